This design comes from an exercise in tuning for small area, a short achievable clock period and few clock cycles per item on the open sky130 flow, not from production work. The RTL was checked by simulation tests, not by an equivalence proof against the original design. The runs stand in the order in which they began. Some may have run side by side, so a run need not build on the results above it, and the first need not be the original design. Some runs may be left out. An edit can pass the tests and still lose a function that they never use.

==> design.v <==
`default_nettype none
package uecpmu_pkg;
    localparam int DATA_W    = 32;
    localparam int OFF_W     = 8;
    localparam int PULSE_W   = 8;
    localparam int MASK_W    = 4;
    localparam int IDX_W     = 2;
    localparam int CODE_W    = 8;
    localparam int CMD_W     = 4 + IDX_W + DATA_W + PULSE_W;
    localparam int RES_W     = DATA_W + 2;
    localparam logic [1:0] MODE_RD    = 2'd0;
    localparam logic [1:0] MODE_WR    = 2'd1;
    localparam logic [1:0] MODE_EVENT = 2'd2;
    localparam logic [OFF_W-1:0] OFF_CNT0   = 8'h30;
    localparam logic [OFF_W-1:0] OFF_CTRL   = 8'h40;
    localparam logic [OFF_W-1:0] OFF_EVTYPE = 8'h48;
    localparam logic [OFF_W-1:0] OFF_INTM   = 8'h60;
    localparam logic [OFF_W-1:0] OFF_INTS   = 8'h68;
    localparam logic [OFF_W-1:0] OFF_INTC   = 8'h6C;
    localparam logic [CODE_W-1:0] EVT_NONE = 8'hFF;
    localparam int                CTRL_EN  = 0;
    typedef enum logic [3:0] {
        OP_IDLE,
        OP_EVENT,
        OP_CNT_RD,
        OP_CNT_WR,
        OP_CTRL_RD,
        OP_CTRL_WR,
        OP_EVT_RD,
        OP_EVT_WR,
        OP_MASK_RD,
        OP_MASK_WR,
        OP_STAT_RD,
        OP_CLR_WR,
        OP_NOP,
        OP_ERR
    } t_op;
    typedef struct packed {
        t_op                op;
        logic [IDX_W-1:0]   idx;
        logic [DATA_W-1:0]  data;
        logic [PULSE_W-1:0] pulses;
    } t_cmd;
    typedef struct packed {
        logic [DATA_W-1:0] read_data;
        logic              access_error;
        logic              irq;
    } t_res;
endpackage
`default_nettype wire
`default_nettype none
import uecpmu_pkg::*;
module uecpmu_front
#(
    parameter int NUM_CTRS = 4
) (
    input  wire logic               i_clk,
    input  wire logic               i_rst_n,
    input  wire logic               i_push,
    input  wire logic [1:0]         i_mode,
    input  wire logic [uecpmu_pkg::OFF_W-1:0]   i_reg_offset,
    input  wire logic [uecpmu_pkg::DATA_W-1:0]  i_write_data,
    input  wire logic [uecpmu_pkg::PULSE_W-1:0] i_event_pulses,
    output logic                    o_full,
    output logic                    o_valid,
    output uecpmu_pkg::t_cmd                    o_cmd,
    input  wire logic               i_take
);
    localparam int QD = 2;
    uecpmu_pkg::t_cmd             w_cmd;
    logic [OFF_W-1:0] w_rel;
    logic             w_is_cnt;
    logic             w_wr;
    logic             w_push;
    logic             w_pop;
    logic [uecpmu_pkg::CMD_W-1:0] r_mem [QD];
    logic             r_wp, n_wp;
    logic             r_rp, n_rp;
    logic [1:0]       r_cnt, n_cnt;
    always_comb begin
        w_rel    = i_reg_offset - OFF_CNT0;
        w_is_cnt = (i_reg_offset >= OFF_CNT0) && (w_rel[1:0] == 2'b00) &&
                   ({2'b00, w_rel[7:2]} < OFF_W'(NUM_CTRS));
        w_wr     = (i_mode == MODE_WR);
        w_cmd.idx    = w_rel[3:2];
        w_cmd.data   = i_write_data;
        w_cmd.pulses = i_event_pulses;
        if (i_mode == MODE_EVENT) begin
            w_cmd.op = OP_EVENT;
        end else if (i_mode != MODE_RD && i_mode != MODE_WR) begin
            w_cmd.op = OP_IDLE;
        end else if (w_is_cnt) begin
            w_cmd.op = w_wr ? OP_CNT_WR : OP_CNT_RD;
        end else begin
            case (i_reg_offset)
                OFF_CTRL:   w_cmd.op = w_wr ? OP_CTRL_WR : OP_CTRL_RD;
                OFF_EVTYPE: w_cmd.op = w_wr ? OP_EVT_WR : OP_EVT_RD;
                OFF_INTM:   w_cmd.op = w_wr ? OP_MASK_WR : OP_MASK_RD;
                OFF_INTS:   w_cmd.op = w_wr ? OP_NOP : OP_STAT_RD;
                OFF_INTC:   w_cmd.op = w_wr ? OP_CLR_WR : OP_NOP;
                default:    w_cmd.op = OP_ERR;
            endcase
        end
    end
    assign o_full  = (r_cnt == 2'(QD));
    assign o_valid = (r_cnt != 2'd0);
    assign o_cmd   = r_mem[r_rp];
    assign w_push  = i_push && !o_full;
    assign w_pop   = i_take && o_valid;
    always_comb begin
        n_wp  = w_push ? ~r_wp : r_wp;
        n_rp  = w_pop ? ~r_rp : r_rp;
        n_cnt = r_cnt + 2'(w_push) - 2'(w_pop);
    end
    always_ff @(posedge i_clk) begin
        if (!i_rst_n) begin
            r_wp  <= 1'b0;
            r_rp  <= 1'b0;
            r_cnt <= 2'd0;
        end else begin
            r_wp  <= n_wp;
            r_rp  <= n_rp;
            r_cnt <= n_cnt;
        end
    end
    always_ff @(posedge i_clk) begin
        if (w_push) begin
            r_mem[r_wp] <= w_cmd;
        end
    end
endmodule
`default_nettype wire
`default_nettype none
import uecpmu_pkg::*;
module uecpmu_back
#(
    parameter int NUM_CTRS        = 4,
    parameter int NUM_EVENT_CODES = 8
) (
    input  wire logic i_clk,
    input  wire logic i_rst_n,
    input  wire logic i_valid,
    input  wire uecpmu_pkg::t_cmd i_cmd,
    output logic      o_take,
    output logic      o_empty,
    output uecpmu_pkg::t_res      o_res,
    input  wire logic i_pop
);
    localparam int QD = 2;
    logic [NUM_CTRS-1:0][DATA_W-1:0] r_ctr;
    logic [NUM_CTRS-1:0][DATA_W-1:0] n_ctr;
    logic [DATA_W-1:0] r_evsel, n_evsel;
    logic              r_en, n_en;
    logic [MASK_W-1:0] r_mask, n_mask;
    logic [MASK_W-1:0] r_stat, n_stat;
    uecpmu_pkg::t_res              w_res;
    logic [CODE_W-1:0] w_code;
    logic              w_pop;
    logic [uecpmu_pkg::RES_W-1:0] r_q [QD];
    logic              r_wp, r_rp;
    logic [1:0]        r_qcnt;
    assign w_pop   = i_pop && !o_empty;
    assign o_empty = (r_qcnt == 2'd0);
    assign o_res   = r_q[r_rp];
    assign o_take  = i_valid && ((r_qcnt != 2'(QD)) || w_pop);
    always_comb begin
        n_ctr   = r_ctr;
        n_evsel = r_evsel;
        n_en    = r_en;
        n_mask  = r_mask;
        n_stat  = r_stat;
        w_code  = '0;
        w_res.read_data    = '0;
        w_res.access_error = 1'b0;
        case (i_cmd.op)
            OP_CNT_RD: begin
                for (int i = 0; i < NUM_CTRS; i++) begin
                    if (i_cmd.idx == IDX_W'(i)) begin
                        w_res.read_data = r_ctr[i];
                    end
                end
            end
            OP_CNT_WR: begin
                for (int i = 0; i < NUM_CTRS; i++) begin
                    if (i_cmd.idx == IDX_W'(i)) begin
                        n_ctr[i] = i_cmd.data;
                    end
                end
            end
            OP_CTRL_RD: w_res.read_data = DATA_W'(r_en);
            OP_CTRL_WR: n_en = i_cmd.data[CTRL_EN];
            OP_EVT_RD:  w_res.read_data = r_evsel;
            OP_EVT_WR:  n_evsel = i_cmd.data;
            OP_MASK_RD: w_res.read_data = DATA_W'(r_mask);
            OP_MASK_WR: n_mask = i_cmd.data[MASK_W-1:0];
            OP_STAT_RD: w_res.read_data = DATA_W'(r_stat);
            OP_CLR_WR:  n_stat = r_stat & ~i_cmd.data[MASK_W-1:0];
            OP_ERR:     w_res.access_error = 1'b1;
            OP_EVENT: begin
                if (r_en) begin
                    for (int i = 0; i < NUM_CTRS; i++) begin
                        w_code = r_evsel[8*i +: CODE_W];
                        if (w_code != EVT_NONE &&
                            w_code < CODE_W'(NUM_EVENT_CODES) &&
                            i_cmd.pulses[w_code[2:0]]) begin
                            n_ctr[i] = r_ctr[i] + DATA_W'(1);
                            if (&r_ctr[i]) begin
                                n_stat[i] = 1'b1;
                            end
                        end
                    end
                end
            end
            default: ;
        endcase
        w_res.irq = |(n_stat & ~n_mask);
    end
    always_ff @(posedge i_clk) begin
        if (!i_rst_n) begin
            for (int i = 0; i < NUM_CTRS; i++) begin
                r_ctr[i] <= '0;
            end
            r_evsel <= '1;
            r_en    <= 1'b0;
            r_mask  <= '1;
            r_stat  <= '0;
            r_wp    <= 1'b0;
            r_rp    <= 1'b0;
            r_qcnt  <= 2'd0;
        end else begin
            if (o_take) begin
                r_ctr   <= n_ctr;
                r_evsel <= n_evsel;
                r_en    <= n_en;
                r_mask  <= n_mask;
                r_stat  <= n_stat;
                r_wp    <= ~r_wp;
            end
            if (w_pop) begin
                r_rp <= ~r_rp;
            end
            r_qcnt <= r_qcnt + 2'(o_take) - 2'(w_pop);
        end
    end
    always_ff @(posedge i_clk) begin
        if (o_take) begin
            r_q[r_wp] <= w_res;
        end
    end
endmodule
`default_nettype wire
`default_nettype none
import uecpmu_pkg::*;
module uncore_event_counter_pmu
#(
    parameter int NUM_CTRS        = 4,
    parameter int NUM_EVENT_CODES = 8
) (
    input  wire logic               i_clk,
    input  wire logic               i_rst_n,
    input  wire logic               i_push,
    output logic                    o_full,
    input  wire logic [1:0]         i_mode,
    input  wire logic [uecpmu_pkg::OFF_W-1:0]   i_reg_offset,
    input  wire logic [uecpmu_pkg::DATA_W-1:0]  i_write_data,
    input  wire logic [uecpmu_pkg::PULSE_W-1:0] i_event_pulses,
    output logic                    o_empty,
    input  wire logic               i_pop,
    output logic [uecpmu_pkg::DATA_W-1:0]       o_read_data,
    output logic                    o_access_error,
    output logic                    o_irq
);
    logic w_valid;
    logic w_take;
    uecpmu_pkg::t_cmd w_cmd;
    uecpmu_pkg::t_res w_res;
    uecpmu_front #(
        .NUM_CTRS(NUM_CTRS)
    ) u_front (
        .i_clk         (i_clk),
        .i_rst_n       (i_rst_n),
        .i_push        (i_push),
        .i_mode        (i_mode),
        .i_reg_offset  (i_reg_offset),
        .i_write_data  (i_write_data),
        .i_event_pulses(i_event_pulses),
        .o_full        (o_full),
        .o_valid       (w_valid),
        .o_cmd         (w_cmd),
        .i_take        (w_take)
    );
    uecpmu_back #(
        .NUM_CTRS       (NUM_CTRS),
        .NUM_EVENT_CODES(NUM_EVENT_CODES)
    ) u_back (
        .i_clk  (i_clk),
        .i_rst_n(i_rst_n),
        .i_valid(w_valid),
        .i_cmd  (w_cmd),
        .o_take (w_take),
        .o_empty(o_empty),
        .o_res  (w_res),
        .i_pop  (i_pop)
    );
    assign o_read_data    = w_res.read_data;
    assign o_access_error = w_res.access_error;
    assign o_irq          = w_res.irq;
endmodule
`default_nettype wire
==> run.sh <==
#!/bin/bash
# synth_recipe.tcl (not shown) runs the flow's synth.tcl, then flattens the netlist and writes it again
# the make line also repeats each setting of config.mk as NAME=value (left out here)
make -C /OpenROAD-flow-scripts/flow DESIGN_CONFIG=/design/flow/config.mk WORK_HOME=/design/flow/orfs CLKGATE_MAP_FILE= SYNTH_SCRIPT=/design/flow/synth_recipe.tcl finish
==> config.mk <==
export PLATFORM = sky130hd
export DESIGN_NAME = uncore_event_counter_pmu
export DESIGN_NICKNAME = uncore_event_counter_pmu
export VERILOG_FILES = /design/flow/design.v
export SDC_FILE = /design/flow/constraint.sdc
export NUM_CORES = 4
export LEC_CHECK = 0
export CAP_MARGIN = 20
export CORE_MARGIN = 2
export CORE_UTILIZATION = 40
export SLEW_MARGIN = 20
==> constraint.sdc <==
create_clock -name core_clock -period 3.5 [get_ports {i_clk}]
set_input_delay 0.7000 -clock core_clock [delete_from_list [all_inputs] [get_ports {i_clk}]]
set_output_delay 0.7000 -clock core_clock [all_outputs]
set_load 0.01 [all_outputs]
==> results.sh, run 1 <==
export IMPL_syn_to_final_growth_pct=19.6
export IMPL_start_util_pct=40.4
export IMPL_htree_levels=2
export IMPL_cts_tree="done"
export IMPL_cts_hold_buf=0
export IMPL_grt_overflow=0
export IMPL_antenna_found_initial=1
export IMPL_die_area_um2=46200
export IMPL_hold_violations=0
export IMPL_slew_headroom_pct=37.4
export IMPL_grt_pass1_vias=15600
export IMPL_drc_errors=0
export IMPL_timing_final_max_slew_violations=0
export IMPL_grt_setup_unrepaired="no"
export IMPL_fin_crit_sh_pct=86.3
export IMPL_regArea_um2=8390
export IMPL_core_area_um2=44000
export IMPL_first_iter_violations=2456
export IMPL_min_path_cells=2
export IMPL_crit_path_cell_trace="or3b_1 > a221oi_4 > nand3_2 > buf_4 > nor2_1 > buf_4 > a311oi_1 > a211oi_1"
export IMPL_totalWireLength_mm=68.7
export IMPL_skew_ns=0.0237
export IMPL_cp_common_cell="buf_4"
export IMPL_synth_edf_count=160
export IMPL_min_period_ns=3.02
export IMPL_fin_setup_tns_ns=0
export IMPL_path_class="register to register"
export IMPL_r2r_cells=8
export IMPL_max_stage_delay_ns=0.55
export IMPL_track_usage_pct=29.3
export IMPL_crit_path_end_kind="register"
export IMPL_tightest_slew_ns=0.913
export IMPL_ys_flop_type="dfxtp_1"
export IMPL_vias=16600
export IMPL_grt_pass1_wl_mm=102
export IMPL_cp_top_family="simple AND/OR/NAND/NOR gates"
export IMPL_yosysTopAreaCellShare_pct=27.0
export IMPL_multi_input_area_um2=8920
export IMPL_via_per_inst=6.56
export IMPL_setup_viol=0
export IMPL_dp_hpwl_mm=51.2
export IMPL_fin_nets=1961
export IMPL_drive_gt1_share_pct=15.4
export IMPL_syn_area_um2=17800
export IMPL_hp_start="u_back.r_evsel[6]"
export IMPL_dr_pass1_iters=7
export IMPL_clk_pin_slew_ns=0.06
export IMPL_cts_root_buf="clkbuf_16"
export IMPL_gp_congestion=1.02
export IMPL_layout_common_cells="dfxtp_1, nand2_1, edfxtp_1, nor2_1, buf_4"
export IMPL_synth_cells=1782
export IMPL_num_antenna_cells=0
export IMPL_crit_required_ns=3.97
export IMPL_cp_slowest_cell="a221oi_4"
export IMPL_insertion_delay_ns=0.58
export IMPL_cts_sinks=339
export IMPL_rows=77
export IMPL_die_w_um=215
export IMPL_fmax_ghz=0.331
export IMPL_startpoint_type="register"
export IMPL_status="complete, no violations"
export IMPL_cp_max_fo=23
export IMPL_synth_async_reset_ratio_pct=0
export IMPL_drv_cap=0
export IMPL_numPortBuffers=89
export IMPL_clock_path_buffers=3
export IMPL_ys_types=83
export IMPL_io_pins=90
export IMPL_fill_cells=4151
export IMPL_ys_seq_area_share_pct=47.1
export IMPL_synth_nets=1843
export IMPL_cp_num_cells=8
export IMPL_cts_resized=0
export IMPL_hold_class="register to register"
export IMPL_crit_arrival_ns=3.49
export IMPL_post_cts_buffers=0
export IMPL_synth_area_leaders="edfxtp_1, dfxtp_1, mux4_2"
export IMPL_yosysTopAreaCell="edfxtp_1"
export IMPL_synth_warnings=2
export IMPL_wl_per_cell_um=27.2
export IMPL_grt_start_max_net_pins=120
export IMPL_synth_area_per_cell_um2=9.99
export IMPL_ys_ff_latch=339
export IMPL_final_common_cell="dfxtp_1"
export IMPL_worst_path_buf_inv=2
export IMPL_cts_buffers=40
export IMPL_ant_nets=0
export IMPL_die_h_um=215
routing by layer:
| metal | track usage (%) | vias up | routed length, um |
|---|---|---|---|
| met1 | 39.4 | 7964 | 27500 |
| met4 | 14.3 | 4 | 3450 |
| met5 | 0.833 | - | 70 |
| li1 | - | 7295 | - |
| met3 | 7.78 | 216 | 8240 |
| met2 | 43.6 | 1073 | 29400 |
synthesized netlist by cell type, types with 7 or more instances:
| cell type | instances |
|---|---|
| nand2_1 | 166 |
| dfxtp_1 | 179 |
| or3_1 | 17 |
| a21oi_1 | 74 |
| o2111ai_1 | 7 |
| nor3_1 | 60 |
| o31a_1 | 23 |
| o311a_1 | 11 |
| nor4_1 | 32 |
| o21ai_0 | 65 |
| ha_1 | 7 |
| edfxtp_1 | 160 |
| a211oi_1 | 21 |
| o22ai_1 | 29 |
| mux2i_1 | 38 |
| a311oi_1 | 19 |
| buf_2 | 15 |
| o221a_2 | 8 |
| and3_1 | 23 |
| and4_1 | 12 |
| inv_1 | 22 |
| nand2b_1 | 17 |
| nor2_1 | 128 |
| a31oi_1 | 28 |
| o31ai_1 | 8 |
| and2_1 | 16 |
| or4_1 | 17 |
| o21a_1 | 12 |
| o211ai_1 | 56 |
| mux4_2 | 32 |
| nand4_1 | 42 |
| clkbuf_1 | 99 |
| or2_2 | 17 |
| a22o_1 | 31 |
| mux2_2 | 49 |
| nand3_1 | 86 |
| a32o_1 | 15 |
| o311ai_0 | 18 |
registers in the layout (all words and copies together) (netlist names), named ones only:
signal	cells
u_back.r_stat	4
u_front.r_cnt	2
u_back.r_mask	4
u_back.r_evsel	32
u_back.r_en	1
u_back.r_qcnt	2
u_front.r_mem	92
u_back.r_rp	1
u_back.r_wp	1
u_front.r_wp	1
u_front.r_rp	1
u_back.r_ctr	128
u_back.r_q	68
stage by stage:
stage          util (%)  worst slack, ns  area, um^2  hold slack (ns)  instances
6_report           48.4            0.478       21300            0.504       2524
4_1_cts            48.4            0.510       21300            0.506       2524
5_1_grt            48.4            0.261       21300            0.527       2524
3_3_place_gp       45.2            0.255       19900            0.488       2450
3_5_place_dp       45.2            0.232       19900            0.491       2450
2_1_floorplan         -            0.326       17800            0.460       1782
worst paths after layout:
kind | end | slack, ns
min reg2reg | u_back.r_evsel[6] | 0.50
max reg2reg | u_back.r_ctr[46] | 0.48
min | u_back.r_evsel[6] | 0.50
max | u_back.r_ctr[46] | 0.48
final cells by class:
cell class	instances	area share (%)
multi-input combinational	1300	41.9
sequential	339	39.4
clock inverter	24	1.25
inverter	23	0.405
tap	592	3.48
timing repair buffer	196	8.36
clock buffer	50	5.22
cell families (layout without fill, tap and decap cells):
family                   Yosys count  after routing  share of synthesized area (%)
AND/OR/NAND/NOR                  661            661                           18.6
AO/OA/AOI/OAI                    502            502                           20.8
XOR/XNOR                          11             11                          0.541
multiplexers                     119            119                           9.29
buffers and inverters            143            293                           3.14
adder cells (fa/ha/maj)            7              7                          0.492
flip-flops                       339            339                           47.1
worst reg2reg max path: cells and delay by family (launching register included):
kind / cells / cell delay, ns
flip-flops: 1 / 0.51
AO/OA/AOI/OAI: 3 / 0.84
buffers and inverters: 2 / 0.53
AND/OR/NAND/NOR: 3 / 1.04
Testbench counts, summed over its fixed seeds: cycles 13,607, items 12,000.
Power of run 1 is not shown: the default activity estimate is doubtful for this run.
==> run 2, diff against run 1 <==
==> design.v (replaced) <==
`default_nettype none
package uecpmu_pkg;
    localparam int DATA_W    = 32;
    localparam int OFF_W     = 8;
    localparam int PULSE_W   = 8;
    localparam int MASK_W    = 4;
    localparam int IDX_W     = 2;
    localparam int CODE_W    = 8;
    localparam int CMD_W     = 4 + IDX_W + DATA_W + PULSE_W;
    localparam int RES_W     = DATA_W + 2;
    localparam logic [1:0] MODE_RD    = 2'd0;
    localparam logic [1:0] MODE_WR    = 2'd1;
    localparam logic [1:0] MODE_EVENT = 2'd2;
    localparam logic [OFF_W-1:0] OFF_CNT0   = 8'h30;
    localparam logic [OFF_W-1:0] OFF_CTRL   = 8'h40;
    localparam logic [OFF_W-1:0] OFF_EVTYPE = 8'h48;
    localparam logic [OFF_W-1:0] OFF_INTM   = 8'h60;
    localparam logic [OFF_W-1:0] OFF_INTS   = 8'h68;
    localparam logic [OFF_W-1:0] OFF_INTC   = 8'h6C;
    localparam logic [CODE_W-1:0] EVT_NONE = 8'hFF;
    localparam int                CTRL_EN  = 0;
    typedef enum logic [3:0] {
        OP_IDLE,
        OP_EVENT,
        OP_CNT_RD,
        OP_CNT_WR,
        OP_CTRL_RD,
        OP_CTRL_WR,
        OP_EVT_RD,
        OP_EVT_WR,
        OP_MASK_RD,
        OP_MASK_WR,
        OP_STAT_RD,
        OP_CLR_WR,
        OP_NOP,
        OP_ERR
    } t_op;
    typedef struct packed {
        t_op                op;
        logic [IDX_W-1:0]   idx;
        logic [DATA_W-1:0]  data;
        logic [PULSE_W-1:0] pulses;
    } t_cmd;
    typedef struct packed {
        logic [DATA_W-1:0] read_data;
        logic              access_error;
        logic              irq;
    } t_res;
endpackage
`default_nettype wire
`default_nettype none
module uncore_event_counter_pmu
#(
    parameter int NUM_CTRS        = 4,
    parameter int NUM_EVENT_CODES = 8
) (
    input  wire logic               i_clk,
    input  wire logic               i_rst_n,
    input  wire logic               i_push,
    output logic                    o_full,
    input  wire logic [1:0]         i_mode,
    input  wire logic [uecpmu_pkg::OFF_W-1:0]   i_reg_offset,
    input  wire logic [uecpmu_pkg::DATA_W-1:0]  i_write_data,
    input  wire logic [uecpmu_pkg::PULSE_W-1:0] i_event_pulses,
    output logic                    o_empty,
    input  wire logic               i_pop,
    output logic [uecpmu_pkg::DATA_W-1:0]       o_read_data,
    output logic                    o_access_error,
    output logic                    o_irq
);
    logic [31:0] r_ctr [4];
    logic [31:0] r_evsel;
    logic        r_en;
    logic [3:0]  r_mask;
    logic [3:0]  r_stat;
    logic        r_valid;
    logic        r_err;
    logic [3:0]  r_rd_ctr;      
    logic        r_rd_ctrl;
    logic        r_rd_evt;
    logic        r_rd_mask;
    logic        r_rd_stat;
    logic        w_take;
    logic        w_rd, w_wr, w_ev;
    logic        w_is_cnt, w_is_ctrl, w_is_evt, w_is_mask, w_is_stat, w_is_clr;
    logic [3:0]  w_cnt_sel;
    logic [3:0]  w_inc;
    logic [3:0]  w_wrap;
    assign w_take  = i_push && (!r_valid || i_pop);
    assign o_full  = r_valid && !i_pop;
    assign o_empty = !r_valid;
    always_comb begin
        w_rd      = (i_mode == 2'd0);
        w_wr      = (i_mode == 2'd1);
        w_ev      = (i_mode == 2'd2);
        w_is_cnt  = (i_reg_offset[7:4] == 4'h3) && (i_reg_offset[1:0] == 2'b00);
        w_is_ctrl = (i_reg_offset == 8'h40);
        w_is_evt  = (i_reg_offset == 8'h48);
        w_is_mask = (i_reg_offset == 8'h60);
        w_is_stat = (i_reg_offset == 8'h68);
        w_is_clr  = (i_reg_offset == 8'h6C);
        for (int i = 0; i < 4; i++) begin
            w_cnt_sel[i] = w_is_cnt && (i_reg_offset[3:2] == 2'(i));
        end
        for (int i = 0; i < 4; i++) begin
            w_inc[i]  = w_ev && r_en && (r_evsel[8*i+3 +: 5] == 5'd0) &&
                        i_event_pulses[r_evsel[8*i +: 3]];
            w_wrap[i] = w_inc[i] && (&r_ctr[i]);
        end
    end
    always_ff @(posedge i_clk) begin
        if (!i_rst_n) begin
            for (int i = 0; i < 4; i++) begin
                r_ctr[i] <= '0;
            end
            r_evsel <= '1;
            r_en    <= 1'b0;
            r_mask  <= '1;
            r_stat  <= '0;
        end else if (w_take) begin
            for (int i = 0; i < 4; i++) begin
                if (w_wr && w_cnt_sel[i]) begin
                    r_ctr[i] <= i_write_data;
                end else if (w_inc[i]) begin
                    r_ctr[i] <= r_ctr[i] + 32'd1;
                end
            end
            if (w_wr && w_is_ctrl) r_en    <= i_write_data[0];
            if (w_wr && w_is_evt)  r_evsel <= i_write_data;
            if (w_wr && w_is_mask) r_mask  <= i_write_data[3:0];
            if (w_wr && w_is_clr) begin
                r_stat <= r_stat & ~i_write_data[3:0];
            end else begin
                r_stat <= r_stat | w_wrap;
            end
        end
    end
    always_ff @(posedge i_clk) begin
        if (!i_rst_n) begin
            r_valid <= 1'b0;
        end else if (w_take || i_pop) begin
            r_valid <= w_take;
        end
    end
    always_ff @(posedge i_clk) begin
        if (w_take) begin
            r_err     <= (w_rd || w_wr) && !(w_is_cnt || w_is_ctrl || w_is_evt ||
                                             w_is_mask || w_is_stat || w_is_clr);
            r_rd_ctr  <= w_rd ? w_cnt_sel : 4'd0;
            r_rd_ctrl <= w_rd && w_is_ctrl;
            r_rd_evt  <= w_rd && w_is_evt;
            r_rd_mask <= w_rd && w_is_mask;
            r_rd_stat <= w_rd && w_is_stat;
        end
    end
    always_comb begin
        o_read_data = ({32{r_rd_ctr[0]}} & r_ctr[0]) |
                      ({32{r_rd_ctr[1]}} & r_ctr[1]) |
                      ({32{r_rd_ctr[2]}} & r_ctr[2]) |
                      ({32{r_rd_ctr[3]}} & r_ctr[3]) |
                      ({32{r_rd_evt}}    & r_evsel)  |
                      {31'd0, r_rd_ctrl & r_en}      |
                      {28'd0, {4{r_rd_mask}} & r_mask} |
                      {28'd0, {4{r_rd_stat}} & r_stat};
    end
    assign o_access_error = r_err;
    assign o_irq          = |(r_stat & ~r_mask);
endmodule
`default_nettype wire
==> results.sh, run 2 <==
export IMPL_grt_pass1_vias=11900
export IMPL_vias=13200
export IMPL_cp_slowest_cell="a222oi_1"
export IMPL_cts_tree="done"
export IMPL_crit_required_ns=2.80
export IMPL_fill_cells=2799
export IMPL_timing_final_max_slew_violations=0
export IMPL_yosysTopAreaCellShare_pct=29.7
export IMPL_grt_setup_unrepaired="no"
export IMPL_largest_register_ffs=128
export IMPL_io_pins=90
export IMPL_die_h_um=173
export IMPL_clock_path_buffers=2
export IMPL_start_util_pct=40.9
export IMPL_htree_levels=4
export IMPL_dr_pass1_iters=10
export IMPL_core_area_um2=28000
export IMPL_gp_congestion=0.964
export IMPL_syn_to_final_growth_pct=17.1
export IMPL_largest_register="r_ctr"
export IMPL_crit_path_end_kind="output port"
export IMPL_post_cts_buffers=0
export IMPL_crit_arrival_ns=2.61
export IMPL_via_per_inst=6.62
export IMPL_ys_flop_type="dfxtp_1"
export IMPL_ys_ff_latch=179
export IMPL_synthMostInstantiatedCell="nand2_1"
export IMPL_synth_edf_count=9
export IMPL_syn_area_um2=11500
export IMPL_wl_per_cell_um=25.3
export IMPL_synth_area_leaders="dfxtp_1, nand2_1, a21oi_1"
export IMPL_crit_path_cell_trace="buf_4 > a222oi_1 > nand2_1 > clkdlybuf4s50_1"
export IMPL_numPortBuffers=89
export IMPL_track_usage_pct=32.6
export IMPL_ys_seq_area_share_pct=32.0
export IMPL_slew_headroom_pct=30.2
export IMPL_status="complete, no violations"
export IMPL_synth_cells=1561
export IMPL_tightest_slew_ns=1.04
export IMPL_synth_nets=1619
export IMPL_cts_root_buf="clkbuf_16"
export IMPL_synth_area_per_cell_um2=7.34
export IMPL_hold_violations=0
export IMPL_min_period_ns=3.31
export IMPL_cts_hold_buf=0
export IMPL_insertion_delay_ns=0.45
export IMPL_yosysTopAreaCell="dfxtp_1"
export IMPL_fin_setup_tns_ns=0
export IMPL_top_regs="r_ctr x128, r_evsel x32"
export IMPL_hold_class="register to register"
export IMPL_fin_crit_sh_pct=94.6
export IMPL_antenna_found_initial=0
export IMPL_max_stage_delay_ns=0.73
export IMPL_ant_nets=0
export IMPL_startpoint_type="register"
export IMPL_die_area_um2=30000
export IMPL_drive_gt1_share_pct=8.21
export IMPL_path_class="register to output port"
export IMPL_first_iter_violations=2045
export IMPL_final_common_cell="nand2_1"
export IMPL_num_antenna_cells=0
export IMPL_grt_pass1_wl_mm=75.1
export IMPL_layout_common_cells="nand2_1, dfxtp_1, a21oi_1, nand3_1, nor2_1"
export IMPL_cts_resized=0
export IMPL_synth_warnings=2
export IMPL_skew_ns=0.0152
export IMPL_dp_hpwl_mm=36.2
export IMPL_setup_viol=0
export IMPL_grt_start_max_net_pins=49
export IMPL_die_w_um=173
export IMPL_clk_pin_slew_ns=0.08
export IMPL_fmax_ghz=0.302
export IMPL_totalWireLength_mm=50.4
export IMPL_fin_nets=1664
export IMPL_ys_top_cells_by_count="nand2_1, dfxtp_1, a21oi_1, nor2_1, nand3_1"
export IMPL_drc_errors=0
export IMPL_utilization_pct=47.9
export IMPL_grt_overflow=0
export IMPL_rows=61
export IMPL_cts_buffers=17
export IMPL_ys_types=83
export IMPL_drv_cap=0
export IMPL_cts_sinks=179
export IMPL_cp_max_fo=32
export IMPL_synth_async_reset_ratio_pct=0
## run 2: cell types whose count changed after synthesis, moves of 26 or more
cell      before  now
mux4_2        32    3
o22ai_1       29    3
a222oi_1       1   31
a22o_1        31    2
clkbuf_1      99   73
mux2_2        49    4
nor2_1       128   95
o211ai_1      56   13
a21oi_1       74  140
nand2_1      166  310
edfxtp_1     160    9
a22oi_1        2   43
## run 2: critical path, delay by kind of cell, from the launching register on
| family | cells | cell delay (ns) |
|---|---|---|
| compound gates | 1 | 0.73 |
| buf+inv | 2 | 0.81 |
| flops | 1 | 0.37 |
| simple gates | 1 | 0.23 |
## run 2: cell type report
class                   instances  area (um^2)  share of cell area [%]
well taps                     378          473                    3.52
clock buffers                  20          468                    3.48
flip-flops and latches        179         3670                    27.4
multi-input cells            1244         7230                    53.9
repair buffers                142         1380                    10.3
inverters                      22         83.8                   0.624
clock inverters                12          115                   0.857
## run 2: path summary, 6_finish.rpt
check              start              end  slack (ns)  cells past startpoint
min reg2reg  r_evsel[27]      r_evsel[27]        0.49                      2
max reg2reg  r_evsel[25]     r_ctr[3][27]        0.89                      6
max          r_rd_ctr[0]  o_read_data[25]        0.19                      4
min          r_evsel[27]      r_evsel[27]        0.49                      2
## run 2: cells by family (layout without fill, tap and decap cells)
group           after synthesis  count (layout)  synth area share (%)
simple gates                723             723                  31.1
compound gates              493             493                  28.8
fa+ha+maj                     4               4                 0.437
buf+inv                     138             196                  5.17
mux                          24              24                  2.47
flops                       179             179                  32.0
## run 2: metal layers
metal / wire [um] / vias up / global-route usage, %
met5: 0 / - / 0
li1: - / 5954 / -
met2: 22300 / 860 / 50.6
met4: 1770 / 0 / 12.5
met3: 5500 / 120 / 6.49
met1: 20900 / 6291 / 44.5
## run 2: metrics by stage
stage,area [um^2],instances,setup WS (ns),hold slack (ns)
after global routing,13400,1997,0.236,0.506
after CTS,13400,1997,0.324,0.489
final,13400,1997,0.190,0.489
after global placement,12800,1965,0.289,0.468
after detailed placement,12800,1965,0.266,0.478
after floorplan,11500,1561,1.02,0.444
Testbench counts for the RTL of run 2, summed over its fixed seeds: cycles 13,603, items 12,000.
Power of run 2 is not shown: the default activity estimate is doubtful for this run.
==> run 3, diff against run 2 <==
--- a/design.v
+++ b/design.v
@@ -74,20 +74,26 @@
     logic [3:0]  r_mask;
     logic [3:0]  r_stat;
-    logic        r_valid;
+    logic [3:0]  r_act;
+    logic        r_empty;
+    logic [31:0] r_rdata;
     logic        r_err;
-    logic [3:0]  r_rd_ctr;      
-    logic        r_rd_ctrl;
-    logic        r_rd_evt;
-    logic        r_rd_mask;
-    logic        r_rd_stat;
     logic        w_take;
+    logic        w_res_ld;
     logic        w_rd, w_wr, w_ev;
     logic        w_is_cnt, w_is_ctrl, w_is_evt, w_is_mask, w_is_stat, w_is_clr;
     logic [3:0]  w_cnt_sel;
     logic [3:0]  w_inc;
-    logic [3:0]  w_wrap;
-    assign w_take  = i_push && (!r_valid || i_pop);
-    assign o_full  = r_valid && !i_pop;
-    assign o_empty = !r_valid;
+    logic [3:0]  w_ld;
+    logic [31:0] w_ld_data;
+    logic        n_en;
+    logic [31:0] n_evsel;
+    logic [3:0]  n_mask;
+    logic [3:0]  n_stat;
+    logic [31:0] w_rdata;
+    logic [31:0] w_ones [4];
+    assign w_res_ld = r_empty || i_pop;
+    assign w_take   = i_push && w_res_ld;
+    assign o_full   = !w_res_ld;
+    assign o_empty  = r_empty;
     always_comb begin
         w_rd      = (i_mode == 2'd0);
@@ -103,65 +109,82 @@
             w_cnt_sel[i] = w_is_cnt && (i_reg_offset[3:2] == 2'(i));
         end
+    end
+    always_comb begin
+        n_en    = r_en;
+        n_evsel = r_evsel;
+        n_mask  = r_mask;
+        n_stat  = r_stat;
         for (int i = 0; i < 4; i++) begin
-            w_inc[i]  = w_ev && r_en && (r_evsel[8*i+3 +: 5] == 5'd0) &&
-                        i_event_pulses[r_evsel[8*i +: 3]];
-            w_wrap[i] = w_inc[i] && (&r_ctr[i]);
+            w_inc[i] = w_take && w_ev && r_act[i] && i_event_pulses[r_evsel[8*i +: 3]];
+            if (w_inc[i] && w_ones[i][31] && r_ctr[i][31]) begin
+                n_stat[i] = 1'b1;
+            end
+        end
+        if (w_take && w_wr) begin
+            if (w_is_ctrl) n_en    = i_write_data[0];
+            if (w_is_evt)  n_evsel = i_write_data;
+            if (w_is_mask) n_mask  = i_write_data[3:0];
+            if (w_is_clr)  n_stat  = r_stat & ~i_write_data[3:0];
+        end
+        if (!i_rst_n) begin
+            n_en    = 1'b0;
+            n_evsel = '1;
+            n_mask  = '1;
+            n_stat  = '0;
         end
     end
     always_ff @(posedge i_clk) begin
-        if (!i_rst_n) begin
-            for (int i = 0; i < 4; i++) begin
-                r_ctr[i] <= '0;
-            end
-            r_evsel <= '1;
-            r_en    <= 1'b0;
-            r_mask  <= '1;
-            r_stat  <= '0;
-        end else if (w_take) begin
-            for (int i = 0; i < 4; i++) begin
-                if (w_wr && w_cnt_sel[i]) begin
-                    r_ctr[i] <= i_write_data;
-                end else if (w_inc[i]) begin
-                    r_ctr[i] <= r_ctr[i] + 32'd1;
-                end
-            end
-            if (w_wr && w_is_ctrl) r_en    <= i_write_data[0];
-            if (w_wr && w_is_evt)  r_evsel <= i_write_data;
-            if (w_wr && w_is_mask) r_mask  <= i_write_data[3:0];
-            if (w_wr && w_is_clr) begin
-                r_stat <= r_stat & ~i_write_data[3:0];
-            end else begin
-                r_stat <= r_stat | w_wrap;
+        r_en    <= n_en;
+        r_evsel <= n_evsel;
+        r_mask  <= n_mask;
+        r_stat  <= n_stat;
+        for (int i = 0; i < 4; i++) begin
+            r_act[i] <= n_en && (n_evsel[8*i+3 +: 5] == 5'd0);
+        end
+    end
+    assign w_ld_data = i_rst_n ? i_write_data : 32'd0;
+    always_comb begin
+        for (int i = 0; i < 4; i++) begin
+            w_ld[i] = !i_rst_n || (w_take && w_wr && w_cnt_sel[i]);
+        end
+    end
+    always_comb begin
+        for (int i = 0; i < 4; i++) begin
+            w_ones[i][0] = 1'b1;
+            for (int b = 1; b < 32; b++) begin
+                w_ones[i][b] = w_ones[i][b-1] && r_ctr[i][b-1];
             end
         end
     end
     always_ff @(posedge i_clk) begin
+        for (int i = 0; i < 4; i++) begin
+            r_ctr[i] <= w_ld[i] ? w_ld_data : r_ctr[i] ^ ({32{w_inc[i]}} & w_ones[i]);
+        end
+    end
+    always_comb begin
+        w_rdata = ({32{w_cnt_sel[0]}} & r_ctr[0]) |
+                  ({32{w_cnt_sel[1]}} & r_ctr[1]) |
+                  ({32{w_cnt_sel[2]}} & r_ctr[2]) |
+                  ({32{w_cnt_sel[3]}} & r_ctr[3]) |
+                  ({32{w_is_evt}}     & r_evsel)  |
+                  {31'd0, w_is_ctrl & r_en}      |
+                  {28'd0, {4{w_is_mask}} & r_mask} |
+                  {28'd0, {4{w_is_stat}} & r_stat};
+    end
+    always_ff @(posedge i_clk) begin
         if (!i_rst_n) begin
-            r_valid <= 1'b0;
-        end else if (w_take || i_pop) begin
-            r_valid <= w_take;
+            r_empty <= 1'b1;
+        end else if (w_res_ld) begin
+            r_empty <= !i_push;
         end
     end
     always_ff @(posedge i_clk) begin
-        if (w_take) begin
-            r_err     <= (w_rd || w_wr) && !(w_is_cnt || w_is_ctrl || w_is_evt ||
-                                             w_is_mask || w_is_stat || w_is_clr);
-            r_rd_ctr  <= w_rd ? w_cnt_sel : 4'd0;
-            r_rd_ctrl <= w_rd && w_is_ctrl;
-            r_rd_evt  <= w_rd && w_is_evt;
-            r_rd_mask <= w_rd && w_is_mask;
-            r_rd_stat <= w_rd && w_is_stat;
+        if (w_res_ld) begin
+            r_rdata <= w_rd ? w_rdata : 32'd0;
+            r_err   <= (w_rd || w_wr) && !(w_is_cnt || w_is_ctrl || w_is_evt ||
+                                           w_is_mask || w_is_stat || w_is_clr);
         end
     end
-    always_comb begin
-        o_read_data = ({32{r_rd_ctr[0]}} & r_ctr[0]) |
-                      ({32{r_rd_ctr[1]}} & r_ctr[1]) |
-                      ({32{r_rd_ctr[2]}} & r_ctr[2]) |
-                      ({32{r_rd_ctr[3]}} & r_ctr[3]) |
-                      ({32{r_rd_evt}}    & r_evsel)  |
-                      {31'd0, r_rd_ctrl & r_en}      |
-                      {28'd0, {4{r_rd_mask}} & r_mask} |
-                      {28'd0, {4{r_rd_stat}} & r_stat};
-    end
+    assign o_read_data    = r_rdata;
     assign o_access_error = r_err;
     assign o_irq          = |(r_stat & ~r_mask);
--- a/config.mk
+++ b/config.mk
@@ -9,3 +9,4 @@
 export CORE_MARGIN = 2
 export CORE_UTILIZATION = 40
+export SETUP_SLACK_MARGIN = 0.8
 export SLEW_MARGIN = 20
==> results.sh, run 3 <==
export IMPL_synth_async_reset_ratio_pct=0
export IMPL_hp_start="r_evsel[21]"
export IMPL_yosysTopAreaCellShare_pct=31.7
export IMPL_gp_congestion=0.868
export IMPL_fin_setup_tns_ns=0
export IMPL_multi_input_area_um2=6120
export IMPL_dr_pass1_iters=6
export IMPL_hold_violations=0
export IMPL_startpoint_type="input pin"
export IMPL_crit_path_end_kind="register"
export IMPL_synth_warnings=3
export IMPL_wl_met3_mm=2.01
export IMPL_die_w_um=170
export IMPL_largest_register="r_ctr"
export IMPL_die_h_um=170
export IMPL_ys_types=61
export IMPL_regArea_um2=4470
export IMPL_grt_start_max_net_pins=89
export IMPL_ys_ff_latch=207
export IMPL_cp_max_fo=4
export IMPL_syn_to_final_growth_pct=18.6
export IMPL_fill_cells=2511
export IMPL_slew_headroom_pct=39.4
export IMPL_io_pins=90
export IMPL_fin_nets=1345
export IMPL_worstHoldEndpoint="r_evsel[21]"
export IMPL_top_layer_used="met4"
export IMPL_ant_nets=0
export IMPL_skew_ns=0.0192
export IMPL_num_antenna_cells=0
export IMPL_drt_met1_wl_mm=16.3
export IMPL_final_common_cell="dfxtp_1"
export IMPL_cts_buffers=22
export IMPL_cts_root_buf="clkbuf_16"
export IMPL_min_path_cells=2
export IMPL_drv_cap=0
export IMPL_largest_register_ffs=128
export IMPL_synth_cells=1226
export IMPL_synthMostInstantiatedCell="dfxtp_1"
export IMPL_first_iter_violations=1076
export IMPL_antenna_found_initial=0
export IMPL_rr_endpoint="r_ctr[0][31]"
export IMPL_yosysTopAreaCell="dfxtp_1"
export IMPL_ys_flop_type="dfxtp_1"
export IMPL_synth_edf_count=33
export IMPL_wl_per_cell_um=20.6
export IMPL_path_class="input pin to register"
export IMPL_met2_length_mm=15.0
export IMPL_crit_required_ns=3.92
export IMPL_synth_area_leaders="dfxtp_1, edfxtp_1, mux4_2"
export IMPL_drc_errors=0
export IMPL_grt_pass1_wl_mm=52.5
export IMPL_drive_gt1_share_pct=10.6
export IMPL_layout_common_cells="dfxtp_1, nand2_1, o21ai_0, a21oi_1, nor2_1"
export IMPL_syn_area_um2=11000
export IMPL_cts_sinks=207
export IMPL_r2r_cells=8
export IMPL_synth_nets=1288
export IMPL_htree_levels=1
export IMPL_ys_top_cells_by_count="dfxtp_1, nand2_1, o21ai_0, a21oi_1, nor2_1"
export IMPL_fin_crit_sh_pct=75.6
export IMPL_core_area_um2=27000
export IMPL_insertion_delay_ns=0.51
export IMPL_rows=60
export IMPL_rrSetupSlack_ns=0.95
export IMPL_status="complete, no violations"
export IMPL_grt_setup_unrepaired="no"
export IMPL_grt_pass1_vias=8851
export IMPL_clock_path_buffers=3
export IMPL_cts_tree="done"
export IMPL_grt_overflow=0
export IMPL_totalWireLength_mm=33.9
export IMPL_timing_final_max_slew_violations=0
export IMPL_ys_seq_area_share_pct=40.7
export IMPL_cts_hold_buf=0
export IMPL_die_area_um2=28800
export IMPL_setup_viol=0
export IMPL_fmax_ghz=0.378
export IMPL_min_period_ns=2.65
export IMPL_clk_pin_slew_ns=0.07
export IMPL_hold_class="register to register"
export IMPL_crit_arrival_ns=3.07
export IMPL_vias=9673
export IMPL_reg2reg_from="r_ctr[0][4]"
export IMPL_dp_hpwl_mm=23.7
export IMPL_tightest_slew_ns=0.895
export IMPL_via_per_inst=5.90
export IMPL_top_regs="r_ctr x128, r_evsel x32, r_rdata x32"
export IMPL_numPortBuffers=89
export IMPL_synth_area_per_cell_um2=8.97
export IMPL_track_usage_pct=23.3
export IMPL_start_util_pct=40.8
run 3: cell count changes after synthesis, sizes merged, moves of 24 or more:
| cell | before | now |
|---|---|---|
| xor2 | 0 | 67 |
| a21oi | 140 | 101 |
| o31ai | 29 | 1 |
| a31oi | 32 | 3 |
| nor3 | 48 | 21 |
| nand2 | 311 | 113 |
| a222oi | 31 | 0 |
| mux4 | 3 | 34 |
| edfxtp | 9 | 33 |
| xnor2 | 0 | 40 |
run 3: per-layer routing:
layer / GRT usage, % / vias to the layer above
met4: 5.02 / 0
met5: 0 / -
met2: 36.1 / 328
met3: 2.50 / 39
li1: - / 4619
met1: 35.0 / 4687
run 3: layout make-up:
type	instances	area share (%)
clock inverter	10	1.03
timing repair buffer	120	8.93
clock buffer	30	4.77
tap	341	3.27
sequential	207	34.3
inverter	24	0.691
multi-input combinational	908	47.0
run 3: how the worst max path moves through the flow:
stage                      start           end  slack, ns
3_5_place_dp   i_event_pulses[1]   r_ctr[1][3]       0.16
6_report       i_event_pulses[3]   r_ctr[1][3]       0.85
4_1_cts        i_event_pulses[6]  r_ctr[0][31]       0.81
3_3_place_gp   i_event_pulses[3]   r_ctr[1][3]       0.20
2_1_floorplan  i_event_pulses[4]  r_ctr[0][31]       0.87
5_1_grt             r_ctr[3][13]  r_ctr[3][31]       0.81
run 3: logic make-up after synthesis:
family,synth area share (%)
multiplexers,9.37
buffers and inverters,4.12
XOR/XNOR,8.52
AND/OR/NAND/NOR,20.3
flip-flops,40.7
AO/OA/AOI/OAI,16.0
adder cells (fa/ha/maj),0.911
run 3: critical path: stages:
cell and delay [ns]:
clkdlybuf4s50_1 0.48, mux2_2 0.30, o311ai_1 0.74, nor3_1 0.22, and4_1 0.29, xnor2_1 0.13
a211oi_1 0.21
run 3: timing repair:
item | 4_1_cts | 5_1_grt
setup buffers | 1 | 1
pin swaps | 1 | 1
resized for setup | 1 | 6
setup endpoints to repair | 11 | 10
run 3: metrics by stage:
stage | instance area [um^2] | util (%) | setup slack [ns] | cells | hold slack [ns]
after floorplan | 11000 | - | 0.868 | 1226 | 0.459
after global placement | 12200 | 45.4 | 0.203 | 1598 | 0.478
after detailed placement | 12200 | 45.4 | 0.158 | 1598 | 0.479
after CTS | 13000 | 48.2 | 0.808 | 1639 | 0.489
after global routing | 13000 | 48.4 | 0.808 | 1640 | 0.505
final | 13000 | 48.4 | 0.853 | 1640 | 0.487
Testbench counts for the RTL of run 3, summed over its fixed seeds: cycles 13,603, items 12,000.
Power of run 3 is not shown: the default activity estimate is doubtful for this run.
==> run 4, diff against run 3 <==
==> flow/run.sh (new file) <==
#!/bin/bash
# Standard layout, with slow wide OR/NOR cells kept out of synthesis and repair.
set -e
cp standard.sh standard_sh_copy.log
cp config.mk config_mk_orig.log
cat flow/dont_use.mk >> config.mk
bash standard.sh > standard_sh.log 2>&1
==> flow/dont_use.mk (new file) <==
export DONT_USE_CELLS += sky130_fd_sc_hd__or4_1 sky130_fd_sc_hd__or4_2 sky130_fd_sc_hd__or4_4 sky130_fd_sc_hd__or4b_1 sky130_fd_sc_hd__or4b_2 sky130_fd_sc_hd__or4b_4 sky130_fd_sc_hd__or4bb_1 sky130_fd_sc_hd__or4bb_2 sky130_fd_sc_hd__or4bb_4 sky130_fd_sc_hd__nor4_1 sky130_fd_sc_hd__nor4_2 sky130_fd_sc_hd__nor4_4 sky130_fd_sc_hd__nor4b_1 sky130_fd_sc_hd__nor4b_2 sky130_fd_sc_hd__nor4b_4 sky130_fd_sc_hd__nor4bb_1 sky130_fd_sc_hd__nor4bb_2 sky130_fd_sc_hd__nor4bb_4 sky130_fd_sc_hd__or3_1 sky130_fd_sc_hd__or3_2 sky130_fd_sc_hd__or3_4 sky130_fd_sc_hd__or3b_1 sky130_fd_sc_hd__or3b_2 sky130_fd_sc_hd__or3b_4 sky130_fd_sc_hd__a2111oi_0 sky130_fd_sc_hd__a2111oi_1 sky130_fd_sc_hd__a2111oi_2 sky130_fd_sc_hd__a2111oi_4 sky130_fd_sc_hd__a2111o_1 sky130_fd_sc_hd__a2111o_2 sky130_fd_sc_hd__a2111o_4 sky130_fd_sc_hd__o2111a_1 sky130_fd_sc_hd__o2111a_2 sky130_fd_sc_hd__o2111a_4 sky130_fd_sc_hd__o2111ai_1 sky130_fd_sc_hd__o2111ai_2 sky130_fd_sc_hd__o2111ai_4
==> standard.sh (new file) <==
#!/bin/bash
# synth_recipe.tcl (not shown) runs the flow's synth.tcl, then flattens the netlist and writes it again
# the make line also repeats each setting of config.mk as NAME=value (left out here)
make -C /OpenROAD-flow-scripts/flow DESIGN_CONFIG=/design/flow/config.mk WORK_HOME=/design/flow/orfs CLKGATE_MAP_FILE= SYNTH_SCRIPT=/design/flow/synth_recipe.tcl "${@:-finish}"
--- a/config.mk
+++ b/config.mk
@@ -11,2 +11,3 @@
 export SETUP_SLACK_MARGIN = 0.8
 export SLEW_MARGIN = 20
+export DONT_USE_CELLS += sky130_fd_sc_hd__or4_1 sky130_fd_sc_hd__or4_2 sky130_fd_sc_hd__or4_4 sky130_fd_sc_hd__or4b_1 sky130_fd_sc_hd__or4b_2 sky130_fd_sc_hd__or4b_4 sky130_fd_sc_hd__or4bb_1 sky130_fd_sc_hd__or4bb_2 sky130_fd_sc_hd__or4bb_4 sky130_fd_sc_hd__nor4_1 sky130_fd_sc_hd__nor4_2 sky130_fd_sc_hd__nor4_4 sky130_fd_sc_hd__nor4b_1 sky130_fd_sc_hd__nor4b_2 sky130_fd_sc_hd__nor4b_4 sky130_fd_sc_hd__nor4bb_1 sky130_fd_sc_hd__nor4bb_2 sky130_fd_sc_hd__nor4bb_4 sky130_fd_sc_hd__or3_1 sky130_fd_sc_hd__or3_2 sky130_fd_sc_hd__or3_4 sky130_fd_sc_hd__or3b_1 sky130_fd_sc_hd__or3b_2 sky130_fd_sc_hd__or3b_4 sky130_fd_sc_hd__a2111oi_0 sky130_fd_sc_hd__a2111oi_1 sky130_fd_sc_hd__a2111oi_2 sky130_fd_sc_hd__a2111oi_4 sky130_fd_sc_hd__a2111o_1 sky130_fd_sc_hd__a2111o_2 sky130_fd_sc_hd__a2111o_4 sky130_fd_sc_hd__o2111a_1 sky130_fd_sc_hd__o2111a_2 sky130_fd_sc_hd__o2111a_4 sky130_fd_sc_hd__o2111ai_1 sky130_fd_sc_hd__o2111ai_2 sky130_fd_sc_hd__o2111ai_4
removed: run.sh
==> results.sh, run 4 <==
export IMPL_insertion_delay_ns=0.52
export IMPL_die_w_um=169
export IMPL_via_per_inst=5.84
export IMPL_cp_num_cells=9
export IMPL_min_period_ns=2.60
export IMPL_fin_crit_sh_pct=74.4
export IMPL_syn_area_um2=10900
export IMPL_multi_input_area_um2=6020
export IMPL_top_regs="r_ctr x128, r_evsel x32, r_rdata x32"
export IMPL_cts_root_buf="clkbuf_16"
export IMPL_cp_slowest_cell="clkdlybuf4s50_1"
export IMPL_final_common_cell="dfxtp_1"
export IMPL_largest_register="r_ctr"
export IMPL_core_area_um2=26900
export IMPL_cp_top_family="simple AND/OR/NAND/NOR gates"
export IMPL_synth_edf_count=33
export IMPL_drive_gt1_share_pct=10.7
export IMPL_synth_warnings=3
export IMPL_drv_cap=0
export IMPL_vias=9595
export IMPL_die_area_um2=28600
export IMPL_synth_async_reset_ratio_pct=0
export IMPL_layout_cells_non_filler=1644
export IMPL_synthMostInstantiatedCell="dfxtp_1"
export IMPL_tightest_slew_ns=0.762
export IMPL_totalWireLength_mm=34.1
export IMPL_rrSetupSlack_ns=0.92
export IMPL_synth_area_leaders="dfxtp_1, edfxtp_1, mux4_2"
export IMPL_r2r_cells=8
export IMPL_cts_sinks=207
export IMPL_post_cts_buffers=0
export IMPL_grt_pass1_vias=9051
export IMPL_track_usage_pct=23.8
export IMPL_layout_common_cells="dfxtp_1, nand2_1, a21oi_1, o21ai_0, nor2_1"
export IMPL_crit_required_ns=3.89
export IMPL_cts_buffers=24
export IMPL_fin_nets=1347
export IMPL_ant_nets=0
export IMPL_io_pins=90
export IMPL_path_class="input pin to register"
export IMPL_clk_pin_slew_ns=0.06
export IMPL_grt_start_max_net_pins=108
export IMPL_fin_setup_tns_ns=0
export IMPL_cts_hold_buf=0
export IMPL_hold_violations=0
export IMPL_yosysTopAreaCell="dfxtp_1"
export IMPL_drc_errors=0
export IMPL_grt_setup_unrepaired="yes"
export IMPL_startpoint_type="input pin"
export IMPL_dr_pass1_iters=5
export IMPL_rr_endpoint="r_ctr[0][31]"
export IMPL_ys_ff_latch=207
export IMPL_synth_area_per_cell_um2=8.88
export IMPL_regArea_um2=4470
export IMPL_first_iter_violations=951
export IMPL_crit_start="i_mode[0]"
export IMPL_ys_flop_type="dfxtp_1"
export IMPL_ys_types=56
export IMPL_max_stage_delay_ns=0.49
export IMPL_place_area_um2=12200
export IMPL_cp_max_fo=4
export IMPL_wl_per_cell_um=20.7
export IMPL_cts_tree="done"
export IMPL_htree_levels=1
export IMPL_die_h_um=169
export IMPL_crit_path_end_kind="register"
export IMPL_reg2reg_from="r_ctr[0][4]"
export IMPL_status="complete, no violations"
export IMPL_dp_hpwl_mm=24.1
export IMPL_slew_headroom_pct=48.9
export IMPL_gp_congestion=0.859
export IMPL_clock_path_buffers=3
export IMPL_whs_ns=0.469
export IMPL_skew_ns=0.0121
export IMPL_yosysTopAreaCellShare_pct=31.9
export IMPL_synth_nets=1291
export IMPL_start_util_pct=40.6
export IMPL_final_area_um2=13000
export IMPL_worst_path_buf_inv=1
export IMPL_hold_class="register to register"
export IMPL_synth_cells=1229
export IMPL_grt_overflow=0
export IMPL_crit_arrival_ns=2.99
export IMPL_timing_final_max_slew_violations=0
export IMPL_numPortBuffers=89
export IMPL_crit_path_cell_trace="clkdlybuf4s50_1 > nand2b_1 > a311oi_2 > and3_1 > nand2_1 > nor3_1 > ha_1 > mux2i_1 > nor2_1"
export IMPL_antenna_found_initial=0
export IMPL_num_antenna_cells=0
export IMPL_placedCellCount=1600
export IMPL_rows=60
export IMPL_ys_top_cells_by_count="dfxtp_1, nand2_1, a21oi_1, o21ai_0, nor2_1"
export IMPL_grt_pass1_wl_mm=53.3
export IMPL_syn_to_final_growth_pct=18.8
export IMPL_worstSetupEndpoint="r_ctr[0][31]"
export IMPL_setup_viol=0
export IMPL_fill_cells=2559
export IMPL_largest_register_ffs=128
export IMPL_fmax_ghz=0.384
export IMPL_ys_seq_area_share_pct=41.0
-- run 4: layout make-up --
| cell class | count | area share [%] |
|---|---|---|
| clock buffers | 36 | 5.60 |
| well taps | 341 | 3.29 |
| repair buffers | 123 | 9.03 |
| flip-flops and latches | 207 | 34.5 |
| clock inverters | 8 | 0.559 |
| inverters | 22 | 0.637 |
| multi-input cells | 907 | 46.4 |
-- run 4: kinds of logic (layout without fill, tap and decap cells) --
logic type	count (synthesis)	after routing	share of synthesized area, %
simple gates	439	439	19.9
buf+inv	115	189	4.20
compound gates	296	296	16.2
mux	56	56	9.15
xor+xnor	108	108	8.67
flops	207	207	41.0
fa+ha+maj	8	8	0.917
-- run 4: stage by stage --
stage               setup WS, ns  utilization, %
CTS                        0.838            48.2
global route               0.768            48.3
finish                     0.897            48.3
floorplan                  0.932               -
detailed placement         0.235            45.2
global placement           0.202            45.2
-- run 4: layer usage --
| metal | track usage, % | vias to the layer above | part of all wire, % |
|---|---|---|---|
| met2 | 36.9 | 335 | 44 |
| met4 | 5.83 | 0 | 2.0 |
| met3 | 2.80 | 43 | 6.5 |
| met5 | 0 | - | 0 |
| li1 | - | 4611 | - |
| met1 | 35.3 | 4606 | 48 |
-- run 4: worst register-to-register path, stage by stage (launching register included) --
cell	delay, ns
dfxtp_1	0.43
and4_1	0.30
and3_1	0.23
and3_1	0.54
nand2_1	0.24
nor3_1	0.25
ha_1	0.26
mux2i_1	0.13
nor2_1	0.06
-- run 4: worst min path at each step --
stage	slack (ns)	depth (start not counted)	start	endpoint
global route	0.51	2	r_evsel[29]	r_evsel[29]
finish	0.47	2	r_mask[3]	r_mask[3]
CTS	0.47	2	r_mask[3]	r_mask[3]
global placement	0.45	2	r_mask[3]	r_mask[3]
detailed placement	0.46	2	r_mask[3]	r_mask[3]
floorplan	0.44	2	r_mask[3]	r_mask[3]
-- run 4: repair_timing --
action | in CTS | in global routing
endpoints found under the hold margin | 0 | 0
pin swaps | 0 | 1
setup endpoints to repair | 2 | 28
resized for setup | 2 | 3
Power of run 4 is not shown: the default activity estimate is doubtful for this run.
==> run 5, diff against run 4 <==
--- a/design.v
+++ b/design.v
@@ -74,8 +74,11 @@
     logic [3:0]  r_mask;
     logic [3:0]  r_stat;
-    logic [3:0]  r_act;
     logic        r_empty;
-    logic [31:0] r_rdata;
     logic        r_err;
+    logic [3:0]  r_rd_ctr;      
+    logic        r_rd_ctrl;
+    logic        r_rd_evt;
+    logic        r_rd_mask;
+    logic        r_rd_stat;
     logic        w_take;
     logic        w_res_ld;
@@ -86,10 +89,9 @@
     logic [3:0]  w_ld;
     logic [31:0] w_ld_data;
+    logic [31:0] w_ones [4];
     logic        n_en;
     logic [31:0] n_evsel;
     logic [3:0]  n_mask;
     logic [3:0]  n_stat;
-    logic [31:0] w_rdata;
-    logic [31:0] w_ones [4];
     assign w_res_ld = r_empty || i_pop;
     assign w_take   = i_push && w_res_ld;
@@ -111,4 +113,12 @@
     end
     always_comb begin
+        for (int i = 0; i < 4; i++) begin
+            w_ones[i][0] = 1'b1;
+            for (int b = 1; b < 32; b++) begin
+                w_ones[i][b] = w_ones[i][b-1] && r_ctr[i][b-1];
+            end
+        end
+    end
+    always_comb begin
         n_en    = r_en;
         n_evsel = r_evsel;
@@ -116,5 +126,6 @@
         n_stat  = r_stat;
         for (int i = 0; i < 4; i++) begin
-            w_inc[i] = w_take && w_ev && r_act[i] && i_event_pulses[r_evsel[8*i +: 3]];
+            w_inc[i] = w_take && w_ev && r_en && (r_evsel[8*i+3 +: 5] == 5'd0) &&
+                       i_event_pulses[r_evsel[8*i +: 3]];
             if (w_inc[i] && w_ones[i][31] && r_ctr[i][31]) begin
                 n_stat[i] = 1'b1;
@@ -139,7 +150,4 @@
         r_mask  <= n_mask;
         r_stat  <= n_stat;
-        for (int i = 0; i < 4; i++) begin
-            r_act[i] <= n_en && (n_evsel[8*i+3 +: 5] == 5'd0);
-        end
     end
     assign w_ld_data = i_rst_n ? i_write_data : 32'd0;
@@ -149,26 +157,8 @@
         end
     end
-    always_comb begin
-        for (int i = 0; i < 4; i++) begin
-            w_ones[i][0] = 1'b1;
-            for (int b = 1; b < 32; b++) begin
-                w_ones[i][b] = w_ones[i][b-1] && r_ctr[i][b-1];
-            end
-        end
-    end
     always_ff @(posedge i_clk) begin
         for (int i = 0; i < 4; i++) begin
             r_ctr[i] <= w_ld[i] ? w_ld_data : r_ctr[i] ^ ({32{w_inc[i]}} & w_ones[i]);
         end
-    end
-    always_comb begin
-        w_rdata = ({32{w_cnt_sel[0]}} & r_ctr[0]) |
-                  ({32{w_cnt_sel[1]}} & r_ctr[1]) |
-                  ({32{w_cnt_sel[2]}} & r_ctr[2]) |
-                  ({32{w_cnt_sel[3]}} & r_ctr[3]) |
-                  ({32{w_is_evt}}     & r_evsel)  |
-                  {31'd0, w_is_ctrl & r_en}      |
-                  {28'd0, {4{w_is_mask}} & r_mask} |
-                  {28'd0, {4{w_is_stat}} & r_stat};
     end
     always_ff @(posedge i_clk) begin
@@ -181,10 +171,23 @@
     always_ff @(posedge i_clk) begin
         if (w_res_ld) begin
-            r_rdata <= w_rd ? w_rdata : 32'd0;
-            r_err   <= (w_rd || w_wr) && !(w_is_cnt || w_is_ctrl || w_is_evt ||
-                                           w_is_mask || w_is_stat || w_is_clr);
+            r_err     <= (w_rd || w_wr) && !(w_is_cnt || w_is_ctrl || w_is_evt ||
+                                             w_is_mask || w_is_stat || w_is_clr);
+            r_rd_ctr  <= w_rd ? w_cnt_sel : 4'd0;
+            r_rd_ctrl <= w_rd && w_is_ctrl;
+            r_rd_evt  <= w_rd && w_is_evt;
+            r_rd_mask <= w_rd && w_is_mask;
+            r_rd_stat <= w_rd && w_is_stat;
         end
     end
-    assign o_read_data    = r_rdata;
+    always_comb begin
+        o_read_data = ({32{r_rd_ctr[0]}} & r_ctr[0]) |
+                      ({32{r_rd_ctr[1]}} & r_ctr[1]) |
+                      ({32{r_rd_ctr[2]}} & r_ctr[2]) |
+                      ({32{r_rd_ctr[3]}} & r_ctr[3]) |
+                      ({32{r_rd_evt}}    & r_evsel)  |
+                      {31'd0, r_rd_ctrl & r_en}      |
+                      {28'd0, {4{r_rd_mask}} & r_mask} |
+                      {28'd0, {4{r_rd_stat}} & r_stat};
+    end
     assign o_access_error = r_err;
     assign o_irq          = |(r_stat & ~r_mask);
==> flow/run.sh (replaced) <==
#!/bin/bash
# Standard layout, with slow cells (wide OR/NOR, a2111/o2111, a222oi,
# clkdlybuf) kept out of synthesis and timing repair.
set -e
cp standard.sh standard_sh_copy.log
cp config.mk config_mk_orig.log
cat flow/dont_use.mk >> config.mk
bash standard.sh > standard_sh.log 2>&1
==> flow/dont_use.mk (replaced) <==
export DONT_USE_CELLS += sky130_fd_sc_hd__or4_1 sky130_fd_sc_hd__or4_2 sky130_fd_sc_hd__or4_4 sky130_fd_sc_hd__or4b_1 sky130_fd_sc_hd__or4b_2 sky130_fd_sc_hd__or4b_4 sky130_fd_sc_hd__or4bb_1 sky130_fd_sc_hd__or4bb_2 sky130_fd_sc_hd__or4bb_4 sky130_fd_sc_hd__nor4_1 sky130_fd_sc_hd__nor4_2 sky130_fd_sc_hd__nor4_4 sky130_fd_sc_hd__nor4b_1 sky130_fd_sc_hd__nor4b_2 sky130_fd_sc_hd__nor4b_4 sky130_fd_sc_hd__nor4bb_1 sky130_fd_sc_hd__nor4bb_2 sky130_fd_sc_hd__nor4bb_4 sky130_fd_sc_hd__or3_1 sky130_fd_sc_hd__or3_2 sky130_fd_sc_hd__or3_4 sky130_fd_sc_hd__or3b_1 sky130_fd_sc_hd__or3b_2 sky130_fd_sc_hd__or3b_4 sky130_fd_sc_hd__a2111oi_0 sky130_fd_sc_hd__a2111oi_1 sky130_fd_sc_hd__a2111oi_2 sky130_fd_sc_hd__a2111oi_4 sky130_fd_sc_hd__a2111o_1 sky130_fd_sc_hd__a2111o_2 sky130_fd_sc_hd__a2111o_4 sky130_fd_sc_hd__o2111a_1 sky130_fd_sc_hd__o2111a_2 sky130_fd_sc_hd__o2111a_4 sky130_fd_sc_hd__o2111ai_1 sky130_fd_sc_hd__o2111ai_2 sky130_fd_sc_hd__o2111ai_4 sky130_fd_sc_hd__a222oi_1 sky130_fd_sc_hd__clkdlybuf4s15_1 sky130_fd_sc_hd__clkdlybuf4s15_2 sky130_fd_sc_hd__clkdlybuf4s18_1 sky130_fd_sc_hd__clkdlybuf4s18_2 sky130_fd_sc_hd__clkdlybuf4s25_1 sky130_fd_sc_hd__clkdlybuf4s25_2 sky130_fd_sc_hd__clkdlybuf4s50_1 sky130_fd_sc_hd__clkdlybuf4s50_2
==> config.mk (replaced) <==
export PLATFORM = sky130hd
export DESIGN_NAME = uncore_event_counter_pmu
export DESIGN_NICKNAME = uncore_event_counter_pmu
export VERILOG_FILES = /design/flow/design.v
export SDC_FILE = /design/flow/constraint.sdc
export NUM_CORES = 4
export LEC_CHECK = 0
export CAP_MARGIN = 20
export CORE_MARGIN = 2
export CORE_UTILIZATION = 40
export SETUP_SLACK_MARGIN = 1.1
export SLEW_MARGIN = 20
export DONT_USE_CELLS += sky130_fd_sc_hd__or4_1 sky130_fd_sc_hd__or4_2 sky130_fd_sc_hd__or4_4 sky130_fd_sc_hd__or4b_1 sky130_fd_sc_hd__or4b_2 sky130_fd_sc_hd__or4b_4 sky130_fd_sc_hd__or4bb_1 sky130_fd_sc_hd__or4bb_2 sky130_fd_sc_hd__or4bb_4 sky130_fd_sc_hd__nor4_1 sky130_fd_sc_hd__nor4_2 sky130_fd_sc_hd__nor4_4 sky130_fd_sc_hd__nor4b_1 sky130_fd_sc_hd__nor4b_2 sky130_fd_sc_hd__nor4b_4 sky130_fd_sc_hd__nor4bb_1 sky130_fd_sc_hd__nor4bb_2 sky130_fd_sc_hd__nor4bb_4 sky130_fd_sc_hd__or3_1 sky130_fd_sc_hd__or3_2 sky130_fd_sc_hd__or3_4 sky130_fd_sc_hd__or3b_1 sky130_fd_sc_hd__or3b_2 sky130_fd_sc_hd__or3b_4 sky130_fd_sc_hd__a2111oi_0 sky130_fd_sc_hd__a2111oi_1 sky130_fd_sc_hd__a2111oi_2 sky130_fd_sc_hd__a2111oi_4 sky130_fd_sc_hd__a2111o_1 sky130_fd_sc_hd__a2111o_2 sky130_fd_sc_hd__a2111o_4 sky130_fd_sc_hd__o2111a_1 sky130_fd_sc_hd__o2111a_2 sky130_fd_sc_hd__o2111a_4 sky130_fd_sc_hd__o2111ai_1 sky130_fd_sc_hd__o2111ai_2 sky130_fd_sc_hd__o2111ai_4 sky130_fd_sc_hd__a222oi_1 sky130_fd_sc_hd__clkdlybuf4s15_1 sky130_fd_sc_hd__clkdlybuf4s15_2 sky130_fd_sc_hd__clkdlybuf4s18_1 sky130_fd_sc_hd__clkdlybuf4s18_2 sky130_fd_sc_hd__clkdlybuf4s25_1 sky130_fd_sc_hd__clkdlybuf4s25_2 sky130_fd_sc_hd__clkdlybuf4s50_1 sky130_fd_sc_hd__clkdlybuf4s50_2
==> results.sh, run 5 <==
export IMPL_hold_violations=0
export IMPL_fin_setup_tns_ns=0
export IMPL_dp_hpwl_mm=23.0
export IMPL_place_area_um2=10500
export IMPL_multi_input_area_um2=5900
export IMPL_timing_final_max_slew_violations=0
export IMPL_yosysTopAreaCell="dfxtp_1"
export IMPL_ys_types=56
export IMPL_htree_levels=4
export IMPL_yosysTopAreaCellShare_pct=34.3
export IMPL_ys_flop_type="dfxtp_1"
export IMPL_cts_root_buf="clkbuf_16"
export IMPL_synth_nets=1291
export IMPL_num_antenna_cells=0
export IMPL_vias=9655
export IMPL_track_usage_pct=25.4
export IMPL_cp_top_family="buffers and inverters"
export IMPL_grt_start_max_net_pins=63
export IMPL_grt_pass1_vias=8876
export IMPL_syn_area_um2=9930
export IMPL_crit_path_cell_trace="clkbuf_2 > buf_12 > a22oi_1 > nand3_1 > buf_1"
export IMPL_top_regs="r_ctr x128, r_evsel x32"
export IMPL_worst_path_buf_inv=3
export IMPL_fin_nets=1369
export IMPL_startpoint_type="register"
export IMPL_cp_slowest_cell="edfxtp_1"
export IMPL_first_iter_violations=1043
export IMPL_setup_ws_ns=1.11
export IMPL_synth_cells=1229
export IMPL_crit_required_ns=2.80
export IMPL_synth_warnings=3
export IMPL_slew_headroom_pct=38.3
export IMPL_die_area_um2=26100
export IMPL_antenna_found_initial=0
export IMPL_totalWireLength_mm=34.4
export IMPL_ys_ff_latch=179
export IMPL_crit_path_end_kind="output port"
export IMPL_cts_tree="done"
export IMPL_synth_area_leaders="dfxtp_1, xor2_1, a22oi_1"
export IMPL_max_stage_delay_ns=0.41
export IMPL_numPortBuffers=89
export IMPL_cp_max_fo=16
export IMPL_placedCellCount=1582
export IMPL_final_area_um2=11600
export IMPL_grt_overflow=0
export IMPL_core_area_um2=24300
export IMPL_min_period_ns=2.39
export IMPL_crit_arrival_ns=1.69
export IMPL_final_common_cell="dfxtp_1"
export IMPL_wl_per_cell_um=20.9
export IMPL_clk_pin_slew_ns=0.07
export IMPL_via_per_inst=5.87
export IMPL_drv_cap=0
export IMPL_ant_nets=0
export IMPL_clock_path_buffers=2
export IMPL_syn_to_final_growth_pct=16.6
export IMPL_layout_common_cells="dfxtp_1, nand2_1, nand3_1, o21ai_0, buf_1"
export IMPL_regArea_um2=3680
export IMPL_io_pins=90
export IMPL_ys_seq_area_share_pct=37.0
export IMPL_ys_top_cells_by_count="dfxtp_1, nand2_1, nand3_1, o21ai_0, a21oi_1"
export IMPL_dr_pass1_iters=5
export IMPL_dp_slack_ns=0.604
export IMPL_largest_register_ffs=128
export IMPL_largest_register="r_ctr"
export IMPL_hold_class="register to register"
export IMPL_grt_pass1_wl_mm=51.4
export IMPL_rows=57
export IMPL_fin_crit_sh_pct=68.4
export IMPL_synthMostInstantiatedCell="dfxtp_1"
export IMPL_setup_viol=0
export IMPL_drive_gt1_share_pct=10.8
export IMPL_drc_errors=0
export IMPL_gp_congestion=0.878
export IMPL_status="complete, no violations"
export IMPL_cts_sinks=179
export IMPL_cts_buffers=17
export IMPL_fmax_ghz=0.418
export IMPL_grt_setup_unrepaired="yes"
export IMPL_synth_async_reset_ratio_pct=0
export IMPL_die_w_um=162
export IMPL_fill_cells=2434
export IMPL_synth_area_per_cell_um2=8.08
export IMPL_skew_ns=0.0113
export IMPL_insertion_delay_ns=0.44
export IMPL_path_class="register to output port"
export IMPL_start_util_pct=40.8
export IMPL_tightest_slew_ns=0.925
export IMPL_die_h_um=162
export IMPL_layout_cells_non_filler=1644
export IMPL_synth_edf_count=9
-- run 5: timing repair --
| action | in CTS | in global routing |
|---|---|---|
| setup endpoints to repair | 55 | 104 |
| pin swaps | 0 | 11 |
| resized for setup | 10 | 46 |
| hold buffers | 0 | 0 |
| setup buffers | 10 | 16 |
| cloned | 0 | 4 |
-- run 5: final cells by class --
cell class / instances / share of cell area [%]
Multi-Input combinational cell: 939 / 51.0
Sequential cell: 179 / 31.8
Timing Repair Buffer: 147 / 7.32
Clock buffer: 17 / 3.67
Tap cell: 324 / 3.50
Clock inverter: 15 / 1.97
Inverter: 23 / 0.746
-- run 5: path summary, 6_finish.rpt --
kind	from	to	slack, ns	cells after the start
setup / recovery	r_rd_ctr[0]	o_read_data[30]	1.11	5
hold / removal	r_evsel[6]	r_evsel[6]	0.49	2
setup reg to reg	r_evsel[0]	r_ctr[0][31]	1.12	7
hold reg to reg	r_evsel[6]	r_evsel[6]	0.49	2
-- run 5: per-stage QoR --
stage	utilization (%)	hold WS, ns
2_1_floorplan	-	0.460
3_5_place_dp	43.3	0.481
6_report	47.6	0.489
5_1_grt	47.6	0.513
4_1_cts	46.3	0.487
3_3_place_gp	43.3	0.468
-- run 5: kinds of logic after synthesis --
| logic type | Yosys count | share of synthesized area [%] |
|---|---|---|
| multiplexers | 22 | 2.61 |
| buffers and inverters | 112 | 4.80 |
| AO/OA/AOI/OAI | 329 | 20.3 |
| AND/OR/NAND/NOR | 474 | 25.0 |
| XOR/XNOR | 105 | 9.26 |
| adder cells (fa/ha/maj) | 8 | 1.01 |
| flip-flops | 179 | 37.0 |
-- run 5: metal layers --
metal,share of wire [%],vias up,global-route usage [%]
met2,45,356,38.9
met4,2.0,0,7.39
met1,46,4622,36.0
li1,-,4640,-
met3,7.6,37,5.19
met5,0,-,0
-- run 5: worst reg2reg max path, cell delays in order, from the launching register on --
cell and delay (ns):
dfxtp_1 0.53, mux2_2 0.38, o311a_1 0.35, and4_4 0.29, and4_1 0.23, ha_1 0.27
mux2i_1 0.15, nor2_1 0.05
Testbench counts for the RTL of run 5, summed over its fixed seeds: cycles 13,603, items 12,000.
Power of run 5 is not shown: the default activity estimate is doubtful for this run.
==> run 6, diff against run 5 <==
--- a/design.v
+++ b/design.v
@@ -74,4 +74,5 @@
     logic [3:0]  r_mask;
     logic [3:0]  r_stat;
+    logic [3:0]  r_inc;         
     logic        r_empty;
     logic        r_err;
@@ -87,4 +88,5 @@
     logic [3:0]  w_cnt_sel;
     logic [3:0]  w_inc;
+    logic [3:0]  w_full;        
     logic [3:0]  w_ld;
     logic [31:0] w_ld_data;
@@ -118,4 +120,5 @@
                 w_ones[i][b] = w_ones[i][b-1] && r_ctr[i][b-1];
             end
+            w_full[i] = r_inc[i] ? (&r_ctr[i][31:1] && !r_ctr[i][0]) : (&r_ctr[i]);
         end
     end
@@ -128,5 +131,5 @@
             w_inc[i] = w_take && w_ev && r_en && (r_evsel[8*i+3 +: 5] == 5'd0) &&
                        i_event_pulses[r_evsel[8*i +: 3]];
-            if (w_inc[i] && w_ones[i][31] && r_ctr[i][31]) begin
+            if (w_inc[i] && w_full[i]) begin
                 n_stat[i] = 1'b1;
             end
@@ -150,4 +153,5 @@
         r_mask  <= n_mask;
         r_stat  <= n_stat;
+        r_inc   <= i_rst_n ? w_inc : 4'd0;
     end
     assign w_ld_data = i_rst_n ? i_write_data : 32'd0;
@@ -159,5 +163,5 @@
     always_ff @(posedge i_clk) begin
         for (int i = 0; i < 4; i++) begin
-            r_ctr[i] <= w_ld[i] ? w_ld_data : r_ctr[i] ^ ({32{w_inc[i]}} & w_ones[i]);
+            r_ctr[i] <= w_ld[i] ? w_ld_data : r_ctr[i] ^ ({32{r_inc[i]}} & w_ones[i]);
         end
     end
@@ -170,5 +174,5 @@
     end
     always_ff @(posedge i_clk) begin
-        if (w_res_ld) begin
+        if (w_take) begin
             r_err     <= (w_rd || w_wr) && !(w_is_cnt || w_is_ctrl || w_is_evt ||
                                              w_is_mask || w_is_stat || w_is_clr);
@@ -178,4 +182,11 @@
             r_rd_mask <= w_rd && w_is_mask;
             r_rd_stat <= w_rd && w_is_stat;
+        end else begin
+            r_err     <= r_err     && !r_empty;
+            r_rd_ctr  <= r_rd_ctr  & {4{!r_empty}};
+            r_rd_ctrl <= r_rd_ctrl && !r_empty;
+            r_rd_evt  <= r_rd_evt  && !r_empty;
+            r_rd_mask <= r_rd_mask && !r_empty;
+            r_rd_stat <= r_rd_stat && !r_empty;
         end
     end
--- a/config.mk
+++ b/config.mk
@@ -9,5 +9,5 @@
 export CORE_MARGIN = 2
 export CORE_UTILIZATION = 40
-export SETUP_SLACK_MARGIN = 1.1
+export SETUP_SLACK_MARGIN = 1.2
 export SLEW_MARGIN = 20
 export DONT_USE_CELLS += sky130_fd_sc_hd__or4_1 sky130_fd_sc_hd__or4_2 sky130_fd_sc_hd__or4_4 sky130_fd_sc_hd__or4b_1 sky130_fd_sc_hd__or4b_2 sky130_fd_sc_hd__or4b_4 sky130_fd_sc_hd__or4bb_1 sky130_fd_sc_hd__or4bb_2 sky130_fd_sc_hd__or4bb_4 sky130_fd_sc_hd__nor4_1 sky130_fd_sc_hd__nor4_2 sky130_fd_sc_hd__nor4_4 sky130_fd_sc_hd__nor4b_1 sky130_fd_sc_hd__nor4b_2 sky130_fd_sc_hd__nor4b_4 sky130_fd_sc_hd__nor4bb_1 sky130_fd_sc_hd__nor4bb_2 sky130_fd_sc_hd__nor4bb_4 sky130_fd_sc_hd__or3_1 sky130_fd_sc_hd__or3_2 sky130_fd_sc_hd__or3_4 sky130_fd_sc_hd__or3b_1 sky130_fd_sc_hd__or3b_2 sky130_fd_sc_hd__or3b_4 sky130_fd_sc_hd__a2111oi_0 sky130_fd_sc_hd__a2111oi_1 sky130_fd_sc_hd__a2111oi_2 sky130_fd_sc_hd__a2111oi_4 sky130_fd_sc_hd__a2111o_1 sky130_fd_sc_hd__a2111o_2 sky130_fd_sc_hd__a2111o_4 sky130_fd_sc_hd__o2111a_1 sky130_fd_sc_hd__o2111a_2 sky130_fd_sc_hd__o2111a_4 sky130_fd_sc_hd__o2111ai_1 sky130_fd_sc_hd__o2111ai_2 sky130_fd_sc_hd__o2111ai_4 sky130_fd_sc_hd__a222oi_1 sky130_fd_sc_hd__clkdlybuf4s15_1 sky130_fd_sc_hd__clkdlybuf4s15_2 sky130_fd_sc_hd__clkdlybuf4s18_1 sky130_fd_sc_hd__clkdlybuf4s18_2 sky130_fd_sc_hd__clkdlybuf4s25_1 sky130_fd_sc_hd__clkdlybuf4s25_2 sky130_fd_sc_hd__clkdlybuf4s50_1 sky130_fd_sc_hd__clkdlybuf4s50_2
==> results.sh, run 6 <==
export IMPL_dr_pass1_iters=6
export IMPL_drc_errors=0
export IMPL_clock_path_buffers=2
export IMPL_cp_top_family="flip-flops"
export IMPL_cp_max_fo=20
export IMPL_syn_to_final_growth_pct=11.6
export IMPL_synth_cells=1241
export IMPL_ys_types=57
export IMPL_clk_pin_slew_ns=0.07
export IMPL_rows=58
export IMPL_cp_slowest_cell="dfxtp_4"
export IMPL_synth_nets=1299
export IMPL_fin_setup_tns_ns=0
export IMPL_hold_violations=0
export IMPL_min_period_ns=2.26
export IMPL_utilization_pct=45.2
export IMPL_num_antenna_cells=0
export IMPL_ys_ff_latch=183
export IMPL_ys_flop_type="dfxtp_1"
export IMPL_synth_edf_count=0
export IMPL_synth_area_per_cell_um2=8.18
export IMPL_final_common_cell="dfxtp_1"
export IMPL_synthMostInstantiatedCell="dfxtp_1"
export IMPL_slew_headroom_pct=44.4
export IMPL_grt_overflow=0
export IMPL_drv_cap=0
export IMPL_numPortBuffers=89
export IMPL_wl_per_cell_um=20.4
export IMPL_gp_congestion=0.902
export IMPL_startpoint_type="register"
export IMPL_totalWireLength_mm=33.3
export IMPL_worst_path_buf_inv=2
export IMPL_cts_hold_buf=0
export IMPL_fmax_ghz=0.442
export IMPL_cts_root_buf="clkbuf_16"
export IMPL_path_class="register to output port"
export IMPL_ys_top_cells_by_count="dfxtp_1, nand2_1, nand3_1, xor2_1, o21ai_0"
export IMPL_timing_final_max_slew_violations=0
export IMPL_skew_ns=0.0111
export IMPL_layout_common_cells="dfxtp_1, nand2_1, nand3_1, buf_1, xor2_1"
export IMPL_max_stage_delay_ns=0.41
export IMPL_ys_seq_area_share_pct=36.1
export IMPL_largest_register="r_ctr"
export IMPL_die_area_um2=26700
export IMPL_antenna_found_initial=0
export IMPL_crit_path_cell_trace="buf_12 > a22oi_1 > nand3_1 > buf_1"
export IMPL_io_pins=90
export IMPL_via_per_inst=5.93
export IMPL_cts_buffers=17
export IMPL_grt_pass1_wl_mm=51.4
export IMPL_yosysTopAreaCellShare_pct=36.1
export IMPL_first_iter_violations=857
export IMPL_start_util_pct=40.5
export IMPL_cts_tree="done"
export IMPL_grt_start_max_net_pins=64
export IMPL_die_h_um=163
export IMPL_crit_required_ns=2.80
export IMPL_grt_setup_unrepaired="yes"
export IMPL_tightest_slew_ns=0.827
export IMPL_largest_register_ffs=128
export IMPL_crit_arrival_ns=1.56
export IMPL_syn_area_um2=10100
export IMPL_die_w_um=163
export IMPL_cts_sinks=183
export IMPL_track_usage_pct=25.0
export IMPL_yosysTopAreaCell="dfxtp_1"
export IMPL_setup_viol=0
export IMPL_drive_gt1_share_pct=8.85
export IMPL_crit_path_end_kind="output port"
export IMPL_core_area_um2=25000
export IMPL_top_regs="r_ctr x128, r_evsel x32"
export IMPL_fin_nets=1345
export IMPL_ant_nets=0
export IMPL_synth_area_leaders="dfxtp_1, xor2_1, nand2_1"
export IMPL_synth_async_reset_ratio_pct=0
export IMPL_insertion_delay_ns=0.44
export IMPL_fin_crit_sh_pct=64.6
export IMPL_htree_levels=4
export IMPL_fill_cells=2533
export IMPL_dp_hpwl_mm=23.0
export IMPL_status="complete, no violations"
export IMPL_grt_pass1_vias=8891
export IMPL_hold_class="register to register"
export IMPL_vias=9666
export IMPL_synth_warnings=3
run 6: cell types whose count changed after synthesis, moves of 9 or more:
cell,delta
buf_2,+18
nand2_1,+18
inv_1,-15
a21oi_1,-14
dfxtp_1,+13
o21ai_0,-13
nand4_1,+12
clkbuf_1,-11
and3_1,-10
a211oi_2,+9
edfxtp_1,-9
o22ai_1,+9
run 6: cell families (layout without fill, tap and decap cells):
logic type / count (synthesis) / count (layout) / synth area share (%)
AND/OR/NAND/NOR: 497 / 497 / 25.9
adder cells (fa/ha/maj): 4 / 4 / 0.493
AO/OA/AOI/OAI: 313 / 313 / 19.7
flip-flops: 183 / 183 / 36.1
XOR/XNOR: 111 / 111 / 9.58
buffers and inverters: 112 / 171 / 5.24
multiplexers: 21 / 21 / 2.98
run 6: worst min-delay path: stages, from the launching register on:
cell,delay (ns)
dfxtp_1,0.34
nand2_1,0.05
o41ai_1,0.05
run 6: worst paths after layout:
kind	startpoint	end	slack [ns]	depth (start not counted)
setup / recovery	r_rd_ctr[2]	o_read_data[31]	1.24	4
hold / removal	r_err	r_err	0.48	2
hold reg to reg	r_err	r_err	0.48	2
setup reg to reg	r_ctr[3][3]	r_ctr[3][31]	1.34	5
run 6: area by class of cell:
class | count | area (um^2) | share of cell area [%]
multi-input cells | 946 | 6010 | 53.1
flip-flops and latches | 183 | 3670 | 32.4
repair buffers | 131 | 624 | 5.51
clock buffers | 18 | 439 | 3.88
well taps | 330 | 413 | 3.65
clock inverters | 14 | 131 | 1.16
inverters | 8 | 30.0 | 0.265
run 6: per-stage QoR:
step	hold WS [ns]	cell area, um^2	worst slack [ns]	cells
floorplan	0.443	10100	1.57	1241
global placement	0.466	10600	0.850	1586
detailed placement	0.445	10600	0.781	1586
CTS	0.474	11200	1.20	1618
global route	0.511	11300	1.18	1630
finish	0.476	11300	1.24	1630
run 6: what timing repair did:
action / in CTS / in global routing
cloned: 0 / 0
endpoints found under the setup margin: 43 / 135
resized for setup: 14 / 21
setup buffers: 0 / 12
pin swaps: 0 / 2
run 6: routing by layer:
metal / up-vias / wire (um) / global-route usage (%)
li1: 4638 / - / -
met1: 4686 / 15700 / 35.0
met2: 299 / 15200 / 40.1
met3: 43 / 1720 / 3.58
met4: 0 / 666 / 7.28
met5: - / 0 / 0
Testbench counts for the RTL of run 6, summed over its fixed seeds: cycles 13,603, items 12,000.
Power of run 6 is not shown: the default activity estimate is doubtful for this run.
==> run 7, diff against run 6 <==
--- a/design.v
+++ b/design.v
@@ -78,6 +78,8 @@
     logic        r_err;
     logic [3:0]  r_rd_ctr;      
+    logic [3:0]  r_rd_ctr_hi;   
     logic        r_rd_ctrl;
     logic        r_rd_evt;
+    logic        r_rd_evt_hi;
     logic        r_rd_mask;
     logic        r_rd_stat;
@@ -180,4 +182,6 @@
             r_rd_ctrl <= w_rd && w_is_ctrl;
             r_rd_evt  <= w_rd && w_is_evt;
+            r_rd_ctr_hi <= w_rd ? w_cnt_sel : 4'd0;
+            r_rd_evt_hi <= w_rd && w_is_evt;
             r_rd_mask <= w_rd && w_is_mask;
             r_rd_stat <= w_rd && w_is_stat;
@@ -187,4 +191,6 @@
             r_rd_ctrl <= r_rd_ctrl && !r_empty;
             r_rd_evt  <= r_rd_evt  && !r_empty;
+            r_rd_ctr_hi <= r_rd_ctr_hi & {4{!r_empty}};
+            r_rd_evt_hi <= r_rd_evt_hi && !r_empty;
             r_rd_mask <= r_rd_mask && !r_empty;
             r_rd_stat <= r_rd_stat && !r_empty;
@@ -192,12 +198,17 @@
     end
     always_comb begin
-        o_read_data = ({32{r_rd_ctr[0]}} & r_ctr[0]) |
-                      ({32{r_rd_ctr[1]}} & r_ctr[1]) |
-                      ({32{r_rd_ctr[2]}} & r_ctr[2]) |
-                      ({32{r_rd_ctr[3]}} & r_ctr[3]) |
-                      ({32{r_rd_evt}}    & r_evsel)  |
-                      {31'd0, r_rd_ctrl & r_en}      |
-                      {28'd0, {4{r_rd_mask}} & r_mask} |
-                      {28'd0, {4{r_rd_stat}} & r_stat};
+        o_read_data[15:0] = ({16{r_rd_ctr[0]}} & r_ctr[0][15:0]) |
+                            ({16{r_rd_ctr[1]}} & r_ctr[1][15:0]) |
+                            ({16{r_rd_ctr[2]}} & r_ctr[2][15:0]) |
+                            ({16{r_rd_ctr[3]}} & r_ctr[3][15:0]) |
+                            ({16{r_rd_evt}}    & r_evsel[15:0])  |
+                            {15'd0, r_rd_ctrl & r_en}          |
+                            {12'd0, {4{r_rd_mask}} & r_mask}   |
+                            {12'd0, {4{r_rd_stat}} & r_stat};
+        o_read_data[31:16] = ({16{r_rd_ctr_hi[0]}} & r_ctr[0][31:16]) |
+                             ({16{r_rd_ctr_hi[1]}} & r_ctr[1][31:16]) |
+                             ({16{r_rd_ctr_hi[2]}} & r_ctr[2][31:16]) |
+                             ({16{r_rd_ctr_hi[3]}} & r_ctr[3][31:16]) |
+                             ({16{r_rd_evt_hi}}    & r_evsel[31:16]);
     end
     assign o_access_error = r_err;
--- a/config.mk
+++ b/config.mk
@@ -9,5 +9,5 @@
 export CORE_MARGIN = 2
 export CORE_UTILIZATION = 40
-export SETUP_SLACK_MARGIN = 1.2
+export SETUP_SLACK_MARGIN = 1.4
 export SLEW_MARGIN = 20
 export DONT_USE_CELLS += sky130_fd_sc_hd__or4_1 sky130_fd_sc_hd__or4_2 sky130_fd_sc_hd__or4_4 sky130_fd_sc_hd__or4b_1 sky130_fd_sc_hd__or4b_2 sky130_fd_sc_hd__or4b_4 sky130_fd_sc_hd__or4bb_1 sky130_fd_sc_hd__or4bb_2 sky130_fd_sc_hd__or4bb_4 sky130_fd_sc_hd__nor4_1 sky130_fd_sc_hd__nor4_2 sky130_fd_sc_hd__nor4_4 sky130_fd_sc_hd__nor4b_1 sky130_fd_sc_hd__nor4b_2 sky130_fd_sc_hd__nor4b_4 sky130_fd_sc_hd__nor4bb_1 sky130_fd_sc_hd__nor4bb_2 sky130_fd_sc_hd__nor4bb_4 sky130_fd_sc_hd__or3_1 sky130_fd_sc_hd__or3_2 sky130_fd_sc_hd__or3_4 sky130_fd_sc_hd__or3b_1 sky130_fd_sc_hd__or3b_2 sky130_fd_sc_hd__or3b_4 sky130_fd_sc_hd__a2111oi_0 sky130_fd_sc_hd__a2111oi_1 sky130_fd_sc_hd__a2111oi_2 sky130_fd_sc_hd__a2111oi_4 sky130_fd_sc_hd__a2111o_1 sky130_fd_sc_hd__a2111o_2 sky130_fd_sc_hd__a2111o_4 sky130_fd_sc_hd__o2111a_1 sky130_fd_sc_hd__o2111a_2 sky130_fd_sc_hd__o2111a_4 sky130_fd_sc_hd__o2111ai_1 sky130_fd_sc_hd__o2111ai_2 sky130_fd_sc_hd__o2111ai_4 sky130_fd_sc_hd__a222oi_1 sky130_fd_sc_hd__clkdlybuf4s15_1 sky130_fd_sc_hd__clkdlybuf4s15_2 sky130_fd_sc_hd__clkdlybuf4s18_1 sky130_fd_sc_hd__clkdlybuf4s18_2 sky130_fd_sc_hd__clkdlybuf4s25_1 sky130_fd_sc_hd__clkdlybuf4s25_2 sky130_fd_sc_hd__clkdlybuf4s50_1 sky130_fd_sc_hd__clkdlybuf4s50_2
==> results.sh, run 7 <==
export IMPL_min_path_cells=2
export IMPL_cp_slowest_cell="dfxtp_4"
export IMPL_ant_nets=0
export IMPL_grt_setup_unrepaired="yes"
export IMPL_grt_pass1_wl_mm=51.0
export IMPL_io_pins=90
export IMPL_startpoint_type="register"
export IMPL_status="complete, no violations"
export IMPL_synth_warnings=3
export IMPL_crit_path_cell_trace="buf_6 > a22oi_2 > nand3_1 > buf_1"
export IMPL_ys_flop_type="dfxtp_1"
export IMPL_cp_num_cells=4
export IMPL_hold_violations=0
export IMPL_final_common_cell="dfxtp_1"
export IMPL_skew_ns=0.0109
export IMPL_num_antenna_cells=0
export IMPL_die_w_um=162
export IMPL_r2r_cells=5
export IMPL_grt_overflow=0
export IMPL_top_regs="r_ctr x128, r_evsel x32"
export IMPL_cts_hold_buf=0
export IMPL_fin_crit_sh_pct=61.9
export IMPL_crit_required_ns=2.80
export IMPL_track_usage_pct=25.0
export IMPL_slew_headroom_pct=30.5
export IMPL_synth_nets=1288
export IMPL_die_area_um2=26400
export IMPL_largest_register="r_ctr"
export IMPL_die_h_um=162
export IMPL_start_util_pct=41.0
export IMPL_drive_gt1_share_pct=11.4
export IMPL_worst_path_buf_inv=2
export IMPL_ys_types=55
export IMPL_synth_cells=1230
export IMPL_fmax_ghz=0.461
export IMPL_insertion_delay_ns=0.44
export IMPL_numPortBuffers=89
export IMPL_min_period_ns=2.17
export IMPL_totalWireLength_mm=33.9
export IMPL_dp_hpwl_mm=22.7
export IMPL_synth_area_leaders="dfxtp_1, xor2_1, nand2_1"
export IMPL_crit_path_end_kind="output port"
export IMPL_max_stage_delay_ns=0.37
export IMPL_ys_seq_area_share_pct=37.5
export IMPL_synth_edf_count=0
export IMPL_hold_class="register to register"
export IMPL_cts_root_buf="clkbuf_16"
export IMPL_utilization_pct=47.1
export IMPL_cp_top_family="flip-flops"
export IMPL_gp_congestion=0.864
export IMPL_timing_final_max_slew_violations=0
export IMPL_synth_area_per_cell_um2=8.16
export IMPL_antenna_found_initial=0
export IMPL_crit_arrival_ns=1.47
export IMPL_dr_pass1_iters=6
export IMPL_ys_top_cells_by_count="dfxtp_1, nand2_1, nand3_1, o21ai_0, xor2_1"
export IMPL_grt_pass1_vias=8655
export IMPL_core_area_um2=24500
export IMPL_rows=57
export IMPL_syn_to_final_growth_pct=14.9
export IMPL_yosysTopAreaCell="dfxtp_1"
export IMPL_via_per_inst=5.95
export IMPL_grt_start_max_net_pins=64
export IMPL_dp_slack_ns=0.689
export IMPL_vias=9575
export IMPL_clock_path_buffers=2
export IMPL_cts_sinks=188
export IMPL_synthMostInstantiatedCell="dfxtp_1"
export IMPL_synth_async_reset_ratio_pct=0
export IMPL_tightest_slew_ns=1.04
export IMPL_ys_ff_latch=188
export IMPL_htree_levels=4
export IMPL_layout_common_cells="dfxtp_1, nand2_1, o21ai_0, nand3_1, xor2_1"
export IMPL_yosysTopAreaCellShare_pct=37.5
export IMPL_largest_register_ffs=128
export IMPL_cts_buffers=17
export IMPL_setup_ws_ns=1.33
export IMPL_wl_per_cell_um=21.1
export IMPL_setup_viol=0
export IMPL_drv_cap=0
export IMPL_syn_area_um2=10000
export IMPL_cp_max_fo=7
export IMPL_fin_setup_tns_ns=0
export IMPL_first_iter_violations=927
export IMPL_path_class="register to output port"
export IMPL_clk_pin_slew_ns=0.07
export IMPL_fin_nets=1330
export IMPL_drc_errors=0
export IMPL_cts_tree="done"
run 7: cell count changes in the layout (fill, tap and decap cells not counted), sizes merged, moves of 9 or more:
cell / before / now
buf: 128 / 108
clkbuf: 21 / 30
nand4: 60 / 45
nor2: 59 / 46
o21ai: 91 / 107
o22ai: 9 / 0
run 7: worst min-delay path, stage by stage, from the launching register on:
cell     delay [ns]
dfxtp_1        0.33
nand2_1        0.05
o41ai_1        0.05
run 7: repair_timing:
item | CTS | global route
endpoints found under the setup margin | 142 | 141
pin swaps | 6 | 17
setup buffers | 4 | 9
resized for setup | 48 | 41
cloned | 0 | 2
run 7: cells by family (layout without fill, tap and decap cells):
kind of cell,count (synthesis),count (layout),share of synthesized area (%)
simple gates,464,466,24.2
compound gates,334,334,20.4
flops,188,188,37.5
xor+xnor,112,112,9.78
buf+inv,109,161,4.83
mux,19,19,2.77
fa+ha+maj,4,4,0.499
run 7: metrics by stage:
step                      instances  hold slack (ns)  cell area (um^2)
after floorplan                1230            0.443             10000
after global placement         1562            0.447             10500
after detailed placement       1562            0.446             10500
after CTS                      1597            0.470             11300
after global routing           1608            0.494             11500
final                          1608            0.459             11500
run 7: per-layer routing:
metal | wire length [um] | vias to the layer above | global-route usage [%]
met5 | 0 | - | 0
met4 | 733 | 0 | 7.56
met3 | 2000 | 45 | 3.59
met2 | 15200 | 341 | 38.6
met1 | 15900 | 4621 | 36.2
li1 | - | 4568 | -
run 7: final cells by class:
| type | instances | area, um^2 |
|---|---|---|
| fillers | 2382 | 12900 |
| multi-input cells | 935 | 6020 |
| clock inverters | 11 | 215 |
| inverters | 12 | 45.0 |
| clock buffers | 20 | 457 |
| well taps | 324 | 405 |
| repair buffers | 118 | 582 |
| flip-flops and latches | 188 | 3800 |
run 7: path summary, 6_finish.rpt:
| path | slack [ns] | from | to |
|---|---|---|---|
| min | 0.46 | r_err | r_err |
| max | 1.33 | r_rd_ctr_hi[0] | o_read_data[19] |
| max reg2reg | 1.49 | r_ctr[1][4] | r_ctr[1][28] |
| min reg2reg | 0.46 | r_err | r_err |
Testbench counts for the RTL of run 7, summed over its fixed seeds: cycles 13,603, items 12,000.
Power of run 7 is not shown: the default activity estimate is doubtful for this run.
==> run 8, diff against run 7 <==
--- a/config.mk
+++ b/config.mk
@@ -9,5 +9,5 @@
 export CORE_MARGIN = 2
 export CORE_UTILIZATION = 40
-export SETUP_SLACK_MARGIN = 1.4
+export SETUP_SLACK_MARGIN = 1.3
 export SLEW_MARGIN = 20
 export DONT_USE_CELLS += sky130_fd_sc_hd__or4_1 sky130_fd_sc_hd__or4_2 sky130_fd_sc_hd__or4_4 sky130_fd_sc_hd__or4b_1 sky130_fd_sc_hd__or4b_2 sky130_fd_sc_hd__or4b_4 sky130_fd_sc_hd__or4bb_1 sky130_fd_sc_hd__or4bb_2 sky130_fd_sc_hd__or4bb_4 sky130_fd_sc_hd__nor4_1 sky130_fd_sc_hd__nor4_2 sky130_fd_sc_hd__nor4_4 sky130_fd_sc_hd__nor4b_1 sky130_fd_sc_hd__nor4b_2 sky130_fd_sc_hd__nor4b_4 sky130_fd_sc_hd__nor4bb_1 sky130_fd_sc_hd__nor4bb_2 sky130_fd_sc_hd__nor4bb_4 sky130_fd_sc_hd__or3_1 sky130_fd_sc_hd__or3_2 sky130_fd_sc_hd__or3_4 sky130_fd_sc_hd__or3b_1 sky130_fd_sc_hd__or3b_2 sky130_fd_sc_hd__or3b_4 sky130_fd_sc_hd__a2111oi_0 sky130_fd_sc_hd__a2111oi_1 sky130_fd_sc_hd__a2111oi_2 sky130_fd_sc_hd__a2111oi_4 sky130_fd_sc_hd__a2111o_1 sky130_fd_sc_hd__a2111o_2 sky130_fd_sc_hd__a2111o_4 sky130_fd_sc_hd__o2111a_1 sky130_fd_sc_hd__o2111a_2 sky130_fd_sc_hd__o2111a_4 sky130_fd_sc_hd__o2111ai_1 sky130_fd_sc_hd__o2111ai_2 sky130_fd_sc_hd__o2111ai_4 sky130_fd_sc_hd__a222oi_1 sky130_fd_sc_hd__clkdlybuf4s15_1 sky130_fd_sc_hd__clkdlybuf4s15_2 sky130_fd_sc_hd__clkdlybuf4s18_1 sky130_fd_sc_hd__clkdlybuf4s18_2 sky130_fd_sc_hd__clkdlybuf4s25_1 sky130_fd_sc_hd__clkdlybuf4s25_2 sky130_fd_sc_hd__clkdlybuf4s50_1 sky130_fd_sc_hd__clkdlybuf4s50_2
==> results.sh, run 8 <==
export IMPL_worstSetupEndpoint="o_read_data[28]"
export IMPL_synth_nets=1288
export IMPL_rrSetupSlack_ns=1.42
export IMPL_ys_top_cells_by_count="dfxtp_1, nand2_1, nand3_1, o21ai_0, xor2_1"
export IMPL_multi_input_area_um2=5900
export IMPL_rr_endpoint="r_ctr[0][9]"
export IMPL_cp_max_fo=17
export IMPL_cts_sinks=188
export IMPL_dp_hpwl_mm=22.7
export IMPL_crit_start="r_rd_ctr_hi[0]"
export IMPL_synth_async_reset_ratio_pct=0
export IMPL_rows=57
export IMPL_synth_area_per_cell_um2=8.16
export IMPL_r2r_cells=5
export IMPL_top_regs="r_ctr x128, r_evsel x32"
export IMPL_synth_edf_count=0
export IMPL_fin_setup_tns_ns=0
export IMPL_ys_seq_area_share_pct=37.5
export IMPL_cts_buffers=17
export IMPL_via_per_inst=5.91
export IMPL_skew_ns=0.0108
export IMPL_grt_overflow=0
export IMPL_placedCellCount=1562
export IMPL_fin_crit_sh_pct=62.2
export IMPL_drc_errors=0
export IMPL_gp_congestion=0.864
export IMPL_wl_per_cell_um=20.9
export IMPL_largest_register="r_ctr"
export IMPL_grt_pass1_vias=8621
export IMPL_yosysTopAreaCellShare_pct=37.5
export IMPL_crit_required_ns=2.80
export IMPL_startpoint_type="register"
export IMPL_synth_warnings=3
export IMPL_hold_class="register to register"
export IMPL_htree_levels=4
export IMPL_status="complete, no violations"
export IMPL_min_period_ns=2.18
export IMPL_ys_flop_type="dfxtp_1"
export IMPL_fmax_ghz=0.459
export IMPL_grt_pass1_wl_mm=50.8
export IMPL_reg2reg_from="r_ctr[0][0]"
export IMPL_ys_ff_latch=188
export IMPL_insertion_delay_ns=0.44
export IMPL_core_area_um2=24500
export IMPL_ant_nets=0
export IMPL_hold_violations=0
export IMPL_tightest_slew_ns=1.05
export IMPL_totalWireLength_mm=33.5
export IMPL_crit_arrival_ns=1.48
export IMPL_layout_common_cells="dfxtp_1, nand2_1, nand3_1, o21ai_0, buf_1"
export IMPL_num_antenna_cells=0
export IMPL_syn_to_final_growth_pct=13.0
export IMPL_fin_nets=1324
export IMPL_die_h_um=162
export IMPL_io_pins=90
export IMPL_first_iter_violations=884
export IMPL_cts_hold_buf=0
export IMPL_track_usage_pct=24.9
export IMPL_die_area_um2=26400
export IMPL_yosysTopAreaCell="dfxtp_1"
export IMPL_setup_viol=0
export IMPL_crit_path_end_kind="output port"
export IMPL_final_common_cell="dfxtp_1"
export IMPL_synth_area_leaders="dfxtp_1, xor2_1, nand2_1"
export IMPL_regArea_um2=3800
export IMPL_vias=9472
export IMPL_whs_ns=0.459
export IMPL_grt_setup_unrepaired="yes"
export IMPL_start_util_pct=41.0
export IMPL_synthMostInstantiatedCell="dfxtp_1"
export IMPL_clock_path_buffers=2
export IMPL_drive_gt1_share_pct=8.29
export IMPL_antenna_found_initial=0
export IMPL_synth_cells=1230
export IMPL_syn_area_um2=10000
export IMPL_cts_root_buf="clkbuf_16"
export IMPL_slew_headroom_pct=29.9
export IMPL_ys_types=55
export IMPL_clk_pin_slew_ns=0.07
export IMPL_die_w_um=162
export IMPL_numPortBuffers=89
export IMPL_fill_cells=2405
export IMPL_grt_start_max_net_pins=64
export IMPL_layout_cells_non_filler=1602
export IMPL_path_class="register to output port"
export IMPL_dr_pass1_iters=5
export IMPL_largest_register_ffs=128
export IMPL_cts_tree="done"
export IMPL_drv_cap=0
export IMPL_timing_final_max_slew_violations=0
[run 8: cell types whose count changed in the layout (fill, tap and decap cells not counted), moves of 2 or more]
cell      change
buf_1         +6
buf_6         -3
a22oi_2      -17
nand3_2       -4
clkbuf_2      -7
buf_4         -2
a22oi_1      +17
nand3_1       +4
[run 8: layout make-up]
class                   instances  area share [%]
multi-input cells             935            52.0
flip-flops and latches        188            33.5
repair buffers                112            4.59
clock buffers                  20            4.03
well taps                     324            3.57
clock inverters                11            1.90
inverters                      12           0.397
[run 8: repair_timing]
item	CTS	global route
setup buffers	0	7
resized for setup	28	19
endpoints found under the setup margin	112	115
endpoints found under the hold margin	0	0
pin swaps	0	4
gates cloned	0	2
[run 8: per-stage QoR]
stage | cell area, um^2 | util, % | setup slack, ns
2_1_floorplan | 10000 | - | 1.52
4_1_cts | 11200 | 45.7 | 1.27
6_report | 11300 | 46.4 | 1.32
3_3_place_gp | 10500 | 42.7 | 0.792
5_1_grt | 11300 | 46.4 | 1.28
3_5_place_dp | 10500 | 42.7 | 0.689
[run 8: layer usage]
layer,up-vias,GRT usage [%],part of all wire (%)
li1,4556,-,-
met1,4529,36.0,47
met2,348,38.5,45
met3,39,3.59,6.0
met4,0,7.56,2.0
met5,-,0,0
[run 8: how the worst min path moves through the flow]
stage | endpoint | from | depth (start not counted)
finish | r_err | r_err | 2
global route | r_err | r_err | 2
CTS | r_err | r_err | 2
global placement | r_err | r_err | 2
detailed placement | r_err | r_err | 2
floorplan | r_rd_ctrl | r_rd_ctrl | 1
[run 8: cells by family after synthesis]
logic type	share of synthesized area, %
buffers and inverters	4.83
AOI/OAI and AO/OA	20.4
muxes	2.77
and+or+nand+nor	24.2
DFF	37.5
adders and majority gates	0.499
xor gates and xnor gates	9.78
[run 8: critical path, stage by stage, from the launching register on]
cell     delay [ns]
dfxtp_4        0.43
a22oi_1        0.28
nand3_1        0.16
buf_1          0.16
Power of run 8 is not shown: the default activity estimate is doubtful for this run.

-- afterwards: timing with drivers on the ports --
No port has a modelled driver above. Below, the same layouts with a new extraction and two added sets of constraints. Step 1, drivers: a clkbuf_16 drives i_clk and a buf_2 each remaining input, both assumed. Step 2 adds t to the input delays and takes it off the output delays; t is the mean of the earliest and latest rising clock arrival at the registers after step 1. Input paths then give back, and output paths get back, about the clock's delay inside the block. a / b / c = no drivers / after step 1 / after step 2; a / b = the first two.
run	shift t [ns]	slack for setup (ns)	worst data-port slew with drivers (ns)
run 1	0.619	0.478 / 0.478 / 0.141	0.05
run 2	0.497	0.190 / 0.137 / 0.205	0.05
run 3	0.550	0.853 / 0.866 / 0.316	0.04
run 4	0.566	0.897 / 0.921 / 0.355	0.05
run 5	0.484	1.108 / 1.061 / 0.709	0.03
run 6	0.485	1.238 / 1.186 / 0.895	0.04
run 7	0.484	1.333 / 1.281 / 0.937	0.05
run 8	0.487	1.323 / 1.268 / 0.911	0.05
After both steps setup and hold are still met in every run listed. For run 4, which loses most, drivers alone change the setup slack by +0.024 ns; drivers and shift together by -0.542 ns.
